Context: an optimization exercise on an open-source flow, tuned for a short achievable clock period and few clock cycles. The choices shown serve that exercise and are no tape-out recipe. Where RTL was checked, it was by simulation tests only, not by an equivalence proof against the original. The runs stand in the order in which they began. Some may have run side by side, so a run need not build on the results above it, and the first need not be the original design. Not every run is shown, and edits may drop behaviour that the tests do not exercise. Only the layout flow was run in runs 2 and 3; the RTL was not checked for function there.

==> flow/config.mk <==
export PLATFORM = sky130hd
export DESIGN_NAME = ibp_top
export DESIGN_NICKNAME = ibp_top
export VERILOG_FILES = /design/flow/design.v
export SDC_FILE = /design/flow/constraint.sdc
export NUM_CORES = 4
export LEC_CHECK = 0
export CAP_MARGIN = 20
export CORE_MARGIN = 2
export CORE_UTILIZATION = 40
export SLEW_MARGIN = 20
==> flow/constraint.sdc <==
create_clock -name core_clock -period 6.0 [get_ports {clk}]
set_input_delay 1.2000 -clock core_clock [delete_from_list [all_inputs] [get_ports {clk}]]
set_output_delay 1.2000 -clock core_clock [all_outputs]
set_load 0.01 [all_outputs]
==> flow/design.v <==
package ibp_pkg;
  localparam int MAX_BLOCK = 64;
  localparam int IDX_W     = 6;
  localparam int SIZE_W    = 7;
  localparam int PIX_W     = 8;
  localparam int DIVR_W    = SIZE_W + 1;           
  localparam int DIV_STEPS = PIX_W;                
  localparam int SUM_W     = DIVR_W + DIV_STEPS;   
  localparam int STEP_W    = $clog2(DIV_STEPS);
  localparam int Q_DEPTH   = 4;
  localparam int Q_PTR_W   = $clog2(Q_DEPTH);
  localparam int CMD_W     = 2 + 2 + 2 * SIZE_W + 2 * PIX_W + IDX_W;   
  localparam logic [PIX_W-1:0]  PIX_RESET = PIX_W'(127);
  localparam logic [PIX_W-1:0]  PIX_MAX   = PIX_W'(255);
  localparam logic [SIZE_W-1:0] SIZE_MAX  = SIZE_W'(MAX_BLOCK);
  localparam logic [SIZE_W-1:0] SIZE_MIN  = SIZE_W'(1);
  typedef enum logic [1:0] {
    KIND_START = 2'd0,
    KIND_ABOVE = 2'd1,
    KIND_LEFT  = 2'd2,
    KIND_ROW   = 2'd3
  } kind_t;
  typedef enum logic [1:0] {
    MODE_DC = 2'd0,
    MODE_V  = 2'd1,
    MODE_H  = 2'd2,
    MODE_TM = 2'd3
  } mode_t;
  typedef struct packed {
    kind_t              kind;
    mode_t              mode;
    logic [SIZE_W-1:0]  width;
    logic [SIZE_W-1:0]  height;
    logic [PIX_W-1:0]   corner;
    logic [IDX_W-1:0]   index;
    logic [PIX_W-1:0]   value;
  } in_item_t;
  typedef struct packed {
    logic [PIX_W-1:0] pixel;
    logic [IDX_W-1:0] column;
    logic             last;
  } out_item_t;
  typedef struct packed {
    kind_t              kind;
    mode_t              mode;
    logic [SIZE_W-1:0]  width;
    logic [SIZE_W-1:0]  height;
    logic [PIX_W-1:0]   corner;
    logic [IDX_W-1:0]   index;
    logic [PIX_W-1:0]   value;
  } cmd_t;
  typedef struct packed {
    logic full;
    logic empty;
  } q_stat_t;
  typedef struct packed {
    logic              start;
    logic [SUM_W-1:0]  dividend;
    logic [DIVR_W-1:0] divisor;
  } div_req_t;
  typedef struct packed {
    logic             done;
    logic [PIX_W-1:0] quot;
  } div_rsp_t;
endpackage
import ibp_pkg::*;
module ibp_front (
  input  logic     clk,
  input  logic     rst_n,
  input  logic     in_valid,
  output logic     in_ready,
  input  ibp_pkg::in_item_t in_data,
  input  ibp_pkg::q_stat_t  q_stat,
  output logic     q_push,
  output ibp_pkg::cmd_t     q_cmd
);
  logic [SIZE_W-1:0] height_r, height_nxt;
  logic              accept;
  logic              keep;
  assign in_ready = !q_stat.full;
  assign accept   = in_valid && in_ready;
  always_comb begin
    q_cmd        = '0;
    q_cmd.kind   = in_data.kind;
    q_cmd.mode   = in_data.mode;
    q_cmd.width  = (in_data.width == '0) ? SIZE_MIN : (in_data.width > SIZE_MAX) ? SIZE_MAX : in_data.width;
    q_cmd.height = (in_data.height == '0) ? SIZE_MIN : (in_data.height > SIZE_MAX) ? SIZE_MAX : in_data.height;
    q_cmd.corner = in_data.corner;
    q_cmd.index  = in_data.index;
    q_cmd.value  = in_data.value;
    height_nxt   = height_r;
    keep         = 1'b0;
    unique case (in_data.kind)
      KIND_START: begin
        keep = 1'b1;
        if (accept) height_nxt = q_cmd.height;
      end
      KIND_ABOVE, KIND_LEFT: keep = (SIZE_W'(in_data.index) < SIZE_MAX);
      KIND_ROW:   keep = (SIZE_W'(in_data.index) < height_r);
      default:    keep = 1'b0;
    endcase
  end
  assign q_push = accept && keep;
  always_ff @(posedge clk) begin
    if (!rst_n) begin
      height_r <= SIZE_MIN;
    end else begin
      height_r <= height_nxt;
    end
  end
endmodule
import ibp_pkg::*;
module ibp_queue (
  input  logic    clk,
  input  logic    rst_n,
  input  logic    push,
  input  ibp_pkg::cmd_t    push_cmd,
  input  logic    pop,
  output ibp_pkg::cmd_t    head_cmd,
  output ibp_pkg::q_stat_t stat
);
  logic [CMD_W-1:0] slot_r [Q_DEPTH];
  logic [Q_PTR_W-1:0] wr_ptr_r, rd_ptr_r;
  logic [Q_PTR_W:0]   count_r;
  assign head_cmd   = slot_r[rd_ptr_r];
  assign stat.full  = (count_r == (Q_PTR_W+1)'(Q_DEPTH));
  assign stat.empty = (count_r == '0);
  always_ff @(posedge clk) begin
    if (push) slot_r[wr_ptr_r] <= push_cmd;
  end
  always_ff @(posedge clk) begin
    if (!rst_n) begin
      wr_ptr_r <= '0;
      rd_ptr_r <= '0;
      count_r  <= '0;
    end else begin
      if (push) wr_ptr_r <= wr_ptr_r + Q_PTR_W'(1);
      if (pop)  rd_ptr_r <= rd_ptr_r + Q_PTR_W'(1);
      if (push && !pop)      count_r <= count_r + (Q_PTR_W+1)'(1);
      else if (pop && !push) count_r <= count_r - (Q_PTR_W+1)'(1);
    end
  end
endmodule
import ibp_pkg::*;
module ibp_div (
  input  logic     clk,
  input  logic     rst_n,
  input  ibp_pkg::div_req_t req,
  output ibp_pkg::div_rsp_t rsp
);
  logic                    busy_r, done_r;
  logic [STEP_W-1:0]       step_r;
  logic [DIVR_W-1:0]       rem_r;
  logic [DIVR_W-1:0]       dvs_r;
  logic [DIV_STEPS-1:0]    num_r;
  logic [DIV_STEPS-1:0]    quot_r;
  logic [DIVR_W:0]         trial;
  logic                    fits;
  assign trial = {rem_r, num_r[DIV_STEPS-1]};
  assign fits  = (trial >= {1'b0, dvs_r});
  assign rsp.done = done_r;
  assign rsp.quot = quot_r;
  always_ff @(posedge clk) begin
    if (req.start) begin
      rem_r <= req.dividend[SUM_W-1:DIV_STEPS];
      num_r <= req.dividend[DIV_STEPS-1:0];
      dvs_r <= req.divisor;
    end else if (busy_r) begin
      rem_r  <= fits ? DIVR_W'(trial - {1'b0, dvs_r}) : trial[DIVR_W-1:0];
      num_r  <= {num_r[DIV_STEPS-2:0], 1'b0};
      quot_r <= {quot_r[DIV_STEPS-2:0], fits};
    end
  end
  always_ff @(posedge clk) begin
    if (!rst_n) begin
      busy_r <= 1'b0;
      done_r <= 1'b0;
      step_r <= '0;
    end else begin
      done_r <= 1'b0;
      if (req.start) begin
        busy_r <= 1'b1;
        step_r <= '0;
      end else if (busy_r) begin
        step_r <= step_r + STEP_W'(1);
        if (step_r == STEP_W'(DIV_STEPS - 1)) begin
          busy_r <= 1'b0;
          done_r <= 1'b1;
        end
      end
    end
  end
endmodule
import ibp_pkg::*;
module ibp_back (
  input  logic      clk,
  input  logic      rst_n,
  input  ibp_pkg::cmd_t      head_cmd,
  input  ibp_pkg::q_stat_t   q_stat,
  output logic      q_pop,
  output logic      out_valid,
  input  logic      out_ready,
  output ibp_pkg::out_item_t out_data
);
  typedef enum logic [3:0] {
    ST_IDLE = 4'b0001,
    ST_SUM  = 4'b0010,
    ST_DIV  = 4'b0100,
    ST_EMIT = 4'b1000
  } state_t;
  state_t state_r, state_nxt;
  ibp_pkg::mode_t             mode_r;
  logic [SIZE_W-1:0] width_r, height_r;
  logic [PIX_W-1:0]  corner_r;
  logic [PIX_W-1:0]     above_mem [MAX_BLOCK];
  logic [PIX_W-1:0]     left_mem  [MAX_BLOCK];
  logic [MAX_BLOCK-1:0] above_vb_r, left_vb_r;
  logic [PIX_W-1:0]     above_q_r, left_q_r;
  logic                 above_vq_r, left_vq_r;
  logic [PIX_W-1:0]     above_v, left_v;
  logic [IDX_W-1:0]  row_r, col_r;
  logic              iss_done_r;
  logic              p1_vld_r, p1_last_r;
  logic [IDX_W-1:0]  p1_col_r;
  logic              col_last;
  logic [SIZE_W-1:0] k_r, lim;
  logic [SUM_W-1:0]  acc_r;
  logic              acc_p_r, acc_a_r, acc_l_r;
  logic [PIX_W-1:0]  dc_r;
  logic [DIVR_W-1:0] n_sum;
  ibp_pkg::div_req_t          div_req;
  ibp_pkg::div_rsp_t          div_rsp;
  logic              out_vld_r;
  ibp_pkg::out_item_t         out_data_r;
  logic              advance, issue, sum_iss, rd_en, wr_a, wr_l;
  logic [IDX_W-1:0]  rd_a_addr, rd_l_addr;
  logic signed [PIX_W+1:0] tm_raw;
  logic [PIX_W-1:0]  pix;
  assign advance  = !out_vld_r || out_ready;
  assign q_pop    = (state_r == ST_IDLE) && !q_stat.empty;
  assign wr_a     = q_pop && (head_cmd.kind == KIND_ABOVE);
  assign wr_l     = q_pop && (head_cmd.kind == KIND_LEFT);
  assign issue    = (state_r == ST_EMIT) && !iss_done_r && advance;
  assign lim      = (width_r > height_r) ? width_r : height_r;
  assign sum_iss  = (state_r == ST_SUM) && (k_r < lim);
  assign rd_en    = issue || sum_iss;
  assign rd_a_addr = (state_r == ST_SUM) ? k_r[IDX_W-1:0] : col_r;
  assign rd_l_addr = (state_r == ST_SUM) ? k_r[IDX_W-1:0] : row_r;
  assign col_last = ((SIZE_W'(col_r) + SIZE_W'(1)) == width_r);
  assign above_v = above_vq_r ? above_q_r : PIX_RESET;
  assign left_v  = left_vq_r  ? left_q_r  : PIX_RESET;
  assign n_sum            = DIVR_W'(width_r) + DIVR_W'(height_r);
  assign div_req.start    = (state_r == ST_SUM) && !sum_iss && !acc_p_r;
  assign div_req.dividend = acc_r + SUM_W'(n_sum >> 1);
  assign div_req.divisor  = n_sum;
  ibp_div u_div (
    .clk (clk),
    .rst_n (rst_n),
    .req (div_req),
    .rsp (div_rsp)
  );
  always_ff @(posedge clk) begin
    if (wr_a) above_mem[head_cmd.index] <= head_cmd.value;
    if (wr_l) left_mem[head_cmd.index]  <= head_cmd.value;
    if (rd_en) begin
      above_q_r  <= above_mem[rd_a_addr];
      left_q_r   <= left_mem[rd_l_addr];
      above_vq_r <= above_vb_r[rd_a_addr];
      left_vq_r  <= left_vb_r[rd_l_addr];
    end
  end
  always_ff @(posedge clk) begin
    if (!rst_n) begin
      above_vb_r <= '0;
      left_vb_r  <= '0;
    end else begin
      if (wr_a) above_vb_r[head_cmd.index] <= 1'b1;
      if (wr_l) left_vb_r[head_cmd.index]  <= 1'b1;
    end
  end
  always_comb begin
    tm_raw = $signed({2'b00, above_v}) + $signed({2'b00, left_v})
           - $signed({2'b00, corner_r});
    unique case (mode_r)
      MODE_DC: pix = dc_r;
      MODE_V:  pix = above_v;
      MODE_H:  pix = left_v;
      MODE_TM: begin
        if (tm_raw < 0)                           pix = '0;
        else if (tm_raw > $signed({2'b00, PIX_MAX})) pix = PIX_MAX;
        else                                      pix = tm_raw[PIX_W-1:0];
      end
      default: pix = dc_r;
    endcase
  end
  always_comb begin
    state_nxt = state_r;
    unique case (state_r)
      ST_IDLE: begin
        if (q_pop && head_cmd.kind == KIND_ROW) begin
          state_nxt = (mode_r == MODE_DC) ? ST_SUM : ST_EMIT;
        end
      end
      ST_SUM:  if (div_req.start) state_nxt = ST_DIV;
      ST_DIV:  if (div_rsp.done) state_nxt = ST_EMIT;
      ST_EMIT: if (iss_done_r && !p1_vld_r) state_nxt = ST_IDLE;
      default: state_nxt = ST_IDLE;
    endcase
  end
  always_ff @(posedge clk) begin
    if (!rst_n) begin
      state_r   <= ST_IDLE;
      mode_r    <= MODE_DC;
      width_r   <= SIZE_MIN;
      height_r  <= SIZE_MIN;
      corner_r  <= PIX_RESET;
      p1_vld_r  <= 1'b0;
      out_vld_r <= 1'b0;
      acc_p_r   <= 1'b0;
      iss_done_r <= 1'b1;
    end else begin
      state_r <= state_nxt;
      if (q_pop && head_cmd.kind == KIND_START) begin
        mode_r   <= head_cmd.mode;
        width_r  <= head_cmd.width;
        height_r <= head_cmd.height;
        corner_r <= head_cmd.corner;
      end
      if (q_pop && head_cmd.kind == KIND_ROW) begin
        iss_done_r <= 1'b0;
        acc_p_r    <= 1'b0;
      end else begin
        if (issue && col_last) iss_done_r <= 1'b1;
        if (state_r == ST_SUM) acc_p_r <= sum_iss;
      end
      if (advance) begin
        p1_vld_r  <= issue;
        out_vld_r <= p1_vld_r;
      end
    end
  end
  always_ff @(posedge clk) begin
    if (q_pop && head_cmd.kind == KIND_ROW) begin
      row_r <= head_cmd.index;
      col_r <= '0;
      k_r   <= '0;
      acc_r <= '0;
    end else begin
      if (issue) col_r <= col_r + IDX_W'(1);
      if (sum_iss) k_r <= k_r + SIZE_W'(1);
      if (state_r == ST_SUM && acc_p_r) begin
        acc_r <= acc_r + SUM_W'(acc_a_r ? above_v : '0) + SUM_W'(acc_l_r ? left_v : '0);
      end
    end
    if (sum_iss) begin
      acc_a_r <= (k_r < width_r);
      acc_l_r <= (k_r < height_r);
    end
    if (div_rsp.done) dc_r <= div_rsp.quot;
    if (issue) begin
      p1_col_r  <= col_r;
      p1_last_r <= col_last;
    end
    if (advance && p1_vld_r) begin
      out_data_r.pixel  <= pix;
      out_data_r.column <= p1_col_r;
      out_data_r.last   <= p1_last_r;
    end
  end
  assign out_valid = out_vld_r;
  assign out_data  = out_data_r;
endmodule
import ibp_pkg::*;
module intra_block_predictor (
  input  logic      clk,
  input  logic      rst_n,
  input  logic      in_valid,
  output logic      in_ready,
  input  ibp_pkg::in_item_t  in_data,
  output logic      out_valid,
  input  logic      out_ready,
  output ibp_pkg::out_item_t out_data
);
  ibp_pkg::q_stat_t q_stat;
  logic    q_push, q_pop;
  ibp_pkg::cmd_t    q_cmd, head_cmd;
  ibp_front u_front (
    .clk      (clk),
    .rst_n    (rst_n),
    .in_valid (in_valid),
    .in_ready (in_ready),
    .in_data  (in_data),
    .q_stat   (q_stat),
    .q_push   (q_push),
    .q_cmd    (q_cmd)
  );
  ibp_queue u_queue (
    .clk      (clk),
    .rst_n    (rst_n),
    .push     (q_push),
    .push_cmd (q_cmd),
    .pop      (q_pop),
    .head_cmd (head_cmd),
    .stat     (q_stat)
  );
  ibp_back u_back (
    .clk       (clk),
    .rst_n     (rst_n),
    .head_cmd  (head_cmd),
    .q_stat    (q_stat),
    .q_pop     (q_pop),
    .out_valid (out_valid),
    .out_ready (out_ready),
    .out_data  (out_data)
  );
endmodule
import ibp_pkg::*;
module ibp_top (
  input  logic              clk,
  input  logic              rst_n,
  input  logic              in_valid,
  output logic              in_ready,
  input  logic [1:0]        in_kind,
  input  logic [1:0]        in_mode,
  input  logic [SIZE_W-1:0] in_width,
  input  logic [SIZE_W-1:0] in_height,
  input  logic [PIX_W-1:0]  in_corner,
  input  logic [IDX_W-1:0]  in_index,
  input  logic [PIX_W-1:0]  in_value,
  output logic              out_valid,
  input  logic              out_ready,
  output logic [PIX_W-1:0]  out_pixel,
  output logic [IDX_W-1:0]  out_column,
  output logic              out_last
);
  ibp_pkg::in_item_t  in_data;
  ibp_pkg::out_item_t out_data;
  assign in_data.kind   = ibp_pkg::kind_t'(in_kind);
  assign in_data.mode   = ibp_pkg::mode_t'(in_mode);
  assign in_data.width  = in_width;
  assign in_data.height = in_height;
  assign in_data.corner = in_corner;
  assign in_data.index  = in_index;
  assign in_data.value  = in_value;
  intra_block_predictor u_core (
    .clk       (clk),
    .rst_n     (rst_n),
    .in_valid  (in_valid),
    .in_ready  (in_ready),
    .in_data   (in_data),
    .out_valid (out_valid),
    .out_ready (out_ready),
    .out_data  (out_data)
  );
  assign out_pixel  = out_data.pixel;
  assign out_column = out_data.column;
  assign out_last   = out_data.last;
endmodule
==> flow/run.sh <==
#!/bin/bash
# synth_recipe.tcl (not shown) runs the flow's synth.tcl, then flattens the netlist and writes it again
# the make line also repeats each setting of config.mk as NAME=value (left out here)
make -C /OpenROAD-flow-scripts/flow DESIGN_CONFIG=/design/flow/config.mk WORK_HOME=/design/flow/orfs CLKGATE_MAP_FILE= SYNTH_SCRIPT=/design/flow/synth_recipe.tcl finish
==> out/metrics.cfg, run 1 <==
[place]
post_dp_cell_area_um2=64010
dp_slack_ns=1.452
port_buffers=60
gp_congestion=0.8765
hpwl_mm=98.62

[setup_path]
cpMaxStageDelayCell=a21oi_1
worstPathArrival_ns=4.94
start_kind=flop
r2r-start=u_core.u_back.width_r[3]
worst_setup_path_end_kind=flop
path_class=flop to flop
r2r-end=u_core.u_back.u_div.num_r[1]
cp.required_ns=6.41
timing.reg2reg.setup_slack_ns=1.47
path_delay_family=compound AO/OA/AOI/OAI gates
slowest_delay_ns=0.59
reg2reg_depth=13
crit_chain=ha_1 -> nand4_1 -> a21o_1 -> a21oi_1 -> mux2i_1 -> ha_1 -> nand3_1 -> a21boi_0 -> nor3_1 -> mux2i_1 -> nand3_1 -> buf_4 -> nand2b_1
worst-path-buf-inv=1
crit_fanout=24

[timing]
whs_ns=0.4104
timing.fmax_mhz=220.6
timing.final.crit_period_ns=4.533
setup-violations-final=0
relSlewSlack_pct=19.83
final.setup.worst_slack_ns=1.467
drv_slew=0
final.setup.tns_ns=0
hold_violations=0
tightest_slew_ns=1.199
rsz0062_at_grt=false
skew_ns=0.02955
fin_crit_sh_pct=75.56

[yosys]
synthTopCellsByArea=edfxtp_1 (62%), dfxtp_1 (6.9%), nand2_1 (6.3%)
synth_flop_cell=edfxtp_1
yosysSeqAreaShare_pct=69.13
netlist.area_leader.share_pct=62.27
ys_warn_count=4
synth_area_um2=61340
async_flop_share_pct=0
synth_seq_cells=1482
synth-edff-count=1272
ys_types=78
syn_inst=4695
yosysTopAreaCell=edfxtp_1
syn_avg_cell_area_um2=13.06
syn-num-nets=4844

[job]
drv_cap=0

[global_routing]
grt_pass1_wl_mm=236.1
grt_max_degree=149
grt_antenna_before_repair=3
grtUsageTotal_pct=19.76
grt_pass1_vias=36760
overflow=0

[finish]
nets=4881
fillers=13590
syn_to_final_growth_pct=12.25
drive_above_1_share_pct=7.947
multi_input_area_um2=17390
final_cell_area_um2=68850
final_common_cell=edfxtp_1
mostFrequentLayoutCells=edfxtp_1 (1272), nand2_1 (1023), nand3_1 (281)
seqCellArea_um2=42400

[route]
post_drt_wl_per_cell_um=22.79
drt_wl_total_mm=157.0
viasPerCell=5.550
vias=38240
drt-initial-drc-count=3860
ant_nets=0
drt_pass1_iterations=8
drc=0

[floorplanning]
core_area_um2=152100
rows=143
die-area_um2=156500
initial_core_util_pct=40.33
die_x_um=395.6
io_pins=61
die_y_um=395.6

[clocking]
h-tree-depth=4
worst_setup_hold_path_clk_slew_ns=0.06
post_cts_buffers=0
cts_tree=built
clock_sinks=1482
cts_max_path_buffers=3
clk_latency_ns=0.79
hold_buffers=0
cts_buffers=151
root_buffer=clkbuf_16
ctsResizeCount=0

[worst_hold_path]
hold_depth=0
hp-class=flop to flop
hold_end=u_core.u_back.out_data_r[2]
hp-start=u_core.u_back.p1_col_r[1]

[outcome]
status=complete, no violations

## cell usage after synthesis, types with 32 or more instances
cell type	n
nor2_1	259
mux2i_1	220
a32oi_1	67
o21ai_1	59
a21oi_1	53
edfxtp_1	1272
clkbuf_1	100
xnor2_1	43
nor2b_1	32
and3_1	57
nand2_1	1024
inv_1	100
nand4_1	73
a31oi_1	143
nand3_1	281
o21ai_0	93
mux4_2	40
a222oi_1	39
buf_2	101
dfxtp_1	210
ha_1	84
## cells by family (layout without fill, tap and decap cells)
kind of cell | count (synthesis) | in the layout | share of synthesized area (%)
xor gates and xnor gates | 57 | 57 | 0.8139
adders and majority gates | 105 | 105 | 2.399
other | 0 | 3 | 0
AOI/OAI and AO/OA | 598 | 598 | 6.721
buffers and inverters | 354 | 516 | 2.709
DFF | 1482 | 1482 | 69.13
muxes | 268 | 268 | 5.226
and+or+nand+nor | 1831 | 1831 | 13.00
## cell type report
| type | instances | area share, % |
|---|---|---|
| Antenna cell | 3 | 0.01090 |
| Clock buffer | 198 | 5.955 |
| Clock inverter | 80 | 1.054 |
| Inverter | 102 | 0.5561 |
| Multi-Input combinational cell | 2859 | 25.26 |
| Sequential cell | 1482 | 61.59 |
| Tap cell | 2030 | 3.689 |
| Timing Repair Buffer | 136 | 1.885 |
## state kept, by name, summed over array words and instances, names as in the netlist, 15 cells and up, named ones only
name                      count
u_core.u_back.above_vb_r     64
u_core.u_back.out_data_r     15
u_core.u_back.left_vb_r      64
u_core.u_back.above_mem     512
u_core.u_back.acc_r          16
u_core.u_back.left_mem      512
u_core.u_queue.slot_r       160
## worst max path at each step
stage                                   start                      endpoint  slack, ns  cells past startpoint
floorplan           u_core.u_back.height_r[3]    u_core.u_back.above_q_r[0]       2.04                     14
global placement                  in_index[1]  u_core.u_queue.slot_r[0][36]       1.51                      8
detailed placement  u_core.u_back.height_r[5]  u_core.u_back.u_div.num_r[2]       1.45                     14
CTS                 u_core.u_back.height_r[3]  u_core.u_back.u_div.num_r[1]       1.45                     14
global route        u_core.u_back.height_r[6]  u_core.u_back.u_div.rem_r[0]       1.03                     14
finish               u_core.u_back.width_r[3]  u_core.u_back.u_div.num_r[1]       1.47                     13
## layer usage
| metal | global-route usage [%] | part of all wire (%) | vias up |
|---|---|---|---|
| li1 | - | - | 17430 |
| met1 | 28.87 | 45 | 19170 |
| met4 | 6.498 | 2.7 | 0 |
| met5 | 0 | 0 | - |
| met2 | 30.34 | 46 | 1386 |
| met3 | 2.840 | 6.7 | 255 |
## worst register-to-register path, cell delays in order, from the launching register on
cell      delay, ns
dfxtp_1        0.40
ha_1           0.41
nand4_1        0.16
a21o_1         0.19
a21oi_1        0.59
mux2i_1        0.20
ha_1           0.34
nand3_1        0.08
a21boi_0       0.31
nor3_1         0.11
mux2i_1        0.40
nand3_1        0.17
buf_4          0.25
nand2b_1       0.56
## per-stage QoR
step / util, % / instances
after floorplan: - / 4695
after global placement: 42.08 / 6608
after detailed placement: 42.09 / 6609
after CTS: 45.26 / 6887
after global routing: 45.27 / 6887
final: 45.27 / 6890
Testbench counts, summed over its fixed seeds: cycles 284,887.
Power of run 1 is not shown: the default activity estimate is doubtful for this run.
==> inputs of run 2 (changes only) <==
==> flow/design.v (replaced) <==
package ibp_pkg;
  localparam int NB       = 2;                     
  localparam int BK_W     = (NB > 2) ? 2 : 1;      
  localparam int RQ_DEPTH = 3;                     
  localparam int ROWQ_AW  = 4;                     
  localparam int CNT_W    = 5;                     
  localparam int OQ_DEPTH = 4;                     
  localparam logic [7:0] PIX_RESET = 8'd127;
  localparam logic [1:0] KIND_START = 2'd0;
  localparam logic [1:0] KIND_ABOVE = 2'd1;
  localparam logic [1:0] KIND_LEFT  = 2'd2;
  localparam logic [1:0] KIND_ROW   = 2'd3;
  localparam logic [1:0] MODE_DC = 2'd0;
  localparam logic [1:0] MODE_V  = 2'd1;
  localparam logic [1:0] MODE_H  = 2'd2;
  localparam logic [1:0] MODE_TM = 2'd3;
endpackage
import ibp_pkg::*;
module ibp_front (
  input  logic        clk,
  input  logic        rst_n,       
  input  logic        rst_i,       
  input  logic        in_valid,
  output logic        in_ready,
  input  logic [1:0]  in_kind,
  input  logic [1:0]  in_mode,
  input  logic [6:0]  in_width,
  input  logic [6:0]  in_height,
  input  logic [7:0]  in_corner,
  input  logic [5:0]  in_index,
  input  logic [7:0]  in_value,
  input  logic        take,        
  output logic        offer_v,
  output logic [39:0] offer,
  input  logic        head_v       
);
  localparam int D = 3;            
  logic          rdy_r, cap_v;
  logic [39:0]   cap_d, q_head;
  logic [39:0]   slot_r [D];
  logic [D-1:0]  wr_oh, rd_oh;     
  logic [D:0]    cnt_oh;           
  logic          q_ne, push_q, pop_q, rdy_nx;
  logic [1:0]    k;
  assign in_ready = rdy_r;
  always_ff @(posedge clk) begin
    cap_d <= {in_kind, in_mode, in_width, in_height, in_corner, in_index, in_value};
    if (!rst_n || rst_i) cap_v <= 1'b0;
    else                 cap_v <= in_valid && rdy_r;
  end
  always_comb begin
    q_head = '0;
    for (int j = 0; j < D; j++) q_head |= {40{rd_oh[j]}} & slot_r[j];
  end
  assign q_ne    = !cnt_oh[0];
  assign offer_v = q_ne || cap_v;
  assign offer   = q_ne ? q_head : cap_d;
  assign pop_q   = take && q_ne;
  assign push_q  = cap_v && !(take && !q_ne);
  always_comb begin
    k = 2'(head_v) + 2'(cap_v) + 2'(rdy_r);
    unique case (k)
      2'd0:    rdy_nx = 1'b1;
      2'd1:    rdy_nx = !cnt_oh[3];
      2'd2:    rdy_nx = cnt_oh[0] || cnt_oh[1];
      default: rdy_nx = cnt_oh[0];
    endcase
  end
  always_ff @(posedge clk) begin
    for (int j = 0; j < D; j++)
      if (push_q && wr_oh[j]) slot_r[j] <= cap_d;
  end
  always_ff @(posedge clk) begin
    if (!rst_n || rst_i) begin
      wr_oh  <= D'(1);
      rd_oh  <= D'(1);
      cnt_oh <= (D+1)'(1);
      rdy_r  <= 1'b0;
    end else begin
      if (push_q) wr_oh <= {wr_oh[D-2:0], wr_oh[D-1]};
      if (pop_q)  rd_oh <= {rd_oh[D-2:0], rd_oh[D-1]};
      if (push_q && !pop_q)      cnt_oh <= {cnt_oh[D-1:0], 1'b0};
      else if (pop_q && !push_q) cnt_oh <= {1'b0, cnt_oh[D:1]};
      rdy_r <= rdy_nx;
    end
  end
endmodule
import ibp_pkg::*;
module ibp_add #(
  parameter int W = 8
) (
  input  logic [W-1:0] a,
  input  logic [W-1:0] b,
  input  logic         ci,
  output logic [W-1:0] s,
  output logic         co
);
  localparam int LV = $clog2(W) + 1;
  logic [W-1:0] g [LV+1];
  logic [W-1:0] p [LV+1];
  logic [W-1:0] p0;
  always_comb begin
    p0   = a ^ b;
    g[0] = a & b;
    p[0] = p0;
    g[0][0] = (a[0] & b[0]) | (p0[0] & ci);
    for (int l = 0; l < LV; l++) begin
      for (int i = 0; i < W; i++) begin
        if (i >= (1 << l)) begin
          g[l+1][i] = g[l][i] | (p[l][i] & g[l][i - (1 << l)]);
          p[l+1][i] = p[l][i] & p[l][i - (1 << l)];
        end else begin
          g[l+1][i] = g[l][i];
          p[l+1][i] = p[l][i];
        end
      end
    end
    s[0] = p0[0] ^ ci;
    for (int i = 1; i < W; i++) s[i] = p0[i] ^ g[LV][i-1];
    co = g[LV][W-1];
  end
endmodule
module ibp_updn #(
  parameter int W = 5
) (
  input  logic [W-1:0] q,
  input  logic         up,
  input  logic         dn,
  output logic [W-1:0] d
);
  logic [W-1:0] qp, qm;
  logic         unused_p, unused_m;
  ibp_add #(.W(W)) u_p (.a(q), .b('0), .ci(1'b1), .s(qp), .co(unused_p));
  ibp_add #(.W(W)) u_m (.a(q), .b('1), .ci(1'b0), .s(qm), .co(unused_m));
  assign d = (up && !dn) ? qp : (dn && !up) ? qm : q;
endmodule
module ibp_csa #(
  parameter int N = 3,
  parameter int W = 15,
  parameter int M = 2 * (N / 3) + (N % 3)
) (
  input  logic [N*W-1:0] x,
  output logic [M*W-1:0] y
);
  always_comb begin
    for (int t = 0; t < N / 3; t++) begin
      y[(2*t)*W +: W]   = x[(3*t)*W +: W] ^ x[(3*t+1)*W +: W] ^ x[(3*t+2)*W +: W];
      y[(2*t+1)*W +: W] = W'({(x[(3*t)*W +: W] & x[(3*t+1)*W +: W])
                            | (x[(3*t)*W +: W] & x[(3*t+2)*W +: W])
                            | (x[(3*t+1)*W +: W] & x[(3*t+2)*W +: W]), 1'b0});
    end
    for (int t = 0; t < N % 3; t++)
      y[(2*(N/3)+t)*W +: W] = x[(3*(N/3)+t)*W +: W];
  end
endmodule
module ibp_queue #(
  parameter int W  = 8,
  parameter int AW = 4
) (
  input  logic         clk,
  input  logic         rst,
  input  logic         push,
  input  logic [W-1:0] push_d,
  input  logic         pop,
  output logic [W-1:0] head_d,
  output logic         empty,
  output logic         afull      
);
  logic [W-1:0]  slot_r [2**AW];
  logic [AW-1:0] wr_r, rd_r, wr_nx, rd_nx;
  logic [AW:0]   cnt_r, cnt_nx;
  ibp_updn #(.W(AW))   u_wr  (.q(wr_r),  .up(push), .dn(1'b0), .d(wr_nx));
  ibp_updn #(.W(AW))   u_rd  (.q(rd_r),  .up(pop),  .dn(1'b0), .d(rd_nx));
  ibp_updn #(.W(AW+1)) u_cnt (.q(cnt_r), .up(push), .dn(pop),  .d(cnt_nx));
  assign head_d = slot_r[rd_r];
  assign empty  = (cnt_r == '0);
  assign afull  = cnt_r[AW] || (&cnt_r[AW-1:0]);
  always_ff @(posedge clk) begin
    if (push) slot_r[wr_r] <= push_d;
  end
  always_ff @(posedge clk) begin
    if (rst) begin
      wr_r  <= '0;
      rd_r  <= '0;
      cnt_r <= '0;
    end else begin
      wr_r  <= wr_nx;
      rd_r  <= rd_nx;
      cnt_r <= cnt_nx;
    end
  end
endmodule
import ibp_pkg::*;
module ibp_div (
  input  logic             clk,
  input  logic             rst,
  input  logic [NB-1:0]    kill,       
  input  logic [BK_W-1:0]  in_bank,
  input  logic [64*8-1:0]  in_a,       
  input  logic [64*8-1:0]  in_l,       
  input  logic [5:0]       in_wm1,     
  input  logic [5:0]       in_hm1,     
  output logic             out_v,
  output logic [BK_W-1:0]  out_bank,
  output logic [7:0]       out_q
);
  localparam int W = 15;
  logic [128*W-1:0] xa;
  logic [86*W-1:0]  ya1;
  logic [58*W-1:0]  ya2;
  logic [39*W-1:0]  ya3;
  always_comb begin
    for (int i = 0; i < 64; i++) begin
      xa[i*W +: W]        = W'(in_a[i*8 +: 8]);
      xa[(64 + i)*W +: W] = W'(in_l[i*8 +: 8]);
    end
  end
  ibp_csa #(.N(128), .W(W)) u_a1 (.x(xa),  .y(ya1));
  ibp_csa #(.N(86),  .W(W)) u_a2 (.x(ya1), .y(ya2));
  ibp_csa #(.N(58),  .W(W)) u_a3 (.x(ya2), .y(ya3));
  logic [39*W-1:0] ra;
  logic [7:0]      na, nb, nc, nd, ne;
  logic [7:0]      n_sum;
  logic            n_co;
  ibp_add #(.W(8)) u_n (.a({2'b0, in_wm1}), .b({2'b0, in_hm1}), .ci(1'b0), .s(n_sum), .co(n_co));
  logic [27*W-1:0] yb1;
  logic [18*W-1:0] yb2;
  logic [12*W-1:0] yb3;
  ibp_csa #(.N(39), .W(W)) u_b1 (.x(ra),  .y(yb1));
  ibp_csa #(.N(27), .W(W)) u_b2 (.x(yb1), .y(yb2));
  ibp_csa #(.N(18), .W(W)) u_b3 (.x(yb2), .y(yb3));
  logic [12*W-1:0] rb;
  logic [7:0] n_two;
  logic       n_two_co;
  ibp_add #(.W(8)) u_n2 (.a(na), .b(8'd2), .ci(1'b0), .s(n_two), .co(n_two_co));
  logic [13*W-1:0] xc;
  logic [9*W-1:0] yc1;
  logic [6*W-1:0] yc2;
  logic [4*W-1:0] yc3;
  assign xc = {W'(nb[7:1]), rb};
  ibp_csa #(.N(13), .W(W)) u_c1 (.x(xc),  .y(yc1));
  ibp_csa #(.N(9),  .W(W)) u_c2 (.x(yc1), .y(yc2));
  ibp_csa #(.N(6),  .W(W)) u_c3 (.x(yc2), .y(yc3));
  logic [4*W-1:0] rc;
  logic [3*W-1:0] yd1;
  logic [2*W-1:0] yd2;
  ibp_csa #(.N(4), .W(W)) u_d1 (.x(rc),  .y(yd1));
  ibp_csa #(.N(3), .W(W)) u_d2 (.x(yd1), .y(yd2));
  logic [2*W-1:0] rd;
  logic [W-1:0] se;
  logic         se_co;
  ibp_add #(.W(W)) u_e (.a(rd[0 +: W]), .b(rd[W +: W]), .ci(1'b0), .s(se), .co(se_co));
  logic [W-1:0] re;
  logic [BK_W-1:0] ba, bb, bc, bd, be;
  logic            va, vb, vc, vd, ve;
  always_ff @(posedge clk) begin
    ra <= ya3;
    na <= n_sum;
    rb <= yb3;
    nb <= n_two;
    rc <= yc3;
    nc <= nb;
    rd <= yd2;
    nd <= nc;
    re <= se;
    ne <= nd;
    ba <= in_bank;
    bb <= ba;
    bc <= bb;
    bd <= bc;
    be <= bd;
    if (rst) begin
      va <= 1'b0;
      vb <= 1'b0;
      vc <= 1'b0;
      vd <= 1'b0;
      ve <= 1'b0;
    end else begin
      va <= !kill[in_bank];
      vb <= va && !kill[ba];
      vc <= vb && !kill[bb];
      vd <= vc && !kill[bc];
      ve <= vd && !kill[bd];
    end
  end
  logic            d_busy, d_alive, d_last, d_start, d_fin;
  logic [BK_W-1:0] d_b;
  logic [7:0]      d_step;           
  logic [6:0]      d_rem;
  logic [7:0]      d_num, d_q, d_dv, trial, diff;
  logic            fits;
  assign trial = {d_rem, d_num[7]};
  ibp_add #(.W(8)) u_sub (.a(trial), .b(~d_dv), .ci(1'b1), .s(diff), .co(fits));
  assign d_last  = d_busy && d_step[7];
  assign d_start = ve && !kill[be] && (!d_busy || !d_alive || kill[d_b] || d_last);
  always_ff @(posedge clk) begin
    if (d_start) begin
      d_b    <= be;
      d_rem  <= re[14:8];
      d_num  <= re[7:0];
      d_dv   <= ne;
      d_step <= 8'd1;
    end else if (d_busy) begin
      d_rem  <= fits ? diff[6:0] : trial[6:0];
      d_num  <= {d_num[6:0], 1'b0};
      d_q    <= {d_q[6:0], fits};
      d_step <= {d_step[6:0], 1'b0};
    end
    if (rst) begin
      d_busy  <= 1'b0;
      d_alive <= 1'b0;
    end else if (d_start) begin
      d_busy  <= 1'b1;
      d_alive <= 1'b1;
    end else begin
      if (d_last) d_busy <= 1'b0;
      if (kill[d_b]) d_alive <= 1'b0;
    end
  end
  assign out_v    = d_last && d_alive && !kill[d_b];
  assign out_bank = d_b;
  assign out_q    = {d_q[6:0], fits};
endmodule
import ibp_pkg::*;
module ibp_back (
  input  logic        clk,
  input  logic        rst_n,
  input  logic        rst_i,
  input  logic        offer_v,
  input  logic [39:0] offer,
  output logic        take,
  output logic        head_v,
  output logic        out_valid,
  input  logic        out_ready,
  output logic [7:0]  out_pixel,
  output logic [5:0]  out_column,
  output logic        out_last
);
  logic [1:0] o_kind, o_mode;
  logic [6:0] o_w, o_h, o_wd, o_hd;
  logic [5:0] o_wm1, o_hm1;
  logic [7:0] o_c, o_val;
  logic [5:0] o_idx;
  logic       o_wd_co, o_hd_co;
  assign {o_kind, o_mode, o_w, o_h, o_c, o_idx, o_val} = offer;
  ibp_add #(.W(7)) u_wd (.a(o_w), .b(7'h7f), .ci(1'b0), .s(o_wd), .co(o_wd_co));
  ibp_add #(.W(7)) u_hd (.a(o_h), .b(7'h7f), .ci(1'b0), .s(o_hd), .co(o_hd_co));
  assign o_wm1 = (o_w == 7'd0) ? 6'd0 : (o_w[6] && (o_w[5:0] != 6'd0)) ? 6'd63 : o_wd[5:0];
  assign o_hm1 = (o_h == 7'd0) ? 6'd0 : (o_h[6] && (o_h[5:0] != 6'd0)) ? 6'd63 : o_hd[5:0];
  logic       h_row, h_left, h_above, h_start, h_keep;
  logic [1:0] h_mode;
  logic [5:0] h_wm1, h_hm1, f_hm1;
  logic [7:0] h_c, h_val, h_hi, h_lo;
  logic [63:0] h_oh;
  logic       fire, h_start_fire;
  logic [5:0] kd1, kd2;
  logic       keep_h, keep_f;
  ibp_add #(.W(6)) u_k1 (.a(h_hm1), .b(~o_idx), .ci(1'b1), .s(kd1), .co(keep_h));
  ibp_add #(.W(6)) u_k2 (.a(f_hm1), .b(~o_idx), .ci(1'b1), .s(kd2), .co(keep_f));
  assign take         = !head_v || fire;
  assign h_start_fire = fire && h_start;
  always_ff @(posedge clk) begin
    if (take) begin
      h_row   <= (o_kind == KIND_ROW);
      h_left  <= (o_kind == KIND_LEFT);
      h_above <= (o_kind == KIND_ABOVE);
      h_start <= (o_kind == KIND_START);
      h_mode  <= o_mode;
      h_wm1   <= o_wm1;
      h_hm1   <= o_hm1;
      h_c     <= o_c;
      h_val   <= o_val;
      for (int k = 0; k < 8; k++) begin
        h_hi[k] <= (o_idx[5:3] == 3'(k));
        h_lo[k] <= (o_idx[2:0] == 3'(k));
      end
      for (int i = 0; i < 64; i++) h_oh[i] <= (o_idx == 6'(i));
      h_keep  <= h_start_fire ? keep_h : keep_f;
    end
    if (!rst_n || rst_i) head_v <= 1'b0;
    else if (take)       head_v <= offer_v;
  end
  logic [NB-1:0]    f_oh, busy, tgt_en, cow_en, cnt_one;
  logic [63:0]      f_hmask, h_wmask, h_hmask;    
  logic [63:0]      en_a [NB];                    
  logic [63:0]      f_wmask, wmask_nx;
  logic             busy_f, wr_ok, f_isdc;
  logic [CNT_W-1:0] cnt    [NB];
  logic [CNT_W-1:0] cnt_nx [NB];
  logic             rowq_full;
  logic [BK_W-1:0]  f_id;
  logic wr, push;
  logic [NB-1:0] wr_b, cow_b;
  assign fire  = head_v && (h_row ? (!h_keep || !rowq_full) : wr_ok);
  assign wr    = head_v && !h_row && wr_ok;
  assign push  = head_v && h_row && h_keep && !rowq_full;
  assign wr_b  = {NB{head_v && !h_row}} & tgt_en;
  assign cow_b = {NB{head_v && !h_row}} & cow_en;
  always_comb begin
    f_id = '0;
    for (int b = 0; b < NB; b++) if (f_oh[b]) f_id = BK_W'(b);
  end
  logic [64*8-1:0] bank_a [NB];
  logic [64*8-1:0] store_l;
  logic [5:0]      par_w  [NB];
  logic [5:0]      par_h  [NB];
  logic [1:0]      par_m  [NB];
  logic [7:0]      par_c  [NB];
  logic [64*8-1:0] src_a;
  logic [5:0]      src_w, src_h;
  logic [1:0]      src_m;
  logic [7:0]      src_c;
  always_comb begin
    src_a = '0; src_w = '0; src_h = '0; src_m = '0; src_c = '0;
    for (int b = 0; b < NB; b++) begin
      src_a |= {512{f_oh[b]}} & bank_a[b];
      src_w |= {6{f_oh[b]}} & par_w[b];
      src_h |= {6{f_oh[b]}} & par_h[b];
      src_m |= {2{f_oh[b]}} & par_m[b];
      src_c |= {8{f_oh[b]}} & par_c[b];
    end
  end
  for (genvar b = 0; b < NB; b++) begin : g_bank
    for (genvar i = 0; i < 64; i++) begin : g_ent
      wire we_a = wr_b[b] && h_above && h_oh[i];
      always_ff @(posedge clk) begin
        if (rst_i)          bank_a[b][i*8 +: 8] <= PIX_RESET;
        else if (we_a)      bank_a[b][i*8 +: 8] <= h_val;
        else if (cow_b[b])  bank_a[b][i*8 +: 8] <= src_a[i*8 +: 8];
      end
    end
    always_ff @(posedge clk) begin
      if (rst_i) begin
        par_w[b] <= 6'd0;
        par_h[b] <= 6'd0;
        par_m[b] <= MODE_DC;
        par_c[b] <= PIX_RESET;
      end else if (wr_b[b] && h_start) begin
        par_w[b] <= h_wm1;
        par_h[b] <= h_hm1;
        par_m[b] <= h_mode;
        par_c[b] <= h_c;
      end else if (cow_b[b]) begin
        par_w[b] <= src_w;
        par_h[b] <= src_h;
        par_m[b] <= src_m;
        par_c[b] <= src_c;
      end
    end
  end
  for (genvar i = 0; i < 64; i++) begin : g_left
    wire we_l = wr && h_left && h_oh[i];
    always_ff @(posedge clk) begin
      if (rst_i)     store_l[i*8 +: 8] <= PIX_RESET;
      else if (we_l) store_l[i*8 +: 8] <= h_val;
    end
  end
  assign h_wmask = ~(64'hFFFF_FFFF_FFFF_FFFE << h_wm1);
  assign h_hmask = ~(64'hFFFF_FFFF_FFFF_FFFE << h_hm1);
  logic            r_v;
  logic [BK_W-1:0] r_b;
  logic [7:0]      r_hi, r_lo, row_l;
  always_ff @(posedge clk) begin
    if (rst_i) r_v <= 1'b0;
    else       r_v <= push;
    if (push) begin
      r_b  <= f_id;
      r_hi <= h_hi;
      r_lo <= h_lo;
    end
  end
  always_comb begin
    row_l = '0;
    for (int i = 0; i < 64; i++)
      row_l |= {8{r_hi[i/8] && r_lo[i%8]}} & store_l[i*8 +: 8];
  end
  logic [64*8-1:0] dc_a, dc_l;
  always_comb begin
    f_wmask = '0;
    for (int b = 0; b < NB; b++) f_wmask |= en_a[b];
    dc_a = '0;
    for (int b = 0; b < NB; b++)
      for (int i = 0; i < 64; i++)
        dc_a[i*8 +: 8] |= {8{en_a[b][i]}} & bank_a[b][i*8 +: 8];
    for (int i = 0; i < 64; i++)
      dc_l[i*8 +: 8] = {8{f_hmask[i]}} & store_l[i*8 +: 8];
  end
  logic             dcp_v;
  logic [BK_W-1:0]  dcp_b;
  logic [7:0]       dcp_q;
  logic [NB-1:0]    dc_ok, dc_ok_nx;
  logic [7:0]       dc_val [NB];
  ibp_div u_div (
    .clk      (clk),
    .rst      (rst_i),
    .kill     (wr_b),
    .in_bank  (f_id),
    .in_a     (dc_a),
    .in_l     (dc_l),
    .in_wm1   (src_w),
    .in_hm1   (src_h),
    .out_v    (dcp_v),
    .out_bank (dcp_b),
    .out_q    (dcp_q)
  );
  always_comb begin
    for (int b = 0; b < NB; b++)
      dc_ok_nx[b] = !wr_b[b] && (dc_ok[b] || (dcp_v && dcp_b == BK_W'(b)));
  end
  always_ff @(posedge clk) begin
    for (int b = 0; b < NB; b++)
      if (dcp_v && dcp_b == BK_W'(b)) dc_val[b] <= dcp_q;
    if (rst_i) dc_ok <= '0;
    else       dc_ok <= dc_ok_nx;
  end
  logic [NB-1:0] inc, dec, busy_nx, f_nx, cand, fs_nx, tgt_nx;
  logic          iss_last, busy_f_nx, dc_ok_f_nx, f_isdc_nx;
  logic [NB-1:0] cr_oh;
  for (genvar b = 0; b < NB; b++) begin : g_cnt
    ibp_updn #(.W(CNT_W)) u_c (.q(cnt[b]), .up(inc[b]), .dn(dec[b]), .d(cnt_nx[b]));
  end
  always_comb begin
    inc = {NB{push}} & f_oh;
    dec = {NB{iss_last}} & cr_oh;
    for (int b = 0; b < NB; b++)
      busy_nx[b] = inc[b] || (busy[b] && !(dec[b] && cnt_one[b]));
    f_nx       = (|cow_b) ? cow_en : f_oh;
    cand       = ~busy_nx & ~f_nx;
    fs_nx      = '0;
    for (int b = NB - 1; b >= 0; b--) if (cand[b]) fs_nx = NB'(1) << b;
    busy_f_nx  = |(busy_nx & f_nx);
    dc_ok_f_nx = |(dc_ok_nx & f_nx);
    f_isdc_nx  = h_start_fire ? (h_mode == MODE_DC) : f_isdc;
    wmask_nx   = h_start_fire ? h_wmask : f_wmask;
    tgt_nx     = busy_f_nx ? (fs_nx & {NB{dc_ok_f_nx || !f_isdc_nx}}) : f_nx;
  end
  always_ff @(posedge clk) begin
    if (rst_i) begin
      f_oh    <= NB'(1);
      f_hm1   <= 6'd0;
      f_hmask <= 64'd1;
      for (int b = 0; b < NB; b++) en_a[b] <= (b == 0) ? 64'd1 : 64'd0;
      f_isdc  <= 1'b1;
      busy    <= '0;
      busy_f  <= 1'b0;
      cow_en  <= '0;
      tgt_en  <= NB'(1);
      wr_ok   <= 1'b1;
      cnt_one <= '0;
      for (int b = 0; b < NB; b++) cnt[b] <= '0;
    end else begin
      f_oh   <= f_nx;
      if (h_start_fire) begin
        f_hm1   <= h_hm1;
        f_hmask <= h_hmask;
      end
      f_isdc <= f_isdc_nx;
      for (int b = 0; b < NB; b++) en_a[b] <= {64{f_nx[b]}} & wmask_nx;
      busy   <= busy_nx;
      busy_f <= busy_f_nx;
      cow_en <= busy_f_nx ? tgt_nx : '0;
      tgt_en <= tgt_nx;
      wr_ok  <= |tgt_nx;
      for (int b = 0; b < NB; b++) begin
        cnt[b]     <= cnt_nx[b];
        cnt_one[b] <= (inc[b] == dec[b]) ? (cnt[b] == CNT_W'(1)) :
                      inc[b] ? (cnt[b] == CNT_W'(0)) : (cnt[b] == CNT_W'(2));
      end
    end
  end
  logic            rowq_empty, rowq_pop;
  logic [BK_W+7:0] rowq_head;
  logic [BK_W-1:0] q_b;
  logic [7:0]      q_l;
  assign {q_b, q_l} = rowq_head;
  ibp_queue #(.W(BK_W + 8), .AW(ROWQ_AW)) u_rowq (
    .clk    (clk),
    .rst    (rst_i),
    .push   (r_v),
    .push_d ({r_b, row_l}),
    .pop    (rowq_pop),
    .head_d (rowq_head),
    .empty  (rowq_empty),
    .afull  (rowq_full)
  );
  logic            s1_v, s1_load;
  logic [BK_W-1:0] s1_b;
  logic [7:0]      s1_l, s1_c;
  logic [1:0]      s1_m;
  logic [5:0]      s1_w;
  logic            nr_v, nr_load, nr_take, nr_dc_ok;
  logic [BK_W-1:0] nr_b;
  logic [7:0]      nr_l;
  logic [1:0]      nr_m;
  logic [5:0]      nr_w;
  logic [9:0]      nr_k, k_sum;
  logic            k_co;
  ibp_add #(.W(10)) u_k (.a({2'b00, s1_l}), .b(~{2'b00, s1_c}), .ci(1'b1), .s(k_sum), .co(k_co));
  logic            cr_act, cr_last;
  logic [BK_W-1:0] cr_b;
  logic [1:0]      cr_m;
  logic [7:0]      cr_l, cr_dc;
  logic [9:0]      cr_k;
  logic [5:0]      cr_c, cr_rem, cr_c_nx, cr_rem_nx;
  logic [63:0]     cr_coh;
  logic            credit_ok, issue;
  ibp_updn #(.W(6)) u_cc (.q(cr_c),   .up(1'b1), .dn(1'b0), .d(cr_c_nx));
  ibp_updn #(.W(6)) u_cr (.q(cr_rem), .up(1'b0), .dn(1'b1), .d(cr_rem_nx));
  assign issue    = cr_act && credit_ok;
  assign iss_last = issue && cr_last;
  assign nr_dc_ok = (nr_m != MODE_DC) || dc_ok[nr_b];
  assign nr_take  = nr_v && nr_dc_ok && (!cr_act || iss_last);
  assign nr_load  = s1_v && (!nr_v || nr_take);
  assign s1_load  = !rowq_empty && (!s1_v || nr_load);
  assign rowq_pop = s1_load;
  always_comb begin
    cr_oh = '0;
    cr_oh[cr_b] = 1'b1;
  end
  always_ff @(posedge clk) begin
    if (s1_load) begin
      s1_b <= q_b;
      s1_l <= q_l;
      s1_c <= par_c[q_b];
      s1_m <= par_m[q_b];
      s1_w <= par_w[q_b];
    end
    if (nr_load) begin
      nr_b <= s1_b;
      nr_l <= s1_l;
      nr_m <= s1_m;
      nr_w <= s1_w;
      nr_k <= k_sum;
    end
    if (nr_take) begin
      cr_b    <= nr_b;
      cr_l    <= nr_l;
      cr_m    <= nr_m;
      cr_k    <= nr_k;
      cr_dc   <= dc_val[nr_b];
      cr_c    <= '0;
      cr_coh  <= 64'd1;
      cr_rem  <= nr_w;
      cr_last <= (nr_w == 6'd0);
    end else if (issue) begin
      cr_c    <= cr_c_nx;
      cr_coh  <= {cr_coh[62:0], 1'b0};
      cr_rem  <= cr_rem_nx;
      cr_last <= (cr_rem == 6'd1);
    end
  end
  always_ff @(posedge clk) begin
    if (rst_i) begin
      s1_v   <= 1'b0;
      nr_v   <= 1'b0;
      cr_act <= 1'b0;
    end else begin
      if (s1_load) s1_v <= 1'b1; else if (nr_load) s1_v <= 1'b0;
      if (nr_load) nr_v <= 1'b1; else if (nr_take) nr_v <= 1'b0;
      if (nr_take) cr_act <= 1'b1; else if (iss_last) cr_act <= 1'b0;
    end
  end
  logic          p1_v, p1_last;
  logic [7:0]    p1_ab [NB];
  logic [NB-1:0] p1_boh;
  logic [7:0]    p1_l, p1_dc;
  logic [1:0]    p1_m;
  logic [9:0]    p1_k;
  logic [5:0]    p1_c;
  always_ff @(posedge clk) begin
    if (rst_i) p1_v <= 1'b0;
    else       p1_v <= issue;
    if (issue) begin
      for (int b = 0; b < NB; b++) begin
        p1_ab[b] = '0;
        for (int i = 0; i < 64; i++) p1_ab[b] = p1_ab[b] | ({8{cr_coh[i]}} & bank_a[b][i*8 +: 8]);
      end
      p1_boh  <= cr_oh;
      p1_l    <= cr_l;
      p1_dc   <= cr_dc;
      p1_m    <= cr_m;
      p1_k    <= cr_k;
      p1_c    <= cr_c;
      p1_last <= cr_last;
    end
  end
  logic [7:0] a_sel, pix;
  logic [9:0] tm;
  logic       tm_co;
  always_comb begin
    a_sel = '0;
    for (int b = 0; b < NB; b++) a_sel |= {8{p1_boh[b]}} & p1_ab[b];
  end
  ibp_add #(.W(10)) u_tm (.a({2'b00, a_sel}), .b(p1_k), .ci(1'b0), .s(tm), .co(tm_co));
  always_comb begin
    unique case (p1_m)
      MODE_DC: pix = p1_dc;
      MODE_V:  pix = a_sel;
      MODE_H:  pix = p1_l;
      default: pix = tm[9] ? 8'd0 : tm[8] ? 8'd255 : tm[7:0];
    endcase
  end
  logic        p2_v;
  logic [14:0] p2_d;
  always_ff @(posedge clk) begin
    if (rst_i) p2_v <= 1'b0;
    else       p2_v <= p1_v;
    if (p1_v) p2_d <= {pix, p1_c, p1_last};
  end
  logic [14:0] oq_r [OQ_DEPTH];
  logic [1:0]  oq_wr, oq_rd, oq_wr_nx, oq_rd_nx;
  logic [2:0]  oq_cnt, oq_cnt_nx, credit, cr_up, cr_dn;
  logic        ov, oq_ne, oq_take, opop;
  logic [14:0] od;
  assign oq_ne   = (oq_cnt != 3'd0);
  assign opop    = ov && out_ready;
  assign oq_take = (!ov || out_ready) && oq_ne;
  ibp_updn #(.W(2)) u_ow (.q(oq_wr),  .up(p2_v),    .dn(1'b0),    .d(oq_wr_nx));
  ibp_updn #(.W(2)) u_or (.q(oq_rd),  .up(oq_take), .dn(1'b0),    .d(oq_rd_nx));
  ibp_updn #(.W(3)) u_oc (.q(oq_cnt), .up(p2_v),    .dn(oq_take), .d(oq_cnt_nx));
  ibp_updn #(.W(3)) u_c1 (.q(credit), .up(1'b1),    .dn(issue),   .d(cr_up));
  ibp_updn #(.W(3)) u_c2 (.q(credit), .up(1'b0),    .dn(issue),   .d(cr_dn));
  always_ff @(posedge clk) begin
    if (p2_v) oq_r[oq_wr] <= p2_d;
    if (oq_take) od <= oq_r[oq_rd];
  end
  always_ff @(posedge clk) begin
    if (!rst_n || rst_i)      ov <= 1'b0;
    else if (!ov || out_ready) ov <= oq_ne;
    if (rst_i) begin
      oq_wr     <= '0;
      oq_rd     <= '0;
      oq_cnt    <= '0;
      credit    <= 3'(OQ_DEPTH + 1);
      credit_ok <= 1'b1;
    end else begin
      oq_wr  <= oq_wr_nx;
      oq_rd  <= oq_rd_nx;
      oq_cnt <= oq_cnt_nx;
      if (opop) begin
        credit    <= cr_up;
        credit_ok <= 1'b1;
      end else begin
        credit    <= cr_dn;
        credit_ok <= (credit > 3'd1) || (credit == 3'd1 && !issue);
      end
    end
  end
  assign out_valid = ov;
  assign {out_pixel, out_column, out_last} = od;
endmodule
import ibp_pkg::*;
module intra_block_predictor (
  input  logic       clk,
  input  logic       rst_n,
  input  logic       in_valid,
  output logic       in_ready,
  input  logic [1:0] in_kind,
  input  logic [1:0] in_mode,
  input  logic [6:0] in_width,
  input  logic [6:0] in_height,
  input  logic [7:0] in_corner,
  input  logic [5:0] in_index,
  input  logic [7:0] in_value,
  output logic       out_valid,
  input  logic       out_ready,
  output logic [7:0] out_pixel,
  output logic [5:0] out_column,
  output logic       out_last
);
  logic rst_i;
  always_ff @(posedge clk) rst_i <= !rst_n;
  logic        offer_v, take, head_v;
  logic [39:0] offer;
  ibp_front u_front (
    .clk       (clk),
    .rst_n     (rst_n),
    .rst_i     (rst_i),
    .in_valid  (in_valid),
    .in_ready  (in_ready),
    .in_kind   (in_kind),
    .in_mode   (in_mode),
    .in_width  (in_width),
    .in_height (in_height),
    .in_corner (in_corner),
    .in_index  (in_index),
    .in_value  (in_value),
    .take      (take),
    .offer_v   (offer_v),
    .offer     (offer),
    .head_v    (head_v)
  );
  ibp_back u_back (
    .clk        (clk),
    .rst_n      (rst_n),
    .rst_i      (rst_i),
    .offer_v    (offer_v),
    .offer      (offer),
    .take       (take),
    .head_v     (head_v),
    .out_valid  (out_valid),
    .out_ready  (out_ready),
    .out_pixel  (out_pixel),
    .out_column (out_column),
    .out_last   (out_last)
  );
endmodule
module ibp_top (
  input  logic       clk,
  input  logic       rst_n,
  input  logic       in_valid,
  output logic       in_ready,
  input  logic [1:0] in_kind,
  input  logic [1:0] in_mode,
  input  logic [6:0] in_width,
  input  logic [6:0] in_height,
  input  logic [7:0] in_corner,
  input  logic [5:0] in_index,
  input  logic [7:0] in_value,
  output logic       out_valid,
  input  logic       out_ready,
  output logic [7:0] out_pixel,
  output logic [5:0] out_column,
  output logic       out_last
);
  intra_block_predictor u_core (
    .clk        (clk),
    .rst_n      (rst_n),
    .in_valid   (in_valid),
    .in_ready   (in_ready),
    .in_kind    (in_kind),
    .in_mode    (in_mode),
    .in_width   (in_width),
    .in_height  (in_height),
    .in_corner  (in_corner),
    .in_index   (in_index),
    .in_value   (in_value),
    .out_valid  (out_valid),
    .out_ready  (out_ready),
    .out_pixel  (out_pixel),
    .out_column (out_column),
    .out_last   (out_last)
  );
endmodule
--- a/flow/config.mk
+++ b/flow/config.mk
@@ -9,3 +9,4 @@
 export CORE_MARGIN = 2
-export CORE_UTILIZATION = 40
+export CORE_UTILIZATION = 60
+export SETUP_SLACK_MARGIN = 3.4
 export SLEW_MARGIN = 20
==> out/metrics.cfg, run 2 <==
[yosys]
synth_compound_area_share_pct=23.72  ; was 6.721%
syn_inst=16000  ; was 4695
synthTopCellsByArea=dfxtp_1 (32%), edfxtp_1 (12%), fa_1 (12%)  ; was edfxtp_1 (62%), dfxtp_1 (6.9%), nand2_1 (6.3%)
netlist.area_leader.share_pct=31.63  ; was 62.27%
syn-num-nets=17250  ; was 4844
yosysSeqAreaShare_pct=43.92  ; was 69.13%
yosysTopAreaCell=dfxtp_1  ; was edfxtp_1
synth_seq_cells=3274  ; was 1482
ys_warn_count=64  ; was 4
ys_top_cells_by_count=dfxtp_1 (2600), nor2_1 (1630), a211o_1 (1359), clkbuf_1 (1203), a211oi_1 (1087)  ; was edfxtp_1 (1272), nand2_1 (1024), nand3_1 (281), nor2_1 (259), mux2i_1 (220)
syn_avg_cell_area_um2=10.29  ; was 13.06 µm²
synth_area_um2=164600  ; was 61340 µm²
synth-edff-count=674  ; was 1272
synth_comb_area_leader=compound AO/OA/AOI/OAI gates  ; was simple AND/OR/NAND/NOR gates
synth_fa_ha_area_share_pct=13.83  ; was 2.399%
synthMuxAreaShare_pct=1.263  ; was 5.226%
ys_types=76  ; was 78
async_flop_share_pct=0  ; unchanged
yosys.area_share.simple_pct=10.85  ; was 13.00%
synth_most_common_cell=dfxtp_1  ; was edfxtp_1
synthXorXnorAreaFrac_pct=0.3938  ; was 0.8139%
synth_flop_cell=dfxtp_1  ; was edfxtp_1

[clocking]
h-tree-depth=5  ; was 4
root_buffer=clkbuf_16  ; unchanged
cts_buffers=345  ; was 151
clock_sinks=3274  ; was 1482
cts_max_path_buffers=4  ; was 3
hold_buffers=0  ; unchanged

[global_routing]
grt_pass1_vias=160300
overflow=7
grt_max_degree=214
grtUsageTotal_pct=71.61
grt_pass1_wl_mm=1375

[place]
hpwl_mm=649.8  ; was 98.62 mm
gp_congestion=1.279  ; was 0.8765
port_buffers=60  ; unchanged

[floorplanning]
io_pins=61  ; unchanged
die_y_um=527.7  ; was 395.6 µm
initial_core_util_pct=60.25  ; was 40.33%
die_x_um=527.7  ; was 395.6 µm
rows=192  ; was 143

[outcome]
status=did not finish  ; was complete, no violations
tool.error=[ERROR GRT-0116] Global routing finished with congestion. Check the congestion regions in the DRC Viewer.
failing_step=global routing

run 2: cell types whose count changed after synthesis, moves of 578 or more:
cell,delta
nor2_1,+1371
clkbuf_1,+1103
dfxtp_1,+2390
a211oi_1,+1073
inv_1,+819
a211o_1,+1357
fa_1,+988
a22oi_1,+983
and2_1,+578
edfxtp_1,-598
run 2: repair_timing:
item,4_1_cts
pin swaps,72
gates cloned,44
gates resized for setup,1067
setup endpoints to repair,2584
setup buffers,104
run 2: how the worst min path moves through the flow:
stage / to / startpoint / slack [ns]
2_1_floorplan: u_core.u_back.u_div.nb[0] / u_core.u_back.u_div.na[0] / 0.31
3_3_place_gp: u_core.u_back.u_div.nd[2] / u_core.u_back.u_div.nc[2] / 0.31
3_5_place_dp: u_core.u_back.u_div.nd[4] / u_core.u_back.u_div.nc[4] / 0.31
4_1_cts: u_core.u_back.u_div.re[0] / u_core.u_back.u_div.rd[0] / 0.33
run 2: cell families after synthesis:
logic type	count (synthesis)
adders and majority gates	1215
DFF	3274
muxes	125
AOI/OAI and AO/OA	4998
xor gates and xnor gates	74
buffers and inverters	2538
and+or+nand+nor	3773
run 2: metal layers:
layer	overflow	track usage [%]
met2	1	88.98
met1	0	72.73
met4	6	71.08
met3	0	53.72
met5	0	24.14
run 2: metrics by stage:
stage / instance area (µm²) / cells / setup slack (ns) / hold WS [ns] / utilization [%]
3_3_place_gp: 166000 / 18300 / 2.288 / 0.3096 / 60.76
4_1_cts: 182500 / 19080 / 3.093 / 0.3258 / 66.83
2_1_floorplan: 164800 / 16000 / 1.827 / 0.3096 / -
3_5_place_dp: 166000 / 18300 / 2.246 / 0.3128 / 60.77
==> inputs of run 3 (changes only) <==
--- a/flow/design.v
+++ b/flow/design.v
@@ -176,3 +176,2 @@
   assign empty  = (cnt_r == '0);
-  assign afull  = cnt_r[AW] || (&cnt_r[AW-1:0]);
   always_ff @(posedge clk) begin
@@ -185,2 +184,3 @@
       cnt_r <= '0;
+      afull <= 1'b0;
     end else begin
@@ -189,2 +189,3 @@
       cnt_r <= cnt_nx;
+      afull <= cnt_nx[AW] || (&cnt_nx[AW-1:0]);
     end
@@ -294,3 +295,3 @@
   assign d_last  = d_busy && d_step[7];
-  assign d_start = ve && !kill[be] && (!d_busy || !d_alive || kill[d_b] || d_last);
+  assign d_start = ve && (!d_busy || !d_alive || d_last);
   always_ff @(posedge clk) begin
@@ -313,3 +314,3 @@
       d_busy  <= 1'b1;
-      d_alive <= 1'b1;
+      d_alive <= !kill[be];
     end else begin
@@ -360,3 +361,3 @@
   assign take         = !head_v || fire;
-  assign h_start_fire = fire && h_start;
+  assign h_start_fire = head_v && h_start && wr_ok;
   always_ff @(posedge clk) begin
@@ -698,4 +699,3 @@
       MODE_V:  pix = a_sel;
-      MODE_H:  pix = p1_l;
-      default: pix = tm[9] ? 8'd0 : tm[8] ? 8'd255 : tm[7:0];
+      default: pix = p1_l;
     endcase
@@ -703,3 +703,3 @@
   logic        p2_v;
-  logic [14:0] p2_d;
+  logic [25:0] p2_d;
   always_ff @(posedge clk) begin
@@ -707,5 +707,7 @@
     else       p2_v <= p1_v;
-    if (p1_v) p2_d <= {pix, p1_c, p1_last};
+    if (p1_v) p2_d <= {(p1_m == MODE_TM), tm, pix, p1_c, p1_last};
   end
-  logic [14:0] oq_r [OQ_DEPTH];
+  logic [25:0] oq_r [OQ_DEPTH];
+  logic [25:0] oq_h;
+  logic [7:0]  oq_pix;
   logic [1:0]  oq_wr, oq_rd, oq_wr_nx, oq_rd_nx;
@@ -715,2 +717,4 @@
   assign oq_ne   = (oq_cnt != 3'd0);
+  assign oq_h    = oq_r[oq_rd];
+  assign oq_pix  = !oq_h[25] ? oq_h[14:7] : oq_h[24] ? 8'd0 : oq_h[23] ? 8'd255 : oq_h[22:15];
   assign opop    = ov && out_ready;
@@ -724,3 +728,3 @@
     if (p2_v) oq_r[oq_wr] <= p2_d;
-    if (oq_take) od <= oq_r[oq_rd];
+    if (oq_take) od <= {oq_pix, oq_h[6:0]};
   end
--- a/flow/config.mk
+++ b/flow/config.mk
@@ -9,3 +9,3 @@
 export CORE_MARGIN = 2
-export CORE_UTILIZATION = 60
+export CORE_UTILIZATION = 45
 export SETUP_SLACK_MARGIN = 3.4
==> out/metrics.cfg, run 3 <==
[clocking]
cts_tree=built
cts_buffers=374  ; was 345
root_buffer=clkbuf_16  ; unchanged
cts_max_path_buffers=4  ; unchanged
h-tree-depth=5  ; unchanged
clk_latency_ns=1.11
worst_setup_hold_path_clk_slew_ns=0.07
clock_sinks=3332  ; was 3274

[setup_path]
worst_setup_path_end_kind=flop
crit_fanout=12
critPathLaunch=u_core.u_back.cr_coh[48]
crit_chain=buf_4 -> a22o_1 -> a221oi_1 -> nand4_1 -> or4_1
cpMaxStageDelayCell=a221oi_1
path_delay_family=compound AO/OA/AOI/OAI gates
path_class=flop to flop
r2r-start=u_core.u_back.cr_coh[48]
cp.required_ns=6.76
start_kind=flop
worstPathArrival_ns=3.96
worst-path-buf-inv=1
slowest_delay_ns=0.79

[place]
port_buffers=60  ; unchanged
gp_congestion=1.214  ; was 1.279
hpwl_mm=721.6  ; was 649.8 mm

[finish]
syn_to_final_growth_pct=15.56
multi_input_area_um2=85700
final_common_cell=dfxtp_1
nets=16790
drive_above_1_share_pct=17.06
fillers=32920
reg_top3=u_core.u_back.bank_a x1024, u_core.u_back.store_l x512, u_core.u_back.u_div.ra x355
seqCellArea_um2=75280
top_register=u_core.u_back.bank_a
largest_reg_flops=1024
mostFrequentLayoutCells=dfxtp_1 (1939), nor2_1 (1632), a211o_1 (1353)

[timing]
skew_ns=0.08993
relSlewSlack_pct=7.950
rsz0062_at_grt=true
setup-violations-final=0
drv_slew=0
timing.final.crit_period_ns=3.192
fin_crit_sh_pct=53.21
tightest_slew_ns=1.381
timing.fmax_mhz=313.3
final.setup.tns_ns=0
hold_violations=0

[floorplanning]
io_pins=61  ; unchanged
die_y_um=612.3  ; was 527.7 µm
die_x_um=612.3  ; was 527.7 µm
die-area_um2=374900
initial_core_util_pct=45.18  ; was 60.25%
core_area_um2=368600
rows=223  ; was 192

[route]
viasPerCell=7.254
drt-initial-drc-count=27030
drt_pass1_iterations=17
drc=0
vias=152600
drt_wl_total_mm=1015
wl_met2_mm=392.0
met1Wirelength_mm=350.9
ant_nets=0
post_drt_wl_per_cell_um=48.28
met3_length_mm=145.8
top_layer=met5

[yosys]
syn_avg_cell_area_um2=10.36  ; was 10.29 µm²
synth-edff-count=729  ; was 674
ys_types=83  ; was 76
syn-num-nets=17330  ; was 17.25k
synthTopCellsByArea=dfxtp_1 (31%), edfxtp_1 (13%), fa_1 (12%)  ; was dfxtp_1 (32%), edfxtp_1 (12%), fa_1 (12%)
synth_most_common_cell=dfxtp_1  ; unchanged
ys_warn_count=64  ; unchanged
synth_flop_cell=dfxtp_1  ; unchanged
synth_area_um2=166500  ; was 164600 µm²
async_flop_share_pct=0  ; unchanged
yosysTopAreaCell=dfxtp_1  ; unchanged
syn_inst=16070  ; was 16.00k
synth_seq_cells=3332  ; was 3274
ys_top_cells_by_count=dfxtp_1 (2603), nor2_1 (1636), a211o_1 (1353), clkbuf_1 (1307), a211oi_1 (1082)  ; was dfxtp_1 (2600), nor2_1 (1630), a211o_1 (1359), clkbuf_1 (1203), a211oi_1 (1087)
yosysSeqAreaShare_pct=44.44  ; was 43.92%
netlist.area_leader.share_pct=31.30  ; was 31.63%

[job]
drv_cap=0

[global_routing]
grt_pass1_vias=133200
overflow=0
grt_antenna_before_repair=229
grt_max_degree=155
grt_pass1_wl_mm=1307
grtUsageTotal_pct=52.51

[worst_hold_path]
hp-start=u_core.u_back.u_div.nd[3]
hp-class=flop to flop

[outcome]
status=complete, no violations  ; was did not finish

run 3: stage by stage:
step | util, % | worst slack (ns) | hold WS [ns] | instance area (µm²) | instances
after global placement | 46.21 | 2.286 | 0.3104 | 170300 | 19780
after detailed placement | 46.21 | 2.232 | 0.3121 | 170300 | 19780
after global routing | 52.09 | 2.961 | 0.3278 | 192000 | 20860
final | 52.21 | 2.808 | 0.3259 | 192400 | 21030
after floorplan | - | 2.060 | 0.3096 | 166600 | 16070
after CTS | 50.99 | 3.186 | 0.3259 | 187900 | 20640
run 3: cell type report:
cell class	count	area share, %
tap	4950	3.219
clock buffer	516	5.541
multi-input combinational	10190	44.54
timing repair buffer	700	4.255
antenna	232	0.3017
sequential	3332	39.12
inverter	934	1.902
clock inverter	180	1.118
timing repair inverter	1	0.004552
run 3: cell families after synthesis:
| kind of cell | count (synthesis) | synth area share, % |
|---|---|---|
| muxes | 146 | 1.462 |
| DFF | 3332 | 44.44 |
| buffers and inverters | 2561 | 5.925 |
| and+or+nand+nor | 3730 | 10.61 |
| AOI/OAI and AO/OA | 5014 | 23.50 |
| xor gates and xnor gates | 75 | 0.3945 |
| adders and majority gates | 1214 | 13.67 |
run 3: repair_timing:
action	in CTS	in global routing
hold endpoints to repair	0	0
gates cloned	31	29
resized for setup	1159	658
pin swaps	98	185
endpoints found under the setup margin	2331	1380
hold buffers	0	0
setup buffers	128	133
run 3: final timing paths:
path | slack [ns] | cells past startpoint | endpoint
setup / recovery | 2.81 | 5 | u_core.u_back.p1_ab[0][2]
hold reg to reg | 0.33 | 0 | u_core.u_back.u_div.ne[3]
setup reg to reg | 2.81 | 5 | u_core.u_back.p1_ab[0][2]
hold / removal | 0.33 | 0 | u_core.u_back.u_div.ne[3]
run 3: per-layer routing:
layer	global-route usage, %	vias up
li1	-	58130
met1	59.15	76500
met2	69.34	13420
met3	28.19	4436
met4	50.17	80
met5	2.648	-
Power of run 3 is not shown: the default activity estimate is doubtful for this run.
==> inputs of run 4 (changes only) <==
--- a/flow/design.v
+++ b/flow/design.v
@@ -6,3 +6,4 @@
   localparam int CNT_W    = 5;                     
-  localparam int OQ_DEPTH = 4;                     
+  localparam int OQ_AW    = 3;
+  localparam int OQ_DEPTH = 2**OQ_AW;              
   localparam logic [7:0] PIX_RESET = 8'd127;
@@ -189,3 +190,3 @@
       cnt_r <= cnt_nx;
-      afull <= cnt_nx[AW] || (&cnt_nx[AW-1:0]);
+      afull <= cnt_nx[AW] || (&cnt_nx[AW-1:1]);
     end
@@ -198,7 +199,15 @@
   input  logic [NB-1:0]    kill,       
-  input  logic [BK_W-1:0]  in_bank,
-  input  logic [64*8-1:0]  in_a,       
-  input  logic [64*8-1:0]  in_l,       
-  input  logic [5:0]       in_wm1,     
-  input  logic [5:0]       in_hm1,     
+  input  logic [BK_W-1:0]  f_bank,     
+  input  logic [64*8-1:0]  f_a,        
+  input  logic [64*8-1:0]  f_l,        
+  input  logic [5:0]       f_wm1,      
+  input  logic [5:0]       f_hm1,      
+  input  logic [7:0]       f_n,        
+  input  logic [6:0]       f_nh,       
+  input  logic             start,      
+  input  logic             wr_a,       
+  input  logic             wr_l,       
+  input  logic [5:0]       w_idx,
+  input  logic [63:0]      w_oh,
+  input  logic [7:0]       w_val,
   output logic             out_v,
@@ -208,81 +217,153 @@
   localparam int W = 15;
-  logic [128*W-1:0] xa;
-  logic [86*W-1:0]  ya1;
-  logic [58*W-1:0]  ya2;
-  logic [39*W-1:0]  ya3;
-  always_comb begin
-    for (int i = 0; i < 64; i++) begin
-      xa[i*W +: W]        = W'(in_a[i*8 +: 8]);
-      xa[(64 + i)*W +: W] = W'(in_l[i*8 +: 8]);
-    end
-  end
-  ibp_csa #(.N(128), .W(W)) u_a1 (.x(xa),  .y(ya1));
-  ibp_csa #(.N(86),  .W(W)) u_a2 (.x(ya1), .y(ya2));
-  ibp_csa #(.N(58),  .W(W)) u_a3 (.x(ya2), .y(ya3));
-  logic [39*W-1:0] ra;
-  logic [7:0]      na, nb, nc, nd, ne;
-  logic [7:0]      n_sum;
-  logic            n_co;
-  ibp_add #(.W(8)) u_n (.a({2'b0, in_wm1}), .b({2'b0, in_hm1}), .ci(1'b0), .s(n_sum), .co(n_co));
-  logic [27*W-1:0] yb1;
-  logic [18*W-1:0] yb2;
-  logic [12*W-1:0] yb3;
-  ibp_csa #(.N(39), .W(W)) u_b1 (.x(ra),  .y(yb1));
-  ibp_csa #(.N(27), .W(W)) u_b2 (.x(yb1), .y(yb2));
-  ibp_csa #(.N(18), .W(W)) u_b3 (.x(yb2), .y(yb3));
-  logic [12*W-1:0] rb;
-  logic [7:0] n_two;
-  logic       n_two_co;
-  ibp_add #(.W(8)) u_n2 (.a(na), .b(8'd2), .ci(1'b0), .s(n_two), .co(n_two_co));
-  logic [13*W-1:0] xc;
-  logic [9*W-1:0] yc1;
-  logic [6*W-1:0] yc2;
-  logic [4*W-1:0] yc3;
-  assign xc = {W'(nb[7:1]), rb};
-  ibp_csa #(.N(13), .W(W)) u_c1 (.x(xc),  .y(yc1));
-  ibp_csa #(.N(9),  .W(W)) u_c2 (.x(yc1), .y(yc2));
-  ibp_csa #(.N(6),  .W(W)) u_c3 (.x(yc2), .y(yc3));
-  logic [4*W-1:0] rc;
-  logic [3*W-1:0] yd1;
-  logic [2*W-1:0] yd2;
-  ibp_csa #(.N(4), .W(W)) u_d1 (.x(rc),  .y(yd1));
-  ibp_csa #(.N(3), .W(W)) u_d2 (.x(yd1), .y(yd2));
-  logic [2*W-1:0] rd;
-  logic [W-1:0] se;
-  logic         se_co;
-  ibp_add #(.W(W)) u_e (.a(rd[0 +: W]), .b(rd[W +: W]), .ci(1'b0), .s(se), .co(se_co));
-  logic [W-1:0] re;
-  logic [BK_W-1:0] ba, bb, bc, bd, be;
-  logic            va, vb, vc, vd, ve;
-  always_ff @(posedge clk) begin
-    ra <= ya3;
-    na <= n_sum;
-    rb <= yb3;
-    nb <= n_two;
-    rc <= yc3;
-    nc <= nb;
-    rd <= yd2;
-    nd <= nc;
-    re <= se;
-    ne <= nd;
-    ba <= in_bank;
-    bb <= ba;
-    bc <= bb;
-    bd <= bc;
-    be <= bd;
-    if (rst) begin
-      va <= 1'b0;
-      vb <= 1'b0;
-      vc <= 1'b0;
-      vd <= 1'b0;
-      ve <= 1'b0;
-    end else begin
-      va <= !kill[in_bank];
-      vb <= va && !kill[ba];
-      vc <= vb && !kill[bb];
-      vd <= vc && !kill[bc];
-      ve <= vd && !kill[bd];
+  logic       scan, s1_v, s1_ain, s1_lin;
+  logic [5:0] k, k_nx;
+  logic [63:0] k_oh;
+  logic [7:0] s1_ga [4];
+  logic [7:0] s1_gl [4];
+  logic       unused_k;
+  always_comb begin
+    for (int i = 0; i < 64; i++) k_oh[i] = (k == 6'(i));
+  end
+  ibp_add #(.W(6)) u_k (.a(k), .b(6'd0), .ci(1'b1), .s(k_nx), .co(unused_k));
+  logic [5:0] t0, t1, t2, t3;
+  logic       k_le_w, k_le_h, k_lt_w, k_lt_h;
+  ibp_add #(.W(6)) u_c0 (.a(f_wm1), .b(~k), .ci(1'b1), .s(t0), .co(k_le_w));
+  ibp_add #(.W(6)) u_c1 (.a(f_hm1), .b(~k), .ci(1'b1), .s(t1), .co(k_le_h));
+  ibp_add #(.W(6)) u_c2 (.a(f_wm1), .b(~k), .ci(1'b0), .s(t2), .co(k_lt_w));
+  ibp_add #(.W(6)) u_c3 (.a(f_hm1), .b(~k), .ci(1'b0), .s(t3), .co(k_lt_h));
+  logic [7:0] ga [4];
+  logic [7:0] gl [4];
+  always_comb begin
+    for (int g = 0; g < 4; g++) begin
+      ga[g] = '0;
+      gl[g] = '0;
+      for (int j = 0; j < 16; j++) begin
+        ga[g] |= {8{k_oh[g*16+j]}} & f_a[(g*16+j)*8 +: 8];
+        gl[g] |= {8{k_oh[g*16+j]}} & f_l[(g*16+j)*8 +: 8];
+      end
+    end
+  end
+  logic [5:0] t4;
+  logic       i_le_k, w_in, d_app;
+  ibp_add #(.W(6)) u_c4 (.a(k), .b(~w_idx), .ci(1'b1), .s(t4), .co(i_le_k));
+  logic [5:0] t5, t6;
+  logic       i_le_w, i_le_h;
+  ibp_add #(.W(6)) u_c5 (.a(f_wm1), .b(~w_idx), .ci(1'b1), .s(t5), .co(i_le_w));
+  ibp_add #(.W(6)) u_c6 (.a(f_hm1), .b(~w_idx), .ci(1'b1), .s(t6), .co(i_le_h));
+  assign w_in  = (wr_a && i_le_w) || (wr_l && i_le_h);
+  assign d_app = w_in && (!scan || i_le_k);
+  logic [7:0] gwa [4];
+  logic [7:0] gwl [4];
+  always_comb begin
+    for (int g = 0; g < 4; g++) begin
+      gwa[g] = '0;
+      gwl[g] = '0;
+      for (int j = 0; j < 16; j++) begin
+        gwa[g] |= {8{w_oh[g*16+j]}} & f_a[(g*16+j)*8 +: 8];
+        gwl[g] |= {8{w_oh[g*16+j]}} & f_l[(g*16+j)*8 +: 8];
+      end
     end
   end
-  logic            d_busy, d_alive, d_last, d_start, d_fin;
+  logic       d1_v, d1_a;
+  logic [7:0] d1_ga [4];
+  logic [7:0] d1_gl [4];
+  logic [7:0] d1_val;
+  logic         x1_v, x1_any;
+  logic [7:0]   sa, sl, old, x1_sa, x1_sl, x1_nv, x1_no;
+  always_comb begin
+    sa  = (s1_ga[0] | s1_ga[1] | s1_ga[2] | s1_ga[3]) & {8{s1_v && s1_ain}};
+    sl  = (s1_gl[0] | s1_gl[1] | s1_gl[2] | s1_gl[3]) & {8{s1_v && s1_lin}};
+    old = d1_a ? (d1_ga[0] | d1_ga[1] | d1_ga[2] | d1_ga[3])
+               : (d1_gl[0] | d1_gl[1] | d1_gl[2] | d1_gl[3]);
+  end
+  logic         x2_v;
+  logic [W-1:0] o0, o1, o2, o3, x2_s, x2_c;
+  logic [4*W-1:0] xo4;
+  logic [3*W-1:0] xo3;
+  logic [2*W-1:0] xo2;
+  always_comb begin
+    o0 = W'(x1_sa);
+    o1 = W'(x1_sl);
+    o2 = x1_v ? W'(x1_nv) : '0;
+    o3 = x1_v ? {{(W-8){1'b1}}, x1_no} : '0;
+  end
+  assign xo4 = {o3, o2, o1, o0};
+  ibp_csa #(.N(4), .W(W)) u_x1 (.x(xo4), .y(xo3));
+  ibp_csa #(.N(3), .W(W)) u_x2 (.x(xo3), .y(xo2));
+  logic [W-1:0] ss, sc;            
+  logic [4*W-1:0] x4;
+  logic [3*W-1:0] x3;
+  logic [2*W-1:0] x2;
+  assign x4 = {x2_c, x2_s, sc, ss};
+  ibp_csa #(.N(4), .W(W)) u_s1 (.x(x4), .y(x3));
+  ibp_csa #(.N(3), .W(W)) u_s2 (.x(x3), .y(x2));
+  always_ff @(posedge clk) begin
+    if (scan) begin
+      for (int g = 0; g < 4; g++) begin
+        s1_ga[g] <= ga[g];
+        s1_gl[g] <= gl[g];
+      end
+      s1_ain <= k_le_w;
+      s1_lin <= k_le_h;
+    end
+    if (w_in) begin
+      for (int g = 0; g < 4; g++) begin
+        d1_ga[g] <= gwa[g];
+        d1_gl[g] <= gwl[g];
+      end
+      d1_a   <= wr_a;
+      d1_val <= w_val;
+    end
+    x1_sa <= sa;
+    x1_sl <= sl;
+    x1_nv <= d1_val;
+    x1_no <= ~old;
+    x2_s  <= xo2[0 +: W];
+    x2_c  <= xo2[W +: W] | W'(x1_v);
+    if (rst || start) begin
+      scan <= 1'b1;
+      k    <= '0;
+      s1_v <= 1'b0;
+      d1_v <= 1'b0;
+      x1_v   <= 1'b0;
+      x1_any <= 1'b0;
+      x2_v   <= 1'b0;
+      x1_sa  <= '0;
+      x1_sl  <= '0;
+      x2_s   <= '0;
+      x2_c   <= '0;
+      ss     <= '0;
+      sc   <= '0;
+    end else begin
+      if (scan) begin
+        k    <= k_nx;
+        scan <= k_lt_w || k_lt_h;
+      end
+      s1_v <= scan;
+      d1_v <= d_app;
+      x1_v   <= d1_v;
+      x1_any <= d1_v || s1_v;
+      x2_v   <= x1_any;
+      ss   <= x2[0 +: W];
+      sc   <= x2[W +: W];
+    end
+  end
+  logic [W-1:0]    re, rsum;
+  logic [7:0]      ne;
+  logic [BK_W-1:0] be;
+  logic            ve, quiet, rco;
+  logic [3*W-1:0]  r3;
+  logic [2*W-1:0]  r2;
+  assign quiet = !scan && !s1_v && !d1_v && !x1_any && !x2_v;
+  assign r3    = {W'(f_nh), sc, ss};
+  ibp_csa #(.N(3), .W(W)) u_r (.x(r3), .y(r2));
+  ibp_add #(.W(W)) u_re (.a(r2[0 +: W]), .b(r2[W +: W]), .ci(1'b0), .s(rsum), .co(rco));
+  always_ff @(posedge clk) begin
+    re <= rsum;
+    ne <= f_n;
+    be <= f_bank;
+    if (rst) ve <= 1'b0;
+    else     ve <= quiet && !start && !kill[f_bank];
+  end
+  logic            d_busy, d_alive, d_last, d_start;
   logic [BK_W-1:0] d_b;
@@ -352,3 +433,5 @@
   logic [1:0] h_mode;
-  logic [5:0] h_wm1, h_hm1, f_hm1;
+  logic [5:0] h_wm1, h_hm1, f_hm1, f_wm1, h_idx;
+  logic [7:0] f_n;
+  logic [6:0] f_nh;
   logic [7:0] h_c, h_val, h_hi, h_lo;
@@ -378,2 +461,3 @@
       for (int i = 0; i < 64; i++) h_oh[i] <= (o_idx == 6'(i));
+      h_idx   <= o_idx;
       h_keep  <= h_start_fire ? keep_h : keep_f;
@@ -384,5 +468,2 @@
   logic [NB-1:0]    f_oh, busy, tgt_en, cow_en, cnt_one;
-  logic [63:0]      f_hmask, h_wmask, h_hmask;    
-  logic [63:0]      en_a [NB];                    
-  logic [63:0]      f_wmask, wmask_nx;
   logic             busy_f, wr_ok, f_isdc;
@@ -458,10 +539,24 @@
   end
-  assign h_wmask = ~(64'hFFFF_FFFF_FFFF_FFFE << h_wm1);
-  assign h_hmask = ~(64'hFFFF_FFFF_FFFF_FFFE << h_hm1);
-  logic            r_v;
-  logic [BK_W-1:0] r_b;
+  logic            r_v, r2_v;
+  logic [BK_W-1:0] r_b, r2_b;
   logic [7:0]      r_hi, r_lo, row_l;
+  logic [7:0]      r_grp [8];
+  logic [7:0]      r2_g  [8];
+  always_comb begin
+    for (int g = 0; g < 8; g++) begin
+      r_grp[g] = '0;
+      for (int j = 0; j < 8; j++)
+        r_grp[g] |= {8{r_hi[g] && r_lo[j]}} & store_l[(g*8+j)*8 +: 8];
+    end
+    row_l = '0;
+    for (int g = 0; g < 8; g++) row_l |= r2_g[g];
+  end
   always_ff @(posedge clk) begin
-    if (rst_i) r_v <= 1'b0;
-    else       r_v <= push;
+    if (rst_i) begin
+      r_v  <= 1'b0;
+      r2_v <= 1'b0;
+    end else begin
+      r_v  <= push;
+      r2_v <= r_v;
+    end
     if (push) begin
@@ -471,19 +566,11 @@
     end
+    if (r_v) begin
+      r2_b <= r_b;
+      for (int g = 0; g < 8; g++) r2_g[g] <= r_grp[g];
+    end
   end
-  always_comb begin
-    row_l = '0;
-    for (int i = 0; i < 64; i++)
-      row_l |= {8{r_hi[i/8] && r_lo[i%8]}} & store_l[i*8 +: 8];
-  end
-  logic [64*8-1:0] dc_a, dc_l;
-  always_comb begin
-    f_wmask = '0;
-    for (int b = 0; b < NB; b++) f_wmask |= en_a[b];
-    dc_a = '0;
-    for (int b = 0; b < NB; b++)
-      for (int i = 0; i < 64; i++)
-        dc_a[i*8 +: 8] |= {8{en_a[b][i]}} & bank_a[b][i*8 +: 8];
-    for (int i = 0; i < 64; i++)
-      dc_l[i*8 +: 8] = {8{f_hmask[i]}} & store_l[i*8 +: 8];
-  end
+  logic [6:0] hs_sum, hs_inc;
+  logic       hs_co, hs_ico;
+  ibp_add #(.W(7)) u_hs  (.a({1'b0, h_wm1}), .b({1'b0, h_hm1}), .ci(1'b0), .s(hs_sum), .co(hs_co));
+  ibp_add #(.W(7)) u_hsi (.a({1'b0, hs_sum[6:1]}), .b(7'd0), .ci(1'b1), .s(hs_inc), .co(hs_ico));
   logic             dcp_v;
@@ -497,7 +584,15 @@
     .kill     (wr_b),
-    .in_bank  (f_id),
-    .in_a     (dc_a),
-    .in_l     (dc_l),
-    .in_wm1   (src_w),
-    .in_hm1   (src_h),
+    .f_bank   (f_id),
+    .f_a      (src_a),
+    .f_l      (store_l),
+    .f_wm1    (f_wm1),
+    .f_hm1    (f_hm1),
+    .f_n      (f_n),
+    .f_nh     (f_nh),
+    .start    (h_start_fire),
+    .wr_a     (wr && h_above),
+    .wr_l     (wr && h_left),
+    .w_idx    (h_idx),
+    .w_oh     (h_oh),
+    .w_val    (h_val),
     .out_v    (dcp_v),
@@ -534,3 +629,2 @@
     f_isdc_nx  = h_start_fire ? (h_mode == MODE_DC) : f_isdc;
-    wmask_nx   = h_start_fire ? h_wmask : f_wmask;
     tgt_nx     = busy_f_nx ? (fs_nx & {NB{dc_ok_f_nx || !f_isdc_nx}}) : f_nx;
@@ -541,4 +635,5 @@
       f_hm1   <= 6'd0;
-      f_hmask <= 64'd1;
-      for (int b = 0; b < NB; b++) en_a[b] <= (b == 0) ? 64'd1 : 64'd0;
+      f_wm1   <= 6'd0;
+      f_n     <= 8'd2;
+      f_nh    <= 7'd1;
       f_isdc  <= 1'b1;
@@ -555,6 +650,7 @@
         f_hm1   <= h_hm1;
-        f_hmask <= h_hmask;
+        f_wm1   <= h_wm1;
+        f_n     <= {hs_inc, hs_sum[0]};      
+        f_nh    <= hs_inc;
       end
       f_isdc <= f_isdc_nx;
-      for (int b = 0; b < NB; b++) en_a[b] <= {64{f_nx[b]}} & wmask_nx;
       busy   <= busy_nx;
@@ -579,4 +675,4 @@
     .rst    (rst_i),
-    .push   (r_v),
-    .push_d ({r_b, row_l}),
+    .push   (r2_v),
+    .push_d ({r2_b, row_l}),
     .pop    (rowq_pop),
@@ -663,2 +759,32 @@
   end
+  logic          p0_v, p0_last;
+  logic [7:0]    p0_g [NB*4];
+  logic [NB-1:0] p0_boh;
+  logic [7:0]    p0_l, p0_dc;
+  logic [1:0]    p0_m;
+  logic [9:0]    p0_k;
+  logic [5:0]    p0_c;
+  logic [7:0]    grp [NB*4];
+  always_comb begin
+    for (int b = 0; b < NB; b++)
+      for (int g = 0; g < 4; g++) begin
+        grp[b*4+g] = '0;
+        for (int j = 0; j < 16; j++)
+          grp[b*4+g] |= {8{cr_coh[g*16+j]}} & bank_a[b][(g*16+j)*8 +: 8];
+      end
+  end
+  always_ff @(posedge clk) begin
+    if (rst_i) p0_v <= 1'b0;
+    else       p0_v <= issue;
+    if (issue) begin
+      for (int t = 0; t < NB*4; t++) p0_g[t] <= grp[t];
+      p0_boh  <= cr_oh;
+      p0_l    <= cr_l;
+      p0_dc   <= cr_dc;
+      p0_m    <= cr_m;
+      p0_k    <= cr_k;
+      p0_c    <= cr_c;
+      p0_last <= cr_last;
+    end
+  end
   logic          p1_v, p1_last;
@@ -670,17 +796,21 @@
   logic [5:0]    p1_c;
+  logic [7:0]    bsum [NB];
+  always_comb begin
+    for (int b = 0; b < NB; b++) begin
+      bsum[b] = '0;
+      for (int g = 0; g < 4; g++) bsum[b] |= p0_g[b*4+g];
+    end
+  end
   always_ff @(posedge clk) begin
     if (rst_i) p1_v <= 1'b0;
-    else       p1_v <= issue;
-    if (issue) begin
-      for (int b = 0; b < NB; b++) begin
-        p1_ab[b] = '0;
-        for (int i = 0; i < 64; i++) p1_ab[b] = p1_ab[b] | ({8{cr_coh[i]}} & bank_a[b][i*8 +: 8]);
-      end
-      p1_boh  <= cr_oh;
-      p1_l    <= cr_l;
-      p1_dc   <= cr_dc;
-      p1_m    <= cr_m;
-      p1_k    <= cr_k;
-      p1_c    <= cr_c;
-      p1_last <= cr_last;
+    else       p1_v <= p0_v;
+    if (p0_v) begin
+      for (int b = 0; b < NB; b++) p1_ab[b] <= bsum[b];
+      p1_boh  <= p0_boh;
+      p1_l    <= p0_l;
+      p1_dc   <= p0_dc;
+      p1_m    <= p0_m;
+      p1_k    <= p0_k;
+      p1_c    <= p0_c;
+      p1_last <= p0_last;
     end
@@ -712,7 +842,7 @@
   logic [7:0]  oq_pix;
-  logic [1:0]  oq_wr, oq_rd, oq_wr_nx, oq_rd_nx;
-  logic [2:0]  oq_cnt, oq_cnt_nx, credit, cr_up, cr_dn;
+  logic [OQ_AW-1:0] oq_wr, oq_rd, oq_wr_nx, oq_rd_nx;
+  logic [OQ_AW:0]   oq_cnt, oq_cnt_nx, credit, cr_up, cr_dn;
   logic        ov, oq_ne, oq_take, opop;
   logic [14:0] od;
-  assign oq_ne   = (oq_cnt != 3'd0);
+  assign oq_ne   = (oq_cnt != '0);
   assign oq_h    = oq_r[oq_rd];
@@ -721,12 +851,13 @@
   assign oq_take = (!ov || out_ready) && oq_ne;
-  ibp_updn #(.W(2)) u_ow (.q(oq_wr),  .up(p2_v),    .dn(1'b0),    .d(oq_wr_nx));
-  ibp_updn #(.W(2)) u_or (.q(oq_rd),  .up(oq_take), .dn(1'b0),    .d(oq_rd_nx));
-  ibp_updn #(.W(3)) u_oc (.q(oq_cnt), .up(p2_v),    .dn(oq_take), .d(oq_cnt_nx));
-  ibp_updn #(.W(3)) u_c1 (.q(credit), .up(1'b1),    .dn(issue),   .d(cr_up));
-  ibp_updn #(.W(3)) u_c2 (.q(credit), .up(1'b0),    .dn(issue),   .d(cr_dn));
+  ibp_updn #(.W(OQ_AW))   u_ow (.q(oq_wr),  .up(p2_v),    .dn(1'b0),    .d(oq_wr_nx));
+  ibp_updn #(.W(OQ_AW))   u_or (.q(oq_rd),  .up(oq_take), .dn(1'b0),    .d(oq_rd_nx));
+  ibp_updn #(.W(OQ_AW+1)) u_oc (.q(oq_cnt), .up(p2_v),    .dn(oq_take), .d(oq_cnt_nx));
+  ibp_updn #(.W(OQ_AW+1)) u_c1 (.q(credit), .up(1'b1),    .dn(issue),   .d(cr_up));
+  ibp_updn #(.W(OQ_AW+1)) u_c2 (.q(credit), .up(1'b0),    .dn(issue),   .d(cr_dn));
   always_ff @(posedge clk) begin
     if (p2_v) oq_r[oq_wr] <= p2_d;
-    if (oq_take) od <= {oq_pix, oq_h[6:0]};
   end
   always_ff @(posedge clk) begin
+    if (rst_i)        od <= '0;
+    else if (oq_take) od <= {oq_pix, oq_h[6:0]};
     if (!rst_n || rst_i)      ov <= 1'b0;
@@ -737,3 +868,3 @@
       oq_cnt    <= '0;
-      credit    <= 3'(OQ_DEPTH + 1);
+      credit    <= (OQ_AW+1)'(OQ_DEPTH + 1);
       credit_ok <= 1'b1;
@@ -748,3 +879,3 @@
         credit    <= cr_dn;
-        credit_ok <= (credit > 3'd1) || (credit == 3'd1 && !issue);
+        credit_ok <= (credit > (OQ_AW+1)'(1)) || (credit == (OQ_AW+1)'(1) && !issue);
       end
--- a/flow/config.mk
+++ b/flow/config.mk
@@ -7,6 +7,6 @@
 export LEC_CHECK = 0
-export CAP_MARGIN = 20
+export CAP_MARGIN = 30
 export CORE_MARGIN = 2
-export CORE_UTILIZATION = 45
+export CORE_UTILIZATION = 50
 export SETUP_SLACK_MARGIN = 3.4
-export SLEW_MARGIN = 20
+export SLEW_MARGIN = 50
==> out/metrics.cfg, run 4 <==
[timing]
tightest_slew_ns=0.8685  ; was 1.381 ns
setup-violations-final=0  ; unchanged
drv_slew=0  ; unchanged
timing.fmax_mhz=363.4  ; was 313.3 MHz
skew_ns=0.08237  ; was 0.08993 ns
hold_violations=0  ; unchanged
relSlewSlack_pct=42.10  ; was 7.950%
fin_crit_sh_pct=45.87  ; was 53.21%
timing.final.crit_period_ns=2.752  ; was 3.192 ns
rsz0062_at_grt=true  ; unchanged
final.setup.tns_ns=0  ; unchanged

[finish]
largest_reg_flops=1024  ; unchanged
top_register=u_core.u_back.bank_a  ; unchanged
syn_to_final_growth_pct=14.63  ; was 15.56%
final_common_cell=dfxtp_1  ; unchanged
drive_above_1_share_pct=14.17  ; was 17.06%
nets=13800  ; was 16.79k
reg_top3=u_core.u_back.bank_a x1024, u_core.u_back.store_l x512, u_core.u_back.oq_r x208  ; was u_core.u_back.bank_a x1024, u_core.u_back.store_l x512, u_core.u_back.u_div.ra x355
mostFrequentLayoutCells=dfxtp_1 (1869), nor2_1 (1712), a211o_1 (1360)  ; was dfxtp_1 (1939), nor2_1 (1632), a211o_1 (1353)

[clocking]
cts_buffers=333  ; was 374
clk_latency_ns=1.01  ; was 1.11 ns
cts_tree=built  ; unchanged
clock_sinks=3052  ; was 3332
hold_buffers=0  ; unchanged
cts_max_path_buffers=4  ; unchanged
h-tree-depth=5  ; unchanged
root_buffer=clkbuf_16  ; unchanged
worst_setup_hold_path_clk_slew_ns=0.06  ; was 0.07 ns

[setup_path]
crit_fanout=11  ; was 12
worstPathArrival_ns=3.54  ; was 3.96 ns
worst_setup_path_end_kind=flop  ; unchanged
start_kind=flop  ; unchanged
r2r-start=u_core.u_back.u_div.k[0]  ; was u_core.u_back.cr_coh[48]
r2r-end=u_core.u_back.u_div.s1_gl[3][0]  ; was u_core.u_back.p1_ab[0][2]
reg2reg_depth=6  ; was 5
cp.required_ns=6.79  ; was 6.76 ns
timing.reg2reg.setup_slack_ns=3.25  ; was 2.81 ns
path_class=flop to flop  ; unchanged

[route]
drt-initial-drc-count=25370  ; was 27.03k
post_drt_wl_per_cell_um=38.05  ; was 48.28 µm
drc=0  ; unchanged
ant_nets=0  ; unchanged
drt_wl_total_mm=671.5  ; was 1015 mm
viasPerCell=7.637  ; was 7.254
drt_pass1_iterations=13  ; was 17
vias=134800  ; was 152.6k

[floorplanning]
die_x_um=540.4  ; was 612.3 µm
io_pins=61  ; unchanged
die_y_um=540.4  ; was 612.3 µm
initial_core_util_pct=50.35  ; was 45.18%
die-area_um2=292000  ; was 374900 µm²
core_area_um2=285700  ; was 368600 µm²
rows=196  ; was 223

[yosys]
synthTopCellsByArea=dfxtp_1 (27%), edfxtp_1 (24%), a211o_1 (8.3%)  ; was dfxtp_1 (31%), edfxtp_1 (13%), fa_1 (12%)
yosysSeqAreaShare_pct=50.33  ; was 44.44%
syn-num-nets=14300  ; was 17.33k
ys_types=78  ; was 83
ys_warn_count=67  ; was 64
syn_avg_cell_area_um2=10.21  ; was 10.36 µm²
ys_top_cells_by_count=dfxtp_1 (1923), nor2_1 (1788), a211o_1 (1360), edfxtp_1 (1129), a211oi_1 (1071)  ; was dfxtp_1 (2603), nor2_1 (1636), a211o_1 (1353), clkbuf_1 (1307), a211oi_1 (1082)
syn_inst=14090  ; was 16.07k
synth_seq_cells=3052  ; was 3332
synth-edff-count=1129  ; was 729
synth_flop_cell=dfxtp_1  ; unchanged
synth_most_common_cell=dfxtp_1  ; unchanged
netlist.area_leader.share_pct=26.76  ; was 31.30%
synth_area_um2=143800  ; was 166500 µm²
async_flop_share_pct=0  ; unchanged
yosysTopAreaCell=dfxtp_1  ; unchanged

[place]
port_buffers=60  ; unchanged
hpwl_mm=414.6  ; was 721.6 mm
gp_congestion=1.034  ; was 1.214

[worst_hold_path]
hold_depth=0  ; unchanged
hp-class=flop to flop  ; unchanged
hp-start=u_core.u_back.u_div.d1_val[7]  ; was u_core.u_back.u_div.nd[3]
hold_end=u_core.u_back.u_div.x1_nv[7]  ; was u_core.u_back.u_div.ne[3]

[global_routing]
grt_antenna_before_repair=64  ; was 229
overflow=0  ; unchanged
grt_pass1_wl_mm=918.8  ; was 1307 mm
grt_pass1_vias=123000  ; was 133.2k
grtUsageTotal_pct=43.13  ; was 52.51%
grt_max_degree=143  ; was 155

[job]
drv_cap=0  ; unchanged

[outcome]
status=complete, no violations  ; unchanged

[run 4: cell types whose count changed in the layout (fill, tap and decap cells not counted), sizes merged, moves of 152 or more]
cell / change
edfxtp: +400
nor2: +152
a221oi: +242
fa: -960
o22ai: +485
a22oi: -194
dfxtp: -680
inv: -745
diode: -212
and2: -366
[run 4: metrics by stage]
step / instances / utilization [%] / setup slack (ns) / instance area (µm²) / hold WS [ns]
floorplan: 14090 / - / 2.044 / 144000 / 0.3233
global placement: 16740 / 51.12 / 2.021 / 146000 / 0.3246
detailed placement: 16780 / 51.59 / 2.219 / 147400 / 0.3269
CTS: 17490 / 56.51 / 3.204 / 161500 / 0.3408
global route: 17630 / 57.69 / 3.247 / 164800 / 0.3459
finish: 17650 / 57.71 / 3.248 / 164900 / 0.3405
[run 4: logic make-up after synthesis]
logic type | synth area share [%]
AOI/OAI and AO/OA | 29.29
and+or+nand+nor | 11.14
DFF | 50.33
buffers and inverters | 4.810
muxes | 2.204
adders and majority gates | 1.741
xor gates and xnor gates | 0.4749
[run 4: worst max path at each step]
stage	startpoint	to	cells after the start
2_1_floorplan	u_core.u_back.h_row	u_core.u_front.wr_oh[1]	6
3_3_place_gp	out_ready	u_core.u_back.oq_cnt[3]	10
3_5_place_dp	out_ready	u_core.u_back.oq_cnt[3]	10
4_1_cts	u_core.u_back.nr_b	u_core.u_back.u_rowq.afull	13
5_1_grt	u_core.u_back.nr_b	u_core.u_back.u_rowq.afull	13
6_report	u_core.u_back.u_div.k[0]	u_core.u_back.u_div.s1_gl[3][0]	6
[run 4: metal layers]
layer | track usage [%] | up-vias | wire (µm)
met3 | 14.67 | 2832 | 96280
met5 | 0.09864 | - | 302
met2 | 60.80 | 11360 | 273600
li1 | - | 54450 | -
met4 | 26.44 | 34 | 52150
met1 | 56.73 | 66120 | 249200
[run 4: repair_timing]
action,4_1_cts,5_1_grt
gates cloned,23,25
endpoints found under the setup margin,1596,1114
resized for setup,476,320
pin swaps,41,91
setup buffers,64,97
[run 4: cell type report]
| class | count | area [µm²] |
|---|---|---|
| Sequential cell | 3052 | 72510 |
| Tap cell | 3762 | 4707 |
| Multi-Input combinational cell | 9373 | 67730 |
| Fill cell | 23640 | 120800 |
| Clock buffer | 466 | 9454 |
| Clock inverter | 152 | 1943 |
| Timing Repair Buffer | 655 | 7792 |
| Antenna cell | 20 | 50.05 |
| Inverter | 169 | 690.7 |
[run 4: critical path: stages, from the launching register on]
cell      delay (ns)
dfxtp_4         0.41
ha_4            0.51
nand3_1         0.39
nor2_2          0.70
a22o_1          0.24
a221oi_1        0.05
nand4_1         0.23
Testbench counts for the RTL of run 4, summed over its fixed seeds: cycles 149,591.
Power of run 4 is not shown: the default activity estimate is doubtful for this run.

-- port drivers added, routing unchanged --
No port has a modelled driver above. Below, the same layouts with a new extraction and two added sets of constraints. Step 1: set_driving_cell puts a clkbuf_16 on clk and a buf_2 on each other input, an assumption about the parent block. Step 2 times the ports against the registers' clock, not the clock port: input delays grow and output delays shrink by t, the midpoint of the rising clock arrivals with the driver on. Slacks: no drivers / after step 1 / after step 2; pairs: no drivers / after step 1.
| run | t (ns) | slack for setup (ns) | clock arrival spread, ns | worst register clock-pin slew, ns | cell pins on the clock port's net |
|---|---|---|---|---|---|
| run 1 | 0.853 | 1.467 / 1.467 / 1.467 | 0.031 / 0.031 | 0.07 / 0.07 | 1 |
| run 3 | 1.179 | 2.808 / 2.808 / 2.779 | 0.121 / 0.121 | 0.08 / 0.08 | 1 |
| run 4 | 1.047 | 3.248 / 3.248 / 2.466 | 0.085 / 0.086 | 0.07 / 0.07 | 1 |
After both steps every run listed still meets setup and hold. The setup slack of run 4, which loses most, moves by 0.000 ns with the drivers and by -0.782 ns with both steps.
